Background: an optimization exercise with open tools, aiming at small area, a short achievable clock period and few clock cycles per item. Do not read the settings as production practice.
The RTL was checked by simulation tests, not by an equivalence proof against the original design.
The runs stand in the order in which they began. Some may have run side by side, so a run need not build on the results above it, and the first need not be the original design.
The series may have gaps, and a smaller design here may also do less where the tests do not look.

==> flow/design.v <==
`default_nettype none
package gnhc_pkg;
    localparam int NUM_STATES_DEF = 6;
    localparam int CFG_W     = 16;
    localparam int CFG_IDX_W = 2;
    localparam int SCORE_W   = 32;
    localparam logic [CFG_IDX_W-1:0] CFG_SWITCH_PENALTY = 2'd0;
    localparam logic [CFG_IDX_W-1:0] CFG_EMISSION_SCALE = 2'd1;
    localparam logic [CFG_W-1:0] SWITCH_PENALTY_RST = 16'd16384;
    localparam logic [CFG_W-1:0] EMISSION_SCALE_RST = 16'd16384;
    localparam logic signed [SCORE_W-1:0] INIT_OTHER = -32'sd8192;
    typedef struct packed {
        logic [15:0] gc_fraction;
        logic [23:0] read_depth;
        logic        first_bin;
    } t_in_word;
    typedef struct packed {
        logic signed [16:0] log2_ratio;
        logic [2:0]         copy_state;
    } t_out_word;
    typedef struct packed {
        logic signed [16:0] obs;
        logic               first_bin;
    } t_obs_word;
    typedef struct packed {
        logic [CFG_W-1:0] switch_penalty;
        logic [CFG_W-1:0] emission_scale;
    } t_cfg;
    typedef enum logic [2:0] {
        F_IDLE,
        F_DIV,
        F_NORM,
        F_LOG,
        F_PUSH
    } t_front_state;
    typedef enum logic [2:0] {
        B_IDLE,
        B_EMIT,
        B_ACS,
        B_BEST,
        B_DONE
    } t_back_state;
    function automatic logic signed [16:0] mu_q11(input logic [2:0] k);
        logic signed [16:0] m;
        unique case (k)
            3'd0: m = -17'sd29261;
            3'd1: m = -17'sd2048;
            3'd2: m = 17'sd0;
            3'd3: m = 17'sd1198;
            3'd4: m = 17'sd2048;
            3'd5: m = 17'sd2707;
            3'd6: m = 17'sd3246;
            3'd7: m = 17'sd3701;
        endcase
        mu_q11 = m;
    endfunction
endpackage
`default_nettype wire
`default_nettype none
module gnhc_fifo (
    input  wire logic                i_clk,
    input  wire logic                i_rst_n,
    input  wire logic                i_push,
    input  wire gnhc_pkg::t_obs_word i_word,
    output logic                     o_full,
    input  wire logic                i_pop,
    output logic                     o_empty,
    output gnhc_pkg::t_obs_word      o_word
);
    logic [17:0] r_mem [0:1];
    logic      r_wr;
    logic      r_rd;
    logic [1:0] r_count;
    assign o_full  = (r_count == 2'd2);
    assign o_empty = (r_count == 2'd0);
    assign o_word  = r_mem[r_rd];
    always_ff @(posedge i_clk) begin
        if (i_push) begin
            r_mem[r_wr] <= i_word;
        end
    end
    always_ff @(posedge i_clk) begin
        if (!i_rst_n) begin
            r_wr    <= 1'b0;
            r_rd    <= 1'b0;
            r_count <= 2'd0;
        end else begin
            if (i_push) r_wr <= ~r_wr;
            if (i_pop)  r_rd <= ~r_rd;
            r_count <= r_count + 2'(i_push) - 2'(i_pop);
        end
    end
endmodule
`default_nettype wire
`default_nettype none
module gnhc_front (
    input  wire logic               i_clk,
    input  wire logic               i_rst_n,
    input  wire logic               i_valid,
    output logic                    o_ready,
    input  wire gnhc_pkg::t_in_word i_data,
    output logic                    o_push,
    input  wire logic               i_full,
    output gnhc_pkg::t_obs_word     o_word
);
    gnhc_pkg::t_front_state r_state, n_state;
    logic [21:0] r_e;
    logic [21:0] r_rem;
    logic [41:0] r_q;
    logic [5:0]  r_cnt;
    logic        r_first;
    logic [42:0] r_w;
    logic [5:0]  r_p;
    logic [30:0] r_m;
    logic [19:0] r_f;
    logic [31:0] gsq;
    logic [22:0] e_sum;
    logic [21:0] e_cl;
    logic [38:0] dn;
    logic [22:0] trial;
    logic        ge;
    logic [41:0] q_next;
    logic [61:0] sq;
    logic [31:0] msq;
    logic signed [8:0]  pd;
    logic signed [28:0] v;
    logic signed [28:0] vr;
    logic signed [19:0] r_raw;
    logic signed [16:0] r_sat;
    always_comb begin
        gsq   = 32'(i_data.gc_fraction) * 32'(i_data.gc_fraction);
        e_sum = 23'd3276800 + 23'(i_data.gc_fraction) - 23'(gsq[31:17]);
        e_cl  = (e_sum < 23'd65536) ? 22'd65536 : e_sum[21:0];
        dn    = 39'(i_data.read_depth) * 39'd25600;
        trial = {r_rem, r_q[41]};
        ge    = trial >= {1'b0, r_e};
        q_next = {r_q[40:0], ge};
        sq    = 62'(r_m) * 62'(r_m);
        msq   = sq[61:30];
        pd    = $signed({3'b000, r_p}) - 9'sd24;
        v     = $signed({pd, 20'd0}) + $signed({9'd0, r_f}) - 29'sd6966590;
        vr    = v + 29'sd256;
        r_raw = 20'(vr >>> 9);
        if (r_raw < -20'sd65536) begin
            r_sat = -17'sd65536;
        end else if (r_raw > 20'sd65535) begin
            r_sat = 17'sd65535;
        end else begin
            r_sat = r_raw[16:0];
        end
    end
    always_comb begin
        n_state = r_state;
        unique case (r_state)
            gnhc_pkg::F_IDLE: if (i_valid) n_state = gnhc_pkg::F_DIV;
            gnhc_pkg::F_DIV:  if (r_cnt == 6'd41) n_state = gnhc_pkg::F_NORM;
            gnhc_pkg::F_NORM: if (r_w[42]) n_state = gnhc_pkg::F_LOG;
            gnhc_pkg::F_LOG:  if (r_cnt == 6'd19) n_state = gnhc_pkg::F_PUSH;
            gnhc_pkg::F_PUSH: if (!i_full) n_state = gnhc_pkg::F_IDLE;
            default: n_state = gnhc_pkg::F_IDLE;
        endcase
    end
    always_comb begin
        o_ready          = (r_state == gnhc_pkg::F_IDLE);
        o_push           = (r_state == gnhc_pkg::F_PUSH) && !i_full;
        o_word.obs       = r_sat;
        o_word.first_bin = r_first;
    end
    always_ff @(posedge i_clk) begin
        if (!i_rst_n) begin
            r_state <= gnhc_pkg::F_IDLE;
        end else begin
            r_state <= n_state;
        end
    end
    always_ff @(posedge i_clk) begin
        unique case (r_state)
            gnhc_pkg::F_IDLE: begin
                r_e     <= e_cl;
                r_rem   <= 22'(dn[38:18]);
                r_q     <= {dn[17:0], 24'd0};
                r_cnt   <= '0;
                r_first <= i_data.first_bin;
            end
            gnhc_pkg::F_DIV: begin
                r_rem <= ge ? 22'(trial - {1'b0, r_e}) : trial[21:0];
                r_q   <= q_next;
                r_cnt <= r_cnt + 6'd1;
                r_w   <= 43'(q_next) + 43'd1678;
                r_p   <= 6'd42;
            end
            gnhc_pkg::F_NORM: begin
                if (r_w[42]) begin
                    r_m   <= r_w[42:12];
                    r_f   <= '0;
                    r_cnt <= '0;
                end else begin
                    r_w <= {r_w[41:0], 1'b0};
                    r_p <= r_p - 6'd1;
                end
            end
            gnhc_pkg::F_LOG: begin
                r_cnt <= r_cnt + 6'd1;
                r_f   <= {r_f[18:0], msq[31]};
                r_m   <= msq[31] ? msq[31:1] : msq[30:0];
            end
            gnhc_pkg::F_PUSH: begin
                r_cnt <= r_cnt;
            end
            default: begin
                r_cnt <= r_cnt;
            end
        endcase
    end
endmodule
`default_nettype wire
`default_nettype none
module gnhc_back #(
    parameter int NUM_STATES = gnhc_pkg::NUM_STATES_DEF
) (
    input  wire logic                i_clk,
    input  wire logic                i_rst_n,
    input  wire gnhc_pkg::t_cfg      i_cfg,
    input  wire logic                i_empty,
    input  wire gnhc_pkg::t_obs_word i_word,
    output logic                     o_pop,
    output logic                     o_valid,
    input  wire logic                i_ready,
    output gnhc_pkg::t_out_word      o_data
);
    localparam int SW   = (NUM_STATES > 1) ? $clog2(NUM_STATES) : 1;
    localparam int KW   = $clog2(NUM_STATES + 1);
    localparam int PREF = (NUM_STATES > 2) ? 2 : NUM_STATES - 1;
    gnhc_pkg::t_back_state r_state, n_state;
    logic signed [gnhc_pkg::SCORE_W-1:0] r_path [0:NUM_STATES-1];
    logic [27:0]               r_emiss [0:NUM_STATES-1];
    logic signed [33:0]        r_cur [0:NUM_STATES-1];
    logic signed [16:0]        r_obs;
    logic [KW-1:0]             r_k;
    logic [33:0]               r_sq;
    logic [SW-1:0]             r_sqi;
    logic signed [33:0]        r_best_val;
    logic [SW-1:0]             r_best_idx;
    logic                      r_out_valid;
    gnhc_pkg::t_out_word                 r_out;
    logic signed [17:0] diff;
    logic [16:0]        ad;
    logic [49:0]        prod;
    logic [49:0]        prod_r;
    logic signed [33:0] neg_sp;
    logic signed [33:0] acs [0:NUM_STATES-1];
    logic signed [33:0] bv;
    logic [SW-1:0]      bi;
    logic               load_out;
    always_comb begin
        diff   = 18'(r_obs) - 18'(gnhc_pkg::mu_q11(3'(r_k)));
        ad     = diff[17] ? 17'(-diff) : diff[16:0];
        prod   = 50'(r_sq) * 50'(i_cfg.emission_scale);
        prod_r = prod + 50'd2097152;
        neg_sp = -$signed({18'd0, i_cfg.switch_penalty});
        for (int k = 0; k < NUM_STATES; k++) begin
            acs[k] = ((34'(r_path[k]) > neg_sp) ? 34'(r_path[k]) : neg_sp)
                     - $signed({6'd0, r_emiss[k]});
        end
        bv = r_cur[PREF];
        bi = SW'(PREF);
        for (int k = 0; k < NUM_STATES; k++) begin
            if (r_cur[k] > bv) begin
                bv = r_cur[k];
                bi = SW'(k);
            end
        end
    end
    always_comb begin
        n_state = r_state;
        unique case (r_state)
            gnhc_pkg::B_IDLE: if (!i_empty) n_state = gnhc_pkg::B_EMIT;
            gnhc_pkg::B_EMIT: if (r_k == KW'(NUM_STATES)) n_state = gnhc_pkg::B_ACS;
            gnhc_pkg::B_ACS:  n_state = gnhc_pkg::B_BEST;
            gnhc_pkg::B_BEST: n_state = gnhc_pkg::B_DONE;
            gnhc_pkg::B_DONE: if (!r_out_valid || i_ready) n_state = gnhc_pkg::B_IDLE;
            default: n_state = gnhc_pkg::B_IDLE;
        endcase
    end
    always_comb begin
        o_pop    = (r_state == gnhc_pkg::B_IDLE) && !i_empty;
        load_out = (r_state == gnhc_pkg::B_DONE) && (!r_out_valid || i_ready);
        o_valid  = r_out_valid;
        o_data   = r_out;
    end
    always_ff @(posedge i_clk) begin
        if (!i_rst_n) begin
            r_state     <= gnhc_pkg::B_IDLE;
            r_out_valid <= 1'b0;
            for (int k = 0; k < NUM_STATES; k++) begin
                r_path[k] <= (k == PREF) ? '0 : gnhc_pkg::INIT_OTHER;
            end
        end else begin
            r_state <= n_state;
            if (load_out) begin
                r_out_valid <= 1'b1;
            end else if (i_ready) begin
                r_out_valid <= 1'b0;
            end
            if (o_pop && i_word.first_bin) begin
                for (int k = 0; k < NUM_STATES; k++) begin
                    r_path[k] <= (k == PREF) ? '0 : gnhc_pkg::INIT_OTHER;
                end
            end else if (load_out) begin
                for (int k = 0; k < NUM_STATES; k++) begin
                    if (35'(r_cur[k]) - 35'(r_best_val) < -35'sd2147483648) begin
                        r_path[k] <= 32'sh80000000;
                    end else begin
                        r_path[k] <= 32'(r_cur[k] - r_best_val);
                    end
                end
            end
        end
    end
    always_ff @(posedge i_clk) begin
        if (o_pop) begin
            r_obs <= i_word.obs;
            r_k   <= '0;
        end
        if (r_state == gnhc_pkg::B_EMIT) begin
            r_k <= r_k + KW'(1);
            if (r_k < KW'(NUM_STATES)) begin
                r_sq  <= 34'(ad) * 34'(ad);
                r_sqi <= SW'(r_k);
            end
            if (r_k != '0) begin
                r_emiss[r_sqi] <= prod_r[49:22];
            end
        end
        if (r_state == gnhc_pkg::B_ACS) begin
            for (int k = 0; k < NUM_STATES; k++) begin
                r_cur[k] <= acs[k];
            end
        end
        if (r_state == gnhc_pkg::B_BEST) begin
            r_best_val <= bv;
            r_best_idx <= bi;
        end
        if (load_out) begin
            r_out.log2_ratio <= r_obs;
            r_out.copy_state <= 3'(r_best_idx);
        end
    end
endmodule
`default_nettype wire
`default_nettype none
module gc_normalize_hmm_copy_state_core #(
    parameter int NUM_STATES = gnhc_pkg::NUM_STATES_DEF
) (
    input  wire logic                                i_clk,
    input  wire logic                                i_rst_n,
    input  wire logic                                i_in_valid,
    output logic                                     o_in_ready,
    input  wire gnhc_pkg::t_in_word                  i_in_data,
    output logic                                     o_out_valid,
    input  wire logic                                i_out_ready,
    output gnhc_pkg::t_out_word                      o_out_data,
    input  wire logic                                i_cfg_wr_en,
    input  wire logic [gnhc_pkg::CFG_IDX_W-1:0]      i_cfg_index,
    input  wire logic [gnhc_pkg::CFG_W-1:0]          i_cfg_data
);
    gnhc_pkg::t_cfg      r_cfg;
    logic      push;
    logic      full;
    logic      pop;
    logic      empty;
    gnhc_pkg::t_obs_word front_word;
    gnhc_pkg::t_obs_word queue_word;
    always_ff @(posedge i_clk) begin
        if (!i_rst_n) begin
            r_cfg.switch_penalty <= gnhc_pkg::SWITCH_PENALTY_RST;
            r_cfg.emission_scale <= gnhc_pkg::EMISSION_SCALE_RST;
        end else if (i_cfg_wr_en) begin
            if (i_cfg_index == gnhc_pkg::CFG_SWITCH_PENALTY) r_cfg.switch_penalty <= i_cfg_data;
            if (i_cfg_index == gnhc_pkg::CFG_EMISSION_SCALE) r_cfg.emission_scale <= i_cfg_data;
        end
    end
    gnhc_front u_front (
        .i_clk   (i_clk),
        .i_rst_n (i_rst_n),
        .i_valid (i_in_valid),
        .o_ready (o_in_ready),
        .i_data  (i_in_data),
        .o_push  (push),
        .i_full  (full),
        .o_word  (front_word)
    );
    gnhc_fifo u_fifo (
        .i_clk   (i_clk),
        .i_rst_n (i_rst_n),
        .i_push  (push),
        .i_word  (front_word),
        .o_full  (full),
        .i_pop   (pop),
        .o_empty (empty),
        .o_word  (queue_word)
    );
    gnhc_back #(
        .NUM_STATES (NUM_STATES)
    ) u_back (
        .i_clk   (i_clk),
        .i_rst_n (i_rst_n),
        .i_cfg   (r_cfg),
        .i_empty (empty),
        .i_word  (queue_word),
        .o_pop   (pop),
        .o_valid (o_out_valid),
        .i_ready (i_out_ready),
        .o_data  (o_out_data)
    );
endmodule
`default_nettype wire
`default_nettype none
module gnhc_top (
    input  wire logic        i_clk,
    input  wire logic        i_rst_n,
    input  wire logic        i_in_valid,
    output logic             o_in_ready,
    input  wire logic [15:0] i_gc_fraction,
    input  wire logic [23:0] i_read_depth,
    input  wire logic        i_first_bin,
    output logic             o_out_valid,
    input  wire logic        i_out_ready,
    output logic [16:0]      o_log2_ratio,
    output logic [2:0]       o_copy_state,
    input  wire logic        i_cfg_wr_en,
    input  wire logic [1:0]  i_cfg_index,
    input  wire logic [15:0] i_cfg_data
);
    gnhc_pkg::t_in_word  in_word;
    gnhc_pkg::t_out_word out_word;
    assign in_word.gc_fraction = i_gc_fraction;
    assign in_word.read_depth  = i_read_depth;
    assign in_word.first_bin   = i_first_bin;
    assign o_log2_ratio = out_word.log2_ratio;
    assign o_copy_state = out_word.copy_state;
    gc_normalize_hmm_copy_state_core #(
        .NUM_STATES (6)
    ) u_core (
        .i_clk       (i_clk),
        .i_rst_n     (i_rst_n),
        .i_in_valid  (i_in_valid),
        .o_in_ready  (o_in_ready),
        .i_in_data   (in_word),
        .o_out_valid (o_out_valid),
        .i_out_ready (i_out_ready),
        .o_out_data  (out_word),
        .i_cfg_wr_en (i_cfg_wr_en),
        .i_cfg_index (i_cfg_index),
        .i_cfg_data  (i_cfg_data)
    );
endmodule
`default_nettype wire
==> flow/run.sh <==
#!/bin/bash
# synth_recipe.tcl (not shown) runs the flow's synth.tcl, then flattens the netlist and writes it again
# the make line also repeats each setting of config.mk as NAME=value (left out here)
make -C /OpenROAD-flow-scripts/flow DESIGN_CONFIG=/design/flow/config.mk WORK_HOME=/design/flow/orfs CLKGATE_MAP_FILE= SYNTH_SCRIPT=/design/flow/synth_recipe.tcl finish
==> flow/config.mk <==
export PLATFORM = sky130hd
export DESIGN_NAME = gnhc_top
export DESIGN_NICKNAME = gnhc_top
export VERILOG_FILES = /design/flow/design.v
export SDC_FILE = /design/flow/constraint.sdc
export NUM_CORES = 4
export LEC_CHECK = 0
export CAP_MARGIN = 20
export CORE_MARGIN = 2
export CORE_UTILIZATION = 40
export SLEW_MARGIN = 20
==> flow/constraint.sdc <==
create_clock -name core_clock -period 20.0 [get_ports {i_clk}]
set_input_delay 4.0000 -clock core_clock [delete_from_list [all_inputs] [get_ports {i_clk}]]
set_output_delay 4.0000 -clock core_clock [all_outputs]
set_load 0.01 [all_outputs]
==> impl_metrics.env, run 1 <==
export IMPL_synthSimpleGateAreaFrac_pct=12.5
export IMPL_die_x_um=560
export IMPL_setup_viol=0
export IMPL_crit_top_cell="o21ai_0"
export IMPL_final_area_um2=134000
export IMPL_antenna_found_initial=26
export IMPL_slowest_stage="a2111oi_0"
export IMPL_yosys_warnings=7
export IMPL_cts_sink_count=957
export IMPL_htreeDepth=3
export IMPL_setup_ws_ps=1540
export IMPL_die_h_um=560
export IMPL_wl_um=366000
export IMPL_area_growth_synth_to_final_pct=8.34
export IMPL_clockBufferDepth=4
export IMPL_synth_area_per_cell_um2=9.27
export IMPL_grtUsageTotal_pct=23.4
export IMPL_maxSlewHeadroom_pct=17.7
export IMPL_endpoint_kind="flip-flop"
export IMPL_synth_mux_area_fraction_pct=1.66
export IMPL_ys_async_sr_fraction_pct=0
export IMPL_finalCritPeriodShare_pct=92.3
export IMPL_fin_setup_tns_ps=0
export IMPL_synth_adder_area_share_pct=40.8
export IMPL_path_clk_slew_ps=60
export IMPL_place_congestion=0.965
export IMPL_dieArea_um2=314000
export IMPL_ctsRootBufferMaster="clkbuf_16"
export IMPL_finClkSkew_ps=143
export IMPL_critPathMaxFanout=30
export IMPL_cap_violations=0
export IMPL_synth_flop_cell="edfxtp_1"
export IMPL_ys_seq_area_share_pct=21.2
export IMPL_drive_gt1_share_pct=4.30
export IMPL_synth_comb_area_leader="adder cells"
export IMPL_ios=86
export IMPL_synth_top_area_share_pct=25.4
export IMPL_firstDrtPassIters=6
export IMPL_initial_utilization_pct=40.1
export IMPL_yosys_register_bits=957
export IMPL_drt_iter0_drc=7020
export IMPL_dpl_worst_slack_ps=644
export IMPL_wl_per_cell_um=20.8
export IMPL_cts_made_buffers=120
export IMPL_crit_required_ps=20600
export IMPL_min_path_type="reg2reg"
export IMPL_yosysUniqueCellTypes=97
export IMPL_synth_most_common_cell="inv_1"
export IMPL_synthCells=13400
export IMPL_coreArea_um2=308000
export IMPL_ant_nets=0
export IMPL_rsz0062_at_grt="no"
export IMPL_finalNetCount=16500
export IMPL_postPlaceCellArea_um2=130000
export IMPL_hold_viol=0
export IMPL_place_inst=17300
export IMPL_crit_type="reg2reg"
export IMPL_via_count=92200
export IMPL_arrival_ps=19060
export IMPL_period_minus_slack_ps=18460
export IMPL_synth_area_um2=124000
export IMPL_clock_fmax_ghz=0.0542
export IMPL_fin_cells=17600
export IMPL_hpwl_um=285000
export IMPL_synth_fp_nets=16500
export IMPL_avgViaCountPerCell=5.24
export IMPL_grt_pass1_wl_um=566000
export IMPL_synth_xor_area_share_pct=3.51
export IMPL_place_port_buffers=85
export IMPL_clock_latency_ps=930
export IMPL_grt_ovfl_total=0
export IMPL_yosys_area_top_type="fa_1"
export IMPL_drc=0
export IMPL_max_stage_delay_ps=530
export IMPL_grt_pass1_vias=93700
export IMPL_synth_compound_area_share_pct=10.6
export IMPL_start_kind="flip-flop"
export IMPL_finalMaxSlewViolations=0
export IMPL_cts_tree="done"
export IMPL_synthTopCellsByCount="inv_1, fa_1, ha_1"
export IMPL_grt_start_max_net_pins=74
export IMPL_worst_pin_slew_ps=1230
export IMPL_status="finished clean"
export IMPL_synthTopCellsByArea="fa_1, edfxtp_1, ha_1, inv_1, dfxtp_1"
export IMPL_synth_edf_count=710
export IMPL_rows=204
[cells by family after synthesis]
logic type,Yosys count
compound gates,2102
mux,195
simple gates,3309
fa+ha+maj,3096
xor+xnor,496
buf+inv,3195
flops,957
[registers in the layout (all words and copies together) (netlist names), 22 cells and up, named ones only]
signal	count
u_core.u_back.r_best_val	34
u_core.u_front.r_w	43
u_core.u_fifo.r_mem	36
u_core.u_back.r_emiss	168
u_core.u_front.r_rem	22
u_core.u_back.r_cur	204
u_core.r_cfg	32
u_core.u_front.r_q	42
u_core.u_front.r_m	31
u_core.u_back.r_path	192
u_core.u_back.r_sq	33
[cells in the final DEF (no fill, tap or decap), types with 85 or more instances in the layout]
master              n
clkbuf_16         127
inv_1            2776
ha_1             1525
mux2i_1           117
o21ai_0           574
nand2_1          1230
a21o_1            209
clkdlybuf4s50_1    85
edfxtp_1          710
xnor2_1           327
a21boi_0          101
nand3_1           180
fa_1             1568
and2_1            428
nor3_1            132
o21a_1            101
dfxtp_1           247
nor2b_1           119
and3_1            100
nor2_1            738
nand4_1            90
a21oi_1           626
nand2b_1           94
buf_4             193
xor2_1            162
[metrics by stage]
step | util, % | hold slack [ps]
after global placement | 42.2 | 443
after floorplan | - | 400
after detailed placement | 42.2 | 454
after global routing | 43.5 | 493
after CTS | 43.4 | 463
final | 43.5 | 474
[area by class of cell]
type                       instances  area (um2)
fill                           30200      174000
multi-input combinational       9198       85800
sequential                       957       26300
inverter                        2797       10500
tap                             4120        5150
clock buffer                     168        3440
timing repair buffer             284        2390
clock inverter                    51         489
antenna                            7        17.5
[per-layer routing]
layer  up-vias  GRT usage [%]  routed length (um)
met4        20           7.66               13800
met5         -              0                 130
li1      43200              -                   -
met2      2827           36.8              162000
met3       588           3.95               26800
met1     45500           32.6              163000
[path summary, 6_finish.rpt]
check / depth (start not counted) / from / end / slack, ps
setup / recovery: 87 / u_core.u_back.r_cur[2][33]$_DFFE_PN_ / u_core.u_back.r_best_idx[2]$_SDFFCE_PP1P_ / 1540
hold / removal: 2 / u_core.u_back.r_path[3][0]$_SDFFE_PP0P_ / u_core.u_back.r_path[3][0]$_SDFFE_PP0P_ / 470
setup reg to reg: 87 / u_core.u_back.r_cur[2][33]$_DFFE_PN_ / u_core.u_back.r_best_idx[2]$_SDFFCE_PP1P_ / 1540
hold reg to reg: 2 / u_core.u_back.r_path[3][0]$_SDFFE_PP0P_ / u_core.u_back.r_path[3][0]$_SDFFE_PP0P_ / 470
[critical path, delay by kind of cell, from the launching register on]
kind	cells	cell delay (ps)
mux	3	930
xor+xnor	2	320
buf+inv	12	2130
flops	1	420
compound gates	34	7570
simple gates	30	4820
fa+ha+maj	6	1870
[repair_timing]
action,4_1_cts,5_1_grt
resized for setup,0,3
hold buffers,0,0
setup buffers,0,7
setup endpoints to repair,0,37
Testbench counts, summed over its fixed seeds: cycles 369,533, items 4,800.
Power of run 1 is not shown: default switching activity piles up to over one toggle a cycle in this logic, so the estimate is an artifact.
==> run 2: too many edits to list; what changed since run 1 <==
flow/design.v: 458 -> 2202 lines; modules unchanged: 0
  gnhc_fifo: edited, 34 -> 33 lines
  gnhc_front: edited, 120 -> 186 lines
  gnhc_sq31: new, 1634 lines, shown in part
  gnhc_back: edited, 132 -> 157 lines
  gc_normalize_hmm_copy_state_core: edited, 65 -> 83 lines
  gnhc_top: edited, 39 -> 33 lines
  code outside the modules changed too, not shown
==> module gnhc_fifo as of run 2 <==
module gnhc_fifo #(
    parameter int DEPTH = 24,
    parameter int W     = 20
) (
    input  wire logic         i_clk,
    input  wire logic         i_rst_n,
    input  wire logic         i_push,
    input  wire logic [W-1:0] i_word,
    input  wire logic         i_pop,
    output logic              o_valid,
    output logic [W-1:0]      o_word
);
    localparam int AW = $clog2(DEPTH);
    logic [W-1:0]  r_mem [0:DEPTH-1];
    logic [AW-1:0] r_wr, r_rd;
    logic [AW:0]   r_cnt;
    assign o_valid = (r_cnt != '0);
    assign o_word  = r_mem[r_rd];
    always_ff @(posedge i_clk) begin
        if (i_push) r_mem[r_wr] <= i_word;
    end
    always_ff @(posedge i_clk) begin
        if (!i_rst_n) begin
            r_wr  <= '0;
            r_rd  <= '0;
            r_cnt <= '0;
        end else begin
            if (i_push) r_wr <= (r_wr == AW'(DEPTH - 1)) ? '0 : r_wr + AW'(1);
            if (i_pop)  r_rd <= (r_rd == AW'(DEPTH - 1)) ? '0 : r_rd + AW'(1);
            r_cnt <= r_cnt + (AW+1)'(i_push) - (AW+1)'(i_pop);
        end
    end
endmodule
==> module gnhc_front as of run 2 <==
module gnhc_front #(
    parameter int DPS = 6                     
) (
    input  wire logic               i_clk,
    input  wire logic               i_rst_n,
    input  wire logic               i_acc,    
    input  wire logic [15:0]        i_gc,
    input  wire logic [23:0]        i_depth,
    input  wire logic               i_first,
    output logic                    o_valid,
    output logic signed [16:0]      o_obs,
    output logic                    o_first
);
    localparam int NSTEP = 32;
    localparam int NDS   = (NSTEP + DPS - 1) / DPS;
    localparam int NLS   = gnhc_pkg::LOG_SQ;
    logic        r0_v, r0_first;
    logic [15:0] r0_g;
    logic [23:0] r0_d;
    always_ff @(posedge i_clk) begin
        if (!i_rst_n) r0_v <= 1'b0;
        else          r0_v <= i_acc;
        if (i_acc) begin
            r0_g     <= i_gc;
            r0_d     <= i_depth;
            r0_first <= i_first;
        end
    end
    logic [31:0] a_gsq;
    logic [15:0] a_t;
    logic [4:0]  a_q;
    logic [28:0] a_d25;
    always_comb begin
        a_gsq = 32'(r0_g) * 32'(r0_g);
        a_t   = 16'(17'(r0_g) - 17'(a_gsq[31:17]));
        a_q   = '0;
        for (int i = 0; i < 24; i++) if (r0_d[i]) a_q = 5'(i);
        a_d25 = 29'(r0_d) * 29'd25;
    end
    logic        r1_v, r1_first, r1_dz;
    logic [15:0] r1_t;
    logic [4:0]  r1_q;
    logic [28:0] r1_d25;
    always_ff @(posedge i_clk) begin
        if (!i_rst_n) r1_v <= 1'b0;
        else          r1_v <= r0_v;
        r1_first <= r0_first;
        r1_dz    <= (r0_d == '0);
        r1_t     <= a_t;
        r1_q     <= a_q;
        r1_d25   <= a_d25;
    end
    logic [21:0] b_e;
    logic [32:0] b_le;
    logic [62:0] b_num;
    logic [93:0] b_ext;
    logic [53:0] b_win;
    logic [5:0]  b_p;
    always_comb begin
        b_e   = {6'b110010, r1_t};
        b_le  = 33'(b_e) * 33'd1678;
        b_num = {r1_d25, 1'b0, b_le};
        b_p   = 6'(r1_q) + 6'd17;
        b_ext = {b_num, 31'd0};
        b_win = 54'(b_ext >> b_p);
    end
    logic [NDS:0]       dv_v;
    logic [NDS:0]       dv_first;
    logic [NDS:0]       dv_dz;
    logic [NDS:0][15:0] dv_t;
    logic [NDS:0][5:0]  dv_p;
    logic [NDS:0][21:0] dv_r;
    logic [NDS:0][31:0] dv_qn;
    always_ff @(posedge i_clk) begin
        if (!i_rst_n) dv_v[0] <= 1'b0;
        else          dv_v[0] <= r1_v;
        dv_first[0] <= r1_first;
        dv_dz[0]    <= r1_dz;
        dv_t[0]     <= r1_t;
        dv_p[0]     <= b_p;
        dv_r[0]     <= b_win[53:32];
        dv_qn[0]    <= b_win[31:0];
    end
    for (genvar s = 0; s < NDS; s++) begin : g_div
        logic [21:0] r_n;
        logic [31:0] qn_n;
        always_comb begin
            logic [21:0] e;
            logic [22:0] trial;
            logic [23:0] diff;
            logic        ge;
            e    = {6'b110010, dv_t[s]};
            r_n  = dv_r[s];
            qn_n = dv_qn[s];
            for (int j = 0; j < DPS; j++) begin
                if (s * DPS + j < NSTEP) begin
                    trial = {r_n, qn_n[31]};
                    diff  = {1'b0, trial} - {2'b00, e};
                    ge    = !diff[23] && (dv_p[s] >= 6'(s * DPS + j));
                    r_n   = ge ? diff[21:0] : trial[21:0];
                    qn_n  = {qn_n[30:0], ge};
                end
            end
        end
        always_ff @(posedge i_clk) begin
            if (!i_rst_n) dv_v[s+1] <= 1'b0;
            else          dv_v[s+1] <= dv_v[s];
            dv_first[s+1] <= dv_first[s];
            dv_dz[s+1]    <= dv_dz[s];
            dv_t[s+1]     <= dv_t[s];
            dv_p[s+1]     <= dv_p[s];
            dv_r[s+1]     <= r_n;
            dv_qn[s+1]    <= qn_n;
        end
    end
    logic [30:0] n_m0;
    logic [5:0]  n_p;
    always_comb begin
        if (dv_dz[NDS]) begin
            n_m0 = 31'd1678 << 20;
            n_p  = 6'd10;
        end else if (dv_qn[NDS][31]) begin
            n_m0 = dv_qn[NDS][31:1];
            n_p  = dv_p[NDS];
        end else begin
            n_m0 = dv_qn[NDS][30:0];
            n_p  = dv_p[NDS] - 6'd1;
        end
    end
    logic [NLS:1]           lg_v;
    logic [NLS:1]           lg_first;
    logic [NLS:1][5:0]      lg_p;
    logic [NLS:1][30:0]     lg_m;
    logic [NLS:1][NLS-1:0]  lg_f;
    for (genvar s = 0; s < NLS; s++) begin : g_log
        logic           v_i, first_i;
        logic [5:0]     p_i;
        logic [30:0]    m_i;
        logic [NLS-1:0] f_i;
        logic [31:0]    msq;
        if (s == 0) begin : g_in0
            assign v_i = dv_v[NDS];
            assign first_i = dv_first[NDS];
            assign p_i = n_p;
            assign m_i = n_m0;
            assign f_i = '0;
        end else begin : g_in
            assign v_i = lg_v[s];
            assign first_i = lg_first[s];
            assign p_i = lg_p[s];
            assign m_i = lg_m[s];
            assign f_i = lg_f[s];
        end
        gnhc_sq31 u_sq (
            .a (m_i),
            .o (msq)
        );
        always_ff @(posedge i_clk) begin
            if (!i_rst_n) lg_v[s+1] <= 1'b0;
            else          lg_v[s+1] <= v_i;
            lg_first[s+1] <= first_i;
            lg_p[s+1]     <= p_i;
            lg_m[s+1]     <= msq[31] ? msq[31:1] : msq[30:0];
            lg_f[s+1]     <= {f_i[NLS-2:0], msq[31]};
        end
    end
    logic [gnhc_pkg::LOG_NT:1] t_ge;
    logic [4:0]         t_rank;
    logic [11:0]        t_h;      
    logic signed [16:0] t_obs;
    always_comb begin
        for (int i = 1; i <= gnhc_pkg::LOG_NT; i++) t_ge[i] = lg_m[NLS] >= gnhc_pkg::log_thr(i);
        t_rank = '0;
        for (int l = 4; l >= 0; l--) begin
            if (t_ge[t_rank + 5'(1 << l)]) t_rank = t_rank + 5'(1 << l);
        end
        t_h   = {1'b0, lg_f[NLS], t_rank[4:1]} + 12'(t_rank[0]);
        t_obs = 17'($signed({1'b0, lg_p[NLS], 11'd0}) - 18'sd49152 + $signed({6'd0, t_h}) - 18'sd13607);
    end
    always_ff @(posedge i_clk) begin
        if (!i_rst_n) o_valid <= 1'b0;
        else          o_valid <= lg_v[NLS];
        o_first <= lg_first[NLS];
        o_obs   <= t_obs;
    end
endmodule
==> module gnhc_sq31 as of run 2, first 118 of 1634 lines <==
module gnhc_sq31 (
    input  wire logic [30:0] a,
    output logic [31:0] o
);
    logic w1;
    logic w2;
    logic w3;
    logic w4;
    logic w5;
    logic w6;
    logic w7;
    logic w8;
    logic w9;
    logic w10;
    logic w11;
    logic w12;
    logic w13;
    logic w14;
    logic w15;
    logic w16;
    logic w17;
    logic w18;
    logic w19;
    logic w20;
    logic w21;
    logic w22;
    logic w23;
    logic w24;
    logic w25;
    logic w26;
    logic w27;
    logic w28;
    logic w29;
    logic w30;
    logic w31;
    logic w32;
    logic w33;
    logic w34;
    logic w35;
    logic w36;
    logic w37;
    logic w38;
    logic w39;
    logic w40;
    logic w41;
    logic w42;
    logic w43;
    logic w44;
    logic w45;
    logic w46;
    logic w47;
    logic w48;
    logic w49;
    logic w50;
    logic w51;
    logic w52;
    logic w53;
    logic w54;
    logic w55;
    logic w56;
    logic w57;
    logic w58;
    logic w59;
    logic w60;
    logic w61;
    logic w62;
    logic w63;
    logic w64;
    logic w65;
    logic w66;
    logic w67;
    logic w68;
    logic w69;
    logic w70;
    logic w71;
    logic w72;
    logic w73;
    logic w74;
    logic w75;
    logic w76;
    logic w77;
    logic w78;
    logic w79;
    logic w80;
    logic w81;
    logic w82;
    logic w83;
    logic w84;
    logic w85;
    logic w86;
    logic w87;
    logic w88;
    logic w89;
    logic w90;
    logic w91;
    logic w92;
    logic w93;
    logic w94;
    logic w95;
    logic w96;
    logic w97;
    logic w98;
    logic w99;
    logic w100;
    logic w101;
    logic w102;
    logic w103;
    logic w104;
    logic w105;
    logic w106;
    logic w107;
    logic w108;
    logic w109;
    logic w110;
    logic w111;
    logic w112;
    logic w113;
    logic w114;
==> module gnhc_back as of run 2 <==
module gnhc_back (
    input  wire logic               i_clk,
    input  wire logic               i_rst_n,
    input  wire logic [15:0]        i_pen,
    input  wire logic [15:0]        i_scale,
    input  wire logic               i_scale_wr,    
    input  wire logic               i_valid,
    input  wire logic signed [16:0] i_obs,
    input  wire logic               i_first,
    output logic                    o_valid,
    output logic signed [16:0]      o_obs,
    output logic [2:0]              o_state
);
    localparam int NS = 6;
    localparam int CW = gnhc_pkg::COST_W;
    localparam logic [45:0] B0_RST = 46'(gnhc_pkg::EMISSION_SCALE_RST) * 46'd856206121;
    localparam logic [36:0] B3_RST = 37'(gnhc_pkg::EMISSION_SCALE_RST) * 37'd1435204;
    localparam logic [38:0] B5_RST = 39'(gnhc_pkg::EMISSION_SCALE_RST) * 39'd7327849;
    logic [1:0]  r_cal;          
    logic [45:0] r_b0;
    logic [36:0] r_b3;
    logic [38:0] r_b5;
    always_ff @(posedge i_clk) begin
        if (!i_rst_n)        r_cal <= 2'd0;
        else if (i_scale_wr) r_cal <= 2'd1;
        else if (r_cal != 0) r_cal <= r_cal + 2'd1;
    end
    logic signed [16:0] e0_obs;
    logic [15:0]        e0_abs;
    always_comb begin
        unique case (r_cal)
            2'd1:    e0_obs = -17'sd29261;
            2'd2:    e0_obs = 17'sd1198;
            2'd3:    e0_obs = 17'sd2707;
            default: e0_obs = i_obs;
        endcase
        e0_abs = e0_obs[16] ? 16'(-e0_obs) : e0_obs[15:0];
    end
    logic               e1_v, e1_first;
    logic [1:0]         e1_cal;
    logic signed [16:0] e1_obs;
    logic [15:0]        e1_abs;
    logic [31:0]        e1_ya;
    always_ff @(posedge i_clk) begin
        if (!i_rst_n) begin
            e1_v   <= 1'b0;
            e1_cal <= 2'd0;
        end else begin
            e1_v   <= i_valid;
            e1_cal <= r_cal;
        end
        e1_first <= i_first;
        e1_obs   <= e0_obs;
        e1_abs   <= e0_abs;
        e1_ya    <= 32'(i_scale) * 32'(e0_abs);
    end
    logic [47:0]        e1_z;
    assign e1_z = 48'(e1_ya) * 48'(e1_abs);
    logic               e2_v, e2_first;
    logic signed [16:0] e2_obs;
    logic [47:0]        e2_z;
    logic signed [32:0] e2_y;
    always_ff @(posedge i_clk) begin
        if (!i_rst_n) e2_v <= 1'b0;
        else          e2_v <= e1_v;
        e2_first <= e1_first;
        e2_obs   <= e1_obs;
        e2_z     <= e1_z;
        e2_y     <= e1_obs[16] ? -$signed({1'b0, e1_ya}) : $signed({1'b0, e1_ya});
    end
    always_ff @(posedge i_clk) begin
        if (!i_rst_n) begin
            r_b0 <= B0_RST;
            r_b3 <= B3_RST;
            r_b5 <= B5_RST;
        end else begin
            if (e1_cal == 2'd1) r_b0 <= 46'(e1_z);
            if (e1_cal == 2'd2) r_b3 <= 37'(e1_z);
            if (e1_cal == 2'd3) r_b5 <= 39'(e1_z);
        end
    end
    logic signed [49:0] y, z;
    logic signed [49:0] t [0:NS-1];
    localparam logic signed [49:0] RND = 50'sd2097152;
    always_comb begin
        y = 50'(e2_y);
        z = $signed({2'b00, e2_z});
        t[0] = z + (y <<< 1) - (y <<< 3) + (y <<< 5) + (y <<< 7) + (y <<< 10) - (y <<< 13)
                 + (y <<< 16) + $signed({4'd0, r_b0}) + RND;
        t[1] = z + (y <<< 12) + $signed({12'd0, i_scale, 22'd0}) + RND;
        t[2] = z + RND;
        t[3] = z + (y <<< 2) + (y <<< 5) + (y <<< 7) - (y <<< 9) - (y <<< 11)
                 + $signed({13'd0, r_b3}) + RND;
        t[4] = z - (y <<< 12) + $signed({12'd0, i_scale, 22'd0}) + RND;
        t[5] = z + (y <<< 1) - (y <<< 3) - (y <<< 5) - (y <<< 8) - (y <<< 10) - (y <<< 12)
                 + $signed({11'd0, r_b5}) + RND;
    end
    logic [NS-1:0][26:0] e3_em;
    logic                e3_v, e3_first;
    logic signed [16:0]  e3_obs;
    always_ff @(posedge i_clk) begin
        if (!i_rst_n) e3_v <= 1'b0;
        else          e3_v <= e2_v;
        e3_first <= e2_first;
        e3_obs   <= e2_obs;
        for (int k = 0; k < NS; k++) e3_em[k] <= t[k][48:22];
    end
    logic [NS-1:0][CW-1:0] r_c;       
    logic [CW-1:0]         r_min;     
    logic [NS-1:0][CW-1:0] c_in;
    logic [CW-1:0]         min_in, minp;
    logic [NS-1:0][CW-1:0] c_new;
    logic [NS-1:0][NS-1:0] lt;        
    logic [NS-1:0]         win;
    logic [2:0]            best;
    logic [CW-1:0]         best_c;
    assign min_in = e3_first ? '0 : r_min;
    assign minp   = min_in + CW'(i_pen);
    for (genvar k = 0; k < NS; k++) begin : g_acs
        logic [CW-1:0] dk, a;
        assign c_in[k]  = e3_first ? ((k == 2) ? '0 : CW'(8192)) : r_c[k];
        assign dk       = c_in[k] - minp;
        assign a        = dk[CW-1] ? c_in[k] : minp;      
        assign c_new[k] = a + CW'(e3_em[k]);
    end
    for (genvar i = 0; i < NS; i++) begin : g_lt
        assign lt[i][i] = 1'b0;
        for (genvar j = i + 1; j < NS; j++) begin : g_pair
            logic [CW-1:0] dd;
            assign dd       = c_new[i] - c_new[j];
            assign lt[i][j] = dd[CW-1];
            assign lt[j][i] = ~dd[CW-1] & (dd != '0);
        end
    end
    assign win[0] = lt[0][2] & ~lt[1][0] & ~lt[3][0] & ~lt[4][0] & ~lt[5][0];
    assign win[1] = lt[1][2] & lt[1][0] & ~lt[3][1] & ~lt[4][1] & ~lt[5][1];
    assign win[2] = ~lt[0][2] & ~lt[1][2] & ~lt[3][2] & ~lt[4][2] & ~lt[5][2];
    assign win[3] = lt[3][2] & lt[3][0] & lt[3][1] & ~lt[4][3] & ~lt[5][3];
    assign win[4] = lt[4][2] & lt[4][0] & lt[4][1] & lt[4][3] & ~lt[5][4];
    assign win[5] = lt[5][2] & lt[5][0] & lt[5][1] & lt[5][3] & lt[5][4];
    assign best = {win[4] | win[5], win[2] | win[3], win[1] | win[3] | win[5]};
    assign best_c = ({CW{win[0]}} & c_new[0]) | ({CW{win[1]}} & c_new[1])
                  | ({CW{win[2]}} & c_new[2]) | ({CW{win[3]}} & c_new[3])
                  | ({CW{win[4]}} & c_new[4]) | ({CW{win[5]}} & c_new[5]);
    always_ff @(posedge i_clk) begin
        if (!i_rst_n) begin
            for (int k = 0; k < NS; k++) r_c[k] <= (k == 2) ? '0 : CW'(8192);
            r_min <= '0;
        end else if (e3_v) begin
            r_c   <= c_new;
            r_min <= best_c;
        end
    end
    assign o_valid = e3_v;
    assign o_obs   = e3_obs;
    assign o_state = best;
endmodule
==> module gc_normalize_hmm_copy_state_core as of run 2 <==
module gc_normalize_hmm_copy_state_core #(
    parameter int DPS   = 4,
    parameter int DEPTH = 28
) (
    input  wire logic        i_clk,
    input  wire logic        i_rst_n,
    input  wire logic        i_in_valid,
    output logic             o_in_ready,
    input  wire logic [15:0] i_gc_fraction,
    input  wire logic [23:0] i_read_depth,
    input  wire logic        i_first_bin,
    output logic             o_out_valid,
    input  wire logic        i_out_ready,
    output logic [16:0]      o_log2_ratio,
    output logic [2:0]       o_copy_state,
    input  wire logic        i_cfg_wr_en,
    input  wire logic [1:0]  i_cfg_index,
    input  wire logic [15:0] i_cfg_data
);
    localparam int CNT_W = $clog2(DEPTH + 1);
    logic [15:0]      r_pen, r_scale;
    logic [CNT_W-1:0] r_owed;
    logic             acc, take;
    logic               f_valid, f_first;
    logic signed [16:0] f_obs;
    logic               b_valid;
    logic signed [16:0] b_obs;
    logic [2:0]         b_state;
    always_ff @(posedge i_clk) begin
        if (!i_rst_n) begin
            r_pen   <= gnhc_pkg::SWITCH_PENALTY_RST;
            r_scale <= gnhc_pkg::EMISSION_SCALE_RST;
        end else if (i_cfg_wr_en) begin
            if (i_cfg_index == gnhc_pkg::CFG_SWITCH_PENALTY) r_pen   <= i_cfg_data;
            if (i_cfg_index == gnhc_pkg::CFG_EMISSION_SCALE) r_scale <= i_cfg_data;
        end
    end
    assign o_in_ready = (r_owed < CNT_W'(DEPTH));
    assign acc  = i_in_valid && o_in_ready;
    assign take = o_out_valid && i_out_ready;
    always_ff @(posedge i_clk) begin
        if (!i_rst_n) r_owed <= '0;
        else          r_owed <= r_owed + CNT_W'(acc) - CNT_W'(take);
    end
    gnhc_front #(
        .DPS (DPS)
    ) u_front (
        .i_clk   (i_clk),
        .i_rst_n (i_rst_n),
        .i_acc   (acc),
        .i_gc    (i_gc_fraction),
        .i_depth (i_read_depth),
        .i_first (i_first_bin),
        .o_valid (f_valid),
        .o_obs   (f_obs),
        .o_first (f_first)
    );
    gnhc_back u_back (
        .i_clk   (i_clk),
        .i_rst_n (i_rst_n),
        .i_pen   (r_pen),
        .i_scale (r_scale),
        .i_scale_wr (i_cfg_wr_en && (i_cfg_index == gnhc_pkg::CFG_EMISSION_SCALE)),
        .i_valid (f_valid),
        .i_obs   (f_obs),
        .i_first (f_first),
        .o_valid (b_valid),
        .o_obs   (b_obs),
        .o_state (b_state)
    );
    gnhc_fifo #(
        .DEPTH (DEPTH),
        .W     (20)
    ) u_fifo (
        .i_clk   (i_clk),
        .i_rst_n (i_rst_n),
        .i_push  (b_valid),
        .i_word  ({b_obs, b_state}),
        .i_pop   (take),
        .o_valid (o_out_valid),
        .o_word  ({o_log2_ratio, o_copy_state})
    );
endmodule
==> module gnhc_top as of run 2 <==
module gnhc_top (
    input  wire logic        i_clk,
    input  wire logic        i_rst_n,
    input  wire logic        i_in_valid,
    output logic             o_in_ready,
    input  wire logic [15:0] i_gc_fraction,
    input  wire logic [23:0] i_read_depth,
    input  wire logic        i_first_bin,
    output logic             o_out_valid,
    input  wire logic        i_out_ready,
    output logic [16:0]      o_log2_ratio,
    output logic [2:0]       o_copy_state,
    input  wire logic        i_cfg_wr_en,
    input  wire logic [1:0]  i_cfg_index,
    input  wire logic [15:0] i_cfg_data
);
    gc_normalize_hmm_copy_state_core u_core (
        .i_clk         (i_clk),
        .i_rst_n       (i_rst_n),
        .i_in_valid    (i_in_valid),
        .o_in_ready    (o_in_ready),
        .i_gc_fraction (i_gc_fraction),
        .i_read_depth  (i_read_depth),
        .i_first_bin   (i_first_bin),
        .o_out_valid   (o_out_valid),
        .i_out_ready   (i_out_ready),
        .o_log2_ratio  (o_log2_ratio),
        .o_copy_state  (o_copy_state),
        .i_cfg_wr_en   (i_cfg_wr_en),
        .i_cfg_index   (i_cfg_index),
        .i_cfg_data    (i_cfg_data)
    );
endmodule
==> impl_metrics.env, run 2 <==
export IMPL_yosys_area_top_type="fa_1"
export IMPL_yosys_register_bits=2389
export IMPL_ant_nets=0
export IMPL_max_stage_delay_ps=860
export IMPL_synthCells=34800
export IMPL_cts_made_buffers=303
export IMPL_ys_async_sr_fraction_pct=0
export IMPL_finalCritPeriodShare_pct=88.5
export IMPL_final_cell_mix="inv_1, fa_1, ha_1"
export IMPL_path_clk_slew_ps=60
export IMPL_period_minus_slack_ps=17700
export IMPL_place_port_buffers=85
export IMPL_grtUsageTotal_pct=25.2
export IMPL_synth_area_um2=312000
export IMPL_synth_edf_count=601
export IMPL_clock_latency_ps=1050
export IMPL_postPlaceCellArea_um2=326000
export IMPL_synth_area_per_cell_um2=8.95
export IMPL_wl_um=1010000
export IMPL_synth_top_area_share_pct=25.5
export IMPL_grt_pass1_wl_um=1540000
export IMPL_yosys_warnings=5
export IMPL_grt_ovfl_total=0
export IMPL_crit_required_ps=20670
export IMPL_cap_violations=0
export IMPL_setup_viol=0
export IMPL_firstDrtPassIters=6
export IMPL_antenna_found_initial=89
export IMPL_largestRegisters="u_core.u_fifo.r_mem: 560 flops, u_core.u_front.dv_qn: 288 flops, u_core.u_front.lg_m: 217 flops"
export IMPL_synthTopCellsByCount="inv_1, fa_1, ha_1"
export IMPL_synth_most_common_cell="inv_1"
export IMPL_final_common_cell="inv_1"
export IMPL_coreArea_um2=778000
export IMPL_finalMaxSlewViolations=0
export IMPL_crit_top_cell="nand2_1"
export IMPL_area_growth_synth_to_final_pct=7.89
export IMPL_cts_sink_count=2389
export IMPL_maxSlewHeadroom_pct=15.7
export IMPL_slowest_stage="nor4b_1"
export IMPL_ys_seq_area_share_pct=17.3
export IMPL_crit_type="reg2reg"
export IMPL_die_x_um=887
export IMPL_fin_setup_tns_ps=0
export IMPL_r2r_start="u_core.u_back.e3_first$_DFF_P_"
export IMPL_avgViaCountPerCell=5.51
export IMPL_cp_top_family="compound AO/OA/AOI/OAI gates"
export IMPL_drive_gt1_share_pct=5.69
export IMPL_hold_buffers=0
export IMPL_hpwl_um=769000
export IMPL_wl_per_cell_um=22.3
export IMPL_initial_utilization_pct=40.1
export IMPL_start_kind="flip-flop"
export IMPL_endpoint_kind="flip-flop"
export IMPL_ios=86
export IMPL_grt_start_max_net_pins=75
export IMPL_top_register="u_core.u_fifo.r_mem"
export IMPL_clock_fmax_ghz=0.0565
export IMPL_drt_iter0_drc=18500
export IMPL_cts_resized=0
export IMPL_grt_pass1_vias=254000
export IMPL_via_count=248000
export IMPL_worst_pin_slew_ps=1250
export IMPL_synth_fp_nets=41900
export IMPL_status="finished clean"
export IMPL_yosysUniqueCellTypes=124
export IMPL_final_area_um2=336000
export IMPL_place_congestion=0.956
export IMPL_clockBufferDepth=4
export IMPL_drc=0
export IMPL_synth_flop_cell="dfxtp_1"
export IMPL_post_cts_setup_buffers=0
export IMPL_startpoint="u_core.u_back.e3_first$_DFF_P_"
export IMPL_path_buf_inv=5
export IMPL_arrival_ps=18370
export IMPL_r2r_setup_slack_ps=2300
export IMPL_dieArea_um2=786000
export IMPL_finalNetCount=41600
export IMPL_min_path_type="reg2reg"
export IMPL_hold_viol=0
export IMPL_synthTopCellsByArea="fa_1, ha_1, dfxtp_1, inv_1, edfxtp_1"
export IMPL_die_h_um=887
export IMPL_nFillCells=75900
export IMPL_finClkSkew_ps=110
export IMPL_rsz0062_at_grt="no"
export IMPL_min_delay_start="u_core.u_front.lg_f[24]$_DFF_P_"
export IMPL_critPathMaxFanout=38
export IMPL_largest_reg_flops=560
export IMPL_ctsRootBufferMaster="clkbuf_16"
export IMPL_htreeDepth=5
export IMPL_cts_tree="done"
export IMPL_rows=324
## run 2: layout make-up
class,count,area [um2],area share [%]
Inverter,4997,18800,5.58
Clock buffer,389,8300,2.47
Clock inverter,156,2040,0.607
Sequential cell,2389,53900,16.0
Antenna cell,45,113,0.0335
Tap cell,10300,12800,3.82
Multi-Input combinational cell,26000,234000,69.7
Timing Repair Buffer,737,5780,1.72
## run 2: final timing paths
| check | end | cells past startpoint |
|---|---|---|
| max | u_core.u_fifo.r_mem[24][2]$_DFFE_PP_ | 62 |
| min | u_core.u_front.lg_f[32]$_DFF_P_ | 0 |
| max reg2reg | u_core.u_fifo.r_mem[24][2]$_DFFE_PP_ | 62 |
| min reg2reg | u_core.u_front.lg_f[32]$_DFF_P_ | 0 |
## run 2: layer usage
| layer | vias up | wire, um | track usage [%] | part of all wire (%) |
|---|---|---|---|---|
| met5 | - | 143 | 0 | 0.014 |
| met4 | 18 | 33700 | 7.44 | 3.4 |
| met3 | 1384 | 67500 | 3.21 | 6.7 |
| met2 | 7620 | 449000 | 40.4 | 45 |
| met1 | 125000 | 456000 | 35.7 | 45 |
| li1 | 114000 | - | - | - |
## run 2: worst register-to-register path: cells and delay by family (launching register included)
kind,cells,cell delay (ps)
AO/OA/AOI/OAI,25,6590
XOR/XNOR,2,290
adder cells (fa/ha/maj),5,1830
buffers and inverters,5,1410
flip-flops,1,680
multiplexers,2,700
AND/OR/NAND/NOR,23,5810
## run 2: cells by family (layout without fill, tap and decap cells)
logic type      count (synthesis)  count (layout)  synth area share (%)
flops                        2389            2389                  17.3
buf+inv                      6408            6279                  7.74
fa+ha+maj                    7044            7044                  37.8
mux                           826             826                  3.48
other cells                     0              45                     0
xor+xnor                     1392            1392                  3.98
compound gates               6165            6165                  12.8
simple gates                10600           10600                  16.9
## run 2: stage by stage
stage,instances,setup WS (ps),utilization (%),hold slack [ps]
global route,45000,1600,43.2,308
finish,45000,2300,43.2,293
floorplan,34800,5070,-,310
detailed placement,44400,2680,41.9,312
CTS,45000,2510,43.2,290
global placement,44400,2400,41.9,310
Testbench counts for the RTL of run 2, summed over its fixed seeds: cycles 4,984, items 4,800.
Power of run 2 is left out for the same reason.
==> inputs of run 3 (changes only) <==
--- a/flow/design.v
+++ b/flow/design.v
@@ -7,7 +7,7 @@
     localparam logic [CFG_IDX_W-1:0] CFG_EMISSION_SCALE = 2'd1;
     localparam logic [CFG_W-1:0] SWITCH_PENALTY_RST = 16'd16384;
     localparam logic [CFG_W-1:0] EMISSION_SCALE_RST = 16'd16384;
-    localparam int COST_W = 30;
+    localparam int COST_W = 28;
     localparam int LOG_SQ = 7;
     localparam int LOG_NT = 31;
     function automatic logic [30:0] log_thr(input int i);
@@ -109,6 +109,7 @@
     input  wire logic               i_first,
     output logic                    o_valid,
     output logic signed [16:0]      o_obs,
+    output logic [15:0]             o_abs,    
     output logic                    o_first
 );
     localparam int NSTEP = 32;
@@ -164,13 +165,13 @@
         b_ext = {b_num, 31'd0};
         b_win = 54'(b_ext >> b_p);
     end
-    logic [NDS:0]       dv_v;
-    logic [NDS:0]       dv_first;
-    logic [NDS:0]       dv_dz;
-    logic [NDS:0][15:0] dv_t;
-    logic [NDS:0][5:0]  dv_p;
-    logic [NDS:0][21:0] dv_r;
-    logic [NDS:0][31:0] dv_qn;
+    logic [NDS-1:0]       dv_v;
+    logic [NDS-1:0]       dv_first;
+    logic [NDS-1:0]       dv_dz;
+    logic [NDS-1:0][15:0] dv_t;
+    logic [NDS-1:0][5:0]  dv_p;
+    logic [NDS-1:0][21:0] dv_r;
+    logic [NDS-1:0][31:0] dv_qn;
     always_ff @(posedge i_clk) begin
         if (!i_rst_n) dv_v[0] <= 1'b0;
         else          dv_v[0] <= r1_v;
@@ -181,6 +182,9 @@
         dv_r[0]     <= b_win[53:32];
         dv_qn[0]    <= b_win[31:0];
     end
+    logic [30:0] n_m0, r_m0;
+    logic [5:0]  n_p, r_p0;
+    logic        n_v, n_first;
     for (genvar s = 0; s < NDS; s++) begin : g_div
         logic [21:0] r_n;
         logic [31:0] qn_n;
@@ -196,35 +200,45 @@
                 if (s * DPS + j < NSTEP) begin
                     trial = {r_n, qn_n[31]};
                     diff  = {1'b0, trial} - {2'b00, e};
-                    ge    = !diff[23] && (dv_p[s] >= 6'(s * DPS + j));
+                    ge    = !diff[23];
                     r_n   = ge ? diff[21:0] : trial[21:0];
                     qn_n  = {qn_n[30:0], ge};
                 end
             end
         end
-        always_ff @(posedge i_clk) begin
-            if (!i_rst_n) dv_v[s+1] <= 1'b0;
-            else          dv_v[s+1] <= dv_v[s];
-            dv_first[s+1] <= dv_first[s];
-            dv_dz[s+1]    <= dv_dz[s];
-            dv_t[s+1]     <= dv_t[s];
-            dv_p[s+1]     <= dv_p[s];
-            dv_r[s+1]     <= r_n;
-            dv_qn[s+1]    <= qn_n;
-        end
-    end
-    logic [30:0] n_m0;
-    logic [5:0]  n_p;
-    always_comb begin
-        if (dv_dz[NDS]) begin
-            n_m0 = 31'd1678 << 20;
-            n_p  = 6'd10;
-        end else if (dv_qn[NDS][31]) begin
-            n_m0 = dv_qn[NDS][31:1];
-            n_p  = dv_p[NDS];
-        end else begin
-            n_m0 = dv_qn[NDS][30:0];
-            n_p  = dv_p[NDS] - 6'd1;
+        if (s < NDS - 1) begin : g_mid
+            always_ff @(posedge i_clk) begin
+                if (!i_rst_n) dv_v[s+1] <= 1'b0;
+                else          dv_v[s+1] <= dv_v[s];
+                dv_first[s+1] <= dv_first[s];
+                dv_dz[s+1]    <= dv_dz[s];
+                dv_t[s+1]     <= dv_t[s];
+                dv_p[s+1]     <= dv_p[s];
+                dv_r[s+1]     <= r_n;
+                dv_qn[s+1]    <= qn_n;
+            end
+        end else begin : g_last
+            logic [31:0] q;
+            always_comb begin
+                for (int i = 0; i < NSTEP; i++) q[31-i] = qn_n[31-i] & (dv_p[s] >= 6'(i));
+                if (dv_dz[s]) begin
+                    n_m0 = 31'd1678 << 20;
+                    n_p  = 6'd10;
+                end else if (q[31]) begin
+                    n_m0 = q[31:1];
+                    n_p  = dv_p[s];
+                end else begin
+                    n_m0 = q[30:0];
+                    n_p  = dv_p[s] - 6'd1;
+                end
+            end
+            always_ff @(posedge i_clk) begin
+                if (!i_rst_n) n_v <= 1'b0;
+                else          n_v <= dv_v[s];
+                n_first <= dv_first[s];
+                r_m0    <= n_m0;
+                r_p0    <= n_p;
+            end
         end
     end
     logic [NLS:1]           lg_v;
@@ -239,10 +253,10 @@
         logic [NLS-1:0] f_i;
         logic [31:0]    msq;
         if (s == 0) begin : g_in0
-            assign v_i = dv_v[NDS];
-            assign first_i = dv_first[NDS];
-            assign p_i = n_p;
-            assign m_i = n_m0;
+            assign v_i = n_v;
+            assign first_i = n_first;
+            assign p_i = r_p0;
+            assign m_i = r_m0;
             assign f_i = '0;
         end else begin : g_in
             assign v_i = lg_v[s];
@@ -282,6 +296,7 @@
         else          o_valid <= lg_v[NLS];
         o_first <= lg_first[NLS];
         o_obs   <= t_obs;
+        o_abs   <= t_obs[16] ? 16'(-t_obs) : t_obs[15:0];
     end
 endmodule
 `default_nettype wire
@@ -1930,6 +1945,7 @@
     input  wire logic               i_scale_wr,    
     input  wire logic               i_valid,
     input  wire logic signed [16:0] i_obs,
+    input  wire logic [15:0]        i_abs,         
     input  wire logic               i_first,
     output logic                    o_valid,
     output logic signed [16:0]      o_obs,
@@ -1953,12 +1969,11 @@
     logic [15:0]        e0_abs;
     always_comb begin
         unique case (r_cal)
-            2'd1:    e0_obs = -17'sd29261;
-            2'd2:    e0_obs = 17'sd1198;
-            2'd3:    e0_obs = 17'sd2707;
-            default: e0_obs = i_obs;
+            2'd1:    begin e0_obs = -17'sd29261; e0_abs = 16'd29261; end
+            2'd2:    begin e0_obs = 17'sd1198;   e0_abs = 16'd1198;  end
+            2'd3:    begin e0_obs = 17'sd2707;   e0_abs = 16'd2707;  end
+            default: begin e0_obs = i_obs;       e0_abs = i_abs;     end
         endcase
-        e0_abs = e0_obs[16] ? 16'(-e0_obs) : e0_obs[15:0];
     end
     logic               e1_v, e1_first;
     logic [1:0]         e1_cal;
@@ -2019,7 +2034,7 @@
         t[5] = z + (y <<< 1) - (y <<< 3) - (y <<< 5) - (y <<< 8) - (y <<< 10) - (y <<< 12)
                  + $signed({11'd0, r_b5}) + RND;
     end
-    logic [NS-1:0][26:0] e3_em;
+    logic [NS-1:0][26:0] e3_em;       
     logic                e3_v, e3_first;
     logic signed [16:0]  e3_obs;
     always_ff @(posedge i_clk) begin
@@ -2031,21 +2046,21 @@
     end
     logic [NS-1:0][CW-1:0] r_c;       
     logic [CW-1:0]         r_min;     
-    logic [NS-1:0][CW-1:0] c_in;
-    logic [CW-1:0]         min_in, minp;
-    logic [NS-1:0][CW-1:0] c_new;
+    logic [CW-1:0]         r_minp;    
+    logic [NS-1:0][CW-1:0] c_in, c_new, cp_new;
+    logic [CW-1:0]         minp_in;
     logic [NS-1:0][NS-1:0] lt;        
     logic [NS-1:0]         win;
     logic [2:0]            best;
-    logic [CW-1:0]         best_c;
-    assign min_in = e3_first ? '0 : r_min;
-    assign minp   = min_in + CW'(i_pen);
+    logic [CW-1:0]         best_c, best_cp;
+    assign minp_in = e3_first ? CW'(i_pen) : r_minp;
     for (genvar k = 0; k < NS; k++) begin : g_acs
-        logic [CW-1:0] dk, a;
-        assign c_in[k]  = e3_first ? ((k == 2) ? '0 : CW'(8192)) : r_c[k];
-        assign dk       = c_in[k] - minp;
-        assign a        = dk[CW-1] ? c_in[k] : minp;      
-        assign c_new[k] = a + CW'(e3_em[k]);
+        logic [CW-1:0] dk;
+        assign c_in[k]   = e3_first ? ((k == 2) ? '0 : CW'(8192)) : r_c[k];
+        assign dk        = c_in[k] - minp_in;
+        assign c_new[k]  = dk[CW-1] ? c_in[k] + CW'(e3_em[k]) : minp_in + CW'(e3_em[k]);
+        assign cp_new[k] = dk[CW-1] ? c_in[k] + CW'(e3_em[k]) + CW'(i_pen)
+                                    : minp_in + CW'(e3_em[k]) + CW'(i_pen);
     end
     for (genvar i = 0; i < NS; i++) begin : g_lt
         assign lt[i][i] = 1'b0;
@@ -2063,26 +2078,40 @@
     assign win[4] = lt[4][2] & lt[4][0] & lt[4][1] & lt[4][3] & ~lt[5][4];
     assign win[5] = lt[5][2] & lt[5][0] & lt[5][1] & lt[5][3] & lt[5][4];
     assign best = {win[4] | win[5], win[2] | win[3], win[1] | win[3] | win[5]};
-    assign best_c = ({CW{win[0]}} & c_new[0]) | ({CW{win[1]}} & c_new[1])
-                  | ({CW{win[2]}} & c_new[2]) | ({CW{win[3]}} & c_new[3])
-                  | ({CW{win[4]}} & c_new[4]) | ({CW{win[5]}} & c_new[5]);
+    always_comb begin
+        best_c  = '0;
+        best_cp = '0;
+        for (int k = 0; k < NS; k++) begin
+            best_c  = best_c  | ({CW{win[k]}} & c_new[k]);
+            best_cp = best_cp | ({CW{win[k]}} & cp_new[k]);
+        end
+    end
     always_ff @(posedge i_clk) begin
         if (!i_rst_n) begin
             for (int k = 0; k < NS; k++) r_c[k] <= (k == 2) ? '0 : CW'(8192);
-            r_min <= '0;
-        end else if (e3_v) begin
-            r_c   <= c_new;
-            r_min <= best_c;
+            r_min  <= '0;
+            r_minp <= CW'(gnhc_pkg::SWITCH_PENALTY_RST);
+            o_valid <= 1'b0;
+        end else begin
+            o_valid <= e3_v;
+            if (e3_v) begin
+                r_c    <= c_new;
+                r_min  <= best_c;
+                r_minp <= best_cp;
+            end else begin
+                r_minp <= r_min + CW'(i_pen);
+            end
         end
     end
-    assign o_valid = e3_v;
-    assign o_obs   = e3_obs;
-    assign o_state = best;
+    always_ff @(posedge i_clk) begin
+        o_obs   <= e3_obs;
+        o_state <= best;
+    end
 endmodule
 `default_nettype wire
 `default_nettype none
 module gc_normalize_hmm_copy_state_core #(
-    parameter int DPS   = 4,
+    parameter int DPS   = 3,
     parameter int DEPTH = 28
 ) (
     input  wire logic        i_clk,
@@ -2106,6 +2135,7 @@
     logic             acc, take;
     logic               f_valid, f_first;
     logic signed [16:0] f_obs;
+    logic [15:0]        f_abs;
     logic               b_valid;
     logic signed [16:0] b_obs;
     logic [2:0]         b_state;
@@ -2136,6 +2166,7 @@
         .i_first (i_first_bin),
         .o_valid (f_valid),
         .o_obs   (f_obs),
+        .o_abs   (f_abs),
         .o_first (f_first)
     );
     gnhc_back u_back (
@@ -2146,6 +2177,7 @@
         .i_scale_wr (i_cfg_wr_en && (i_cfg_index == gnhc_pkg::CFG_EMISSION_SCALE)),
         .i_valid (f_valid),
         .i_obs   (f_obs),
+        .i_abs   (f_abs),
         .i_first (f_first),
         .o_valid (b_valid),
         .o_obs   (b_obs),
==> impl_metrics.env, run 3 <==
export IMPL_drive_gt1_share_pct=5.45
export IMPL_top_register="u_core.u_fifo.r_mem"
export IMPL_finalNetCount=42100
export IMPL_postPlaceCellArea_um2=332000
export IMPL_via_count=251000
export IMPL_top_layer="met5"
export IMPL_synth_top_area_share_pct=24.9
export IMPL_endpoint_kind="flip-flop"
export IMPL_crit_required_ps=20900
export IMPL_worst_pin_slew_ps=1190
export IMPL_hold_viol=0
export IMPL_clock_fmax_ghz=0.0637
export IMPL_rows=327
export IMPL_r2r_cells=43
export IMPL_status="finished clean"
export IMPL_crit_top_cell="buf_4"
export IMPL_clock_latency_ps=1040
export IMPL_finClkSkew_ps=101
export IMPL_yosys_register_bits=2674
export IMPL_yosys_area_top_type="fa_1"
export IMPL_final_area_um2=344000
export IMPL_hold_path_cell_count=0
export IMPL_ys_async_sr_fraction_pct=0
export IMPL_die_h_um=896
export IMPL_cts_resized=0
export IMPL_grt_pass1_vias=255000
export IMPL_yosysUniqueCellTypes=118
export IMPL_yosys_warnings=5
export IMPL_max_stage_delay_ps=920
export IMPL_largest_reg_flops=560
export IMPL_hold_buffers=0
export IMPL_rsz0062_at_grt="no"
export IMPL_period_minus_slack_ps=15690
export IMPL_place_congestion=0.984
export IMPL_grt_start_max_net_pins=91
export IMPL_min_path_type="reg2reg"
export IMPL_hpwl_um=758000
export IMPL_wl_met1_um=442000
export IMPL_wl_per_cell_um=22.0
export IMPL_cap_violations=0
export IMPL_drc=0
export IMPL_setup_viol=0
export IMPL_antenna_found_initial=74
export IMPL_cts_tree="done"
export IMPL_final_cell_mix="inv_1, fa_1, ha_1"
export IMPL_slowest_stage="and2_1"
export IMPL_ys_seq_area_share_pct=18.7
export IMPL_coreArea_um2=793000
export IMPL_grtUsageTotal_pct=24.7
export IMPL_finalCritPeriodShare_pct=78.4
export IMPL_synth_most_common_cell="inv_1"
export IMPL_synthCells=35300
export IMPL_post_cts_setup_buffers=0
export IMPL_arrival_ps=16590
export IMPL_synth_fp_nets=42400
export IMPL_cts_made_buffers=327
export IMPL_path_clk_slew_ps=60
export IMPL_maxSlewHeadroom_pct=20.5
export IMPL_finalMaxSlewViolations=0
export IMPL_synthTopCellsByCount="inv_1, fa_1, ha_1"
export IMPL_dieArea_um2=803000
export IMPL_grt_ovfl_total=0
export IMPL_area_growth_synth_to_final_pct=7.92
export IMPL_ios=86
export IMPL_die_x_um=896
export IMPL_clockBufferDepth=4
export IMPL_timing_hold_ws_ps=249
export IMPL_grt_pass1_wl_um=1540000
export IMPL_synth_area_per_cell_um2=9.03
export IMPL_cts_sink_count=2674
export IMPL_ant_nets=0
export IMPL_drt_iter0_drc=19200
export IMPL_synth_flop_cell="dfxtp_1"
export IMPL_start_kind="flip-flop"
export IMPL_crit_type="reg2reg"
export IMPL_largestRegisters="u_core.u_fifo.r_mem: 560 flops, u_core.u_front.dv_qn: 352 flops, u_core.u_front.dv_r: 242 flops"
export IMPL_ctsRootBufferMaster="clkbuf_16"
export IMPL_synthTopCellsByArea="fa_1, dfxtp_1, ha_1, inv_1, and2_1"
export IMPL_firstDrtPassIters=8
export IMPL_met2_length_um=452000
export IMPL_wl_um=1010000
export IMPL_critPathMaxFanout=54
export IMPL_final_common_cell="inv_1"
export IMPL_routed_wl_met3_um=72000
export IMPL_place_port_buffers=85
export IMPL_htreeDepth=5
export IMPL_synth_area_um2=319000
export IMPL_synth_edf_count=601
export IMPL_initial_utilization_pct=40.1
export IMPL_fin_setup_tns_ps=0
export IMPL_avgViaCountPerCell=5.48
[run 3: layer usage]
metal  vias up  GRT usage [%]
li1     115000              -
met5         -              0
met1    126000           34.0
met4        29           8.48
met2      8112           39.6
met3      1586           3.65
[run 3: through the flow]
stage	utilization [%]	setup slack [ps]	std cells
2_1_floorplan	-	8730	35300
5_1_grt	43.3	4090	45700
4_1_cts	43.3	4680	45700
6_report	43.3	4310	45700
3_5_place_dp	41.9	4740	45100
3_3_place_gp	41.9	4450	45100
[run 3: cell type report]
class / count / area [um2]
Inverter: 5079 / 19100
Fill cell: 76800 / 450000
Multi-Input combinational cell: 26100 / 235000
Tap cell: 10500 / 13200
Timing Repair Buffer: 718 / 5640
Clock inverter: 181 / 2330
Clock buffer: 405 / 8980
Sequential cell: 2674 / 59600
Antenna cell: 29 / 72.6
[run 3: path summary, 6_finish.rpt]
check | startpoint | to | slack [ps]
worst max register to register | u_core.u_back.e3_first$_DFF_P_ | u_core.u_back.r_min[13]$_SDFFE_PN0P_ | 4310
worst min register to register | u_core.u_front.dv_qn[97]$_DFF_P_ | u_core.u_front.dv_qn[132]$_DFF_P_ | 250
worst max-delay path | u_core.u_back.e3_first$_DFF_P_ | u_core.u_back.r_min[13]$_SDFFE_PN0P_ | 4310
worst min-delay path | u_core.u_front.dv_qn[97]$_DFF_P_ | u_core.u_front.dv_qn[132]$_DFF_P_ | 250
[run 3: worst max-delay path, delay by kind of cell (launching register included)]
family	cells	cell delay (ps)
DFF	1	810
xor gates and xnor gates	2	1050
buffers and inverters	7	3090
adders and majority gates	3	1270
AOI/OAI and AO/OA	21	6480
and+or+nand+nor	10	2690
[run 3: cells by family after synthesis]
| logic type | count (synthesis) | synth area share, % |
|---|---|---|
| buffers and inverters | 6500 | 7.70 |
| flip-flops | 2674 | 18.7 |
| multiplexers | 699 | 2.97 |
| XOR/XNOR | 1455 | 4.04 |
| AND/OR/NAND/NOR | 10500 | 16.5 |
| adder cells (fa/ha/maj) | 7111 | 37.3 |
| AO/OA/AOI/OAI | 6363 | 12.8 |
Testbench counts for the RTL of run 3, summed over its fixed seeds: cycles 5,016, items 4,800.
Power of run 3 is left out for the same reason.
==> inputs of run 4 (changes only) <==
--- a/flow/design.v
+++ b/flow/design.v
@@ -8,42 +8,138 @@
     localparam logic [CFG_W-1:0] SWITCH_PENALTY_RST = 16'd16384;
     localparam logic [CFG_W-1:0] EMISSION_SCALE_RST = 16'd16384;
     localparam int COST_W = 28;
-    localparam int LOG_SQ = 7;
-    localparam int LOG_NT = 31;
+    localparam int LOG_SQ = 5;
+    localparam int LOG_NT = 127;
     function automatic logic [30:0] log_thr(input int i);
         logic [30:0] v;
         case (i)
-            1: v = 31'd1079389461;
-            2: v = 31'd1121280437;
-            3: v = 31'd1127178115;
-            4: v = 31'd1170923763;
-            5: v = 31'd1177082554;
-            6: v = 31'd1222764987;
-            7: v = 31'd1229196451;
-            8: v = 31'd1276901417;
-            9: v = 31'd1283617627;
-            10: v = 31'd1333434673;
-            11: v = 31'd1340448235;
-            12: v = 31'd1392470870;
-            13: v = 31'd1399794948;
-            14: v = 31'd1454120822;
-            15: v = 31'd1461769165;
-            16: v = 31'd1518500250;
-            17: v = 31'd1526487215;
-            18: v = 31'd1585730001;
-            19: v = 31'd1594070578;
-            20: v = 31'd1655936265;
-            21: v = 31'd1664646112;
-            22: v = 31'd1729250828;
-            23: v = 31'd1738346291;
-            24: v = 31'd1805811302;
-            25: v = 31'd1815309457;
-            26: v = 31'd1885761399;
-            27: v = 31'd1895680073;
-            28: v = 31'd1969251189;
-            29: v = 31'd1979609000;
-            30: v = 31'd2056437388;
-            31: v = 31'd2067253778;
+            1: v = 31'd1075150958;
+            2: v = 31'd1085434107;
+            3: v = 31'd1086858584;
+            4: v = 31'd1097253709;
+            5: v = 31'd1098693698;
+            6: v = 31'd1109202019;
+            7: v = 31'd1110657688;
+            8: v = 31'd1121280437;
+            9: v = 31'd1122751957;
+            10: v = 31'd1133490380;
+            11: v = 31'd1134977924;
+            12: v = 31'd1145833281;
+            13: v = 31'd1147337024;
+            14: v = 31'd1158310587;
+            15: v = 31'd1159830705;
+            16: v = 31'd1170923763;
+            17: v = 31'd1172460433;
+            18: v = 31'd1183674287;
+            19: v = 31'd1185227690;
+            20: v = 31'd1196563654;
+            21: v = 31'd1198133974;
+            22: v = 31'd1209593379;
+            23: v = 31'd1211180797;
+            24: v = 31'd1222764987;
+            25: v = 31'd1224369691;
+            26: v = 31'd1236080024;
+            27: v = 31'd1237702203;
+            28: v = 31'd1249540053;
+            29: v = 31'd1251179896;
+            30: v = 31'd1263146653;
+            31: v = 31'd1264804352;
+            32: v = 31'd1276901417;
+            33: v = 31'd1278577168;
+            34: v = 31'd1290805963;
+            35: v = 31'd1292499961;
+            36: v = 31'd1304861918;
+            37: v = 31'd1306574363;
+            38: v = 31'd1319070932;
+            39: v = 31'd1320802025;
+            40: v = 31'd1333434673;
+            41: v = 31'd1335184616;
+            42: v = 31'd1347954825;
+            43: v = 31'd1349723823;
+            44: v = 31'd1362633091;
+            45: v = 31'd1364421352;
+            46: v = 31'd1377471192;
+            47: v = 31'd1379278926;
+            48: v = 31'd1392470870;
+            49: v = 31'd1394298289;
+            50: v = 31'd1407633883;
+            51: v = 31'd1409481202;
+            52: v = 31'd1422962011;
+            53: v = 31'd1424829446;
+            54: v = 31'd1438457052;
+            55: v = 31'd1440344821;
+            56: v = 31'd1454120822;
+            57: v = 31'd1456029148;
+            58: v = 31'd1469955160;
+            59: v = 31'd1471884266;
+            60: v = 31'd1485961922;
+            61: v = 31'd1487912035;
+            62: v = 31'd1502142986;
+            63: v = 31'd1504114334;
+            64: v = 31'd1518500250;
+            65: v = 31'd1520493066;
+            66: v = 31'd1535035635;
+            67: v = 31'd1537050149;
+            68: v = 31'd1551751077;
+            69: v = 31'd1553787529;
+            70: v = 31'd1568648538;
+            71: v = 31'd1570707166;
+            72: v = 31'd1585730001;
+            73: v = 31'd1587811045;
+            74: v = 31'd1602997468;
+            75: v = 31'd1605101173;
+            76: v = 31'd1620452966;
+            77: v = 31'd1622579579;
+            78: v = 31'd1638098542;
+            79: v = 31'd1640248312;
+            80: v = 31'd1655936265;
+            81: v = 31'd1658109445;
+            82: v = 31'd1673968230;
+            83: v = 31'd1676165074;
+            84: v = 31'd1692196548;
+            85: v = 31'd1694417315;
+            86: v = 31'd1710623361;
+            87: v = 31'd1712868309;
+            88: v = 31'd1729250828;
+            89: v = 31'd1731520222;
+            90: v = 31'd1748081134;
+            91: v = 31'd1750375241;
+            92: v = 31'd1767116490;
+            93: v = 31'd1769435578;
+            94: v = 31'd1786359127;
+            95: v = 31'd1788703468;
+            96: v = 31'd1805811302;
+            97: v = 31'd1808181172;
+            98: v = 31'd1825475299;
+            99: v = 31'd1827870974;
+            100: v = 31'd1845353421;
+            101: v = 31'd1847775184;
+            102: v = 31'd1865448002;
+            103: v = 31'd1867896136;
+            104: v = 31'd1885761399;
+            105: v = 31'd1888236191;
+            106: v = 31'd1906295994;
+            107: v = 31'd1908797736;
+            108: v = 31'd1927054197;
+            109: v = 31'd1929583180;
+            110: v = 31'd1948038441;
+            111: v = 31'd1950594963;
+            112: v = 31'd1969251189;
+            113: v = 31'd1971835550;
+            114: v = 31'd1990694929;
+            115: v = 31'd1993307431;
+            116: v = 31'd2012372175;
+            117: v = 31'd2015013126;
+            118: v = 31'd2034285471;
+            119: v = 31'd2036955180;
+            120: v = 31'd2056437388;
+            121: v = 31'd2059136168;
+            122: v = 31'd2078830523;
+            123: v = 31'd2081558691;
+            124: v = 31'd2101467503;
+            125: v = 31'd2104225379;
+            126: v = 31'd2124350984;
+            127: v = 31'd2127138891;
             default: v = '1;
         endcase
         log_thr = v;
@@ -279,16 +375,17 @@
         end
     end
     logic [gnhc_pkg::LOG_NT:1] t_ge;
-    logic [4:0]         t_rank;
+    localparam int RW = 12 - NLS;    
+    logic [RW-1:0]      t_rank;
     logic [11:0]        t_h;      
     logic signed [16:0] t_obs;
     always_comb begin
         for (int i = 1; i <= gnhc_pkg::LOG_NT; i++) t_ge[i] = lg_m[NLS] >= gnhc_pkg::log_thr(i);
         t_rank = '0;
-        for (int l = 4; l >= 0; l--) begin
-            if (t_ge[t_rank + 5'(1 << l)]) t_rank = t_rank + 5'(1 << l);
+        for (int l = RW - 1; l >= 0; l--) begin
+            if (t_ge[t_rank + RW'(1 << l)]) t_rank = t_rank + RW'(1 << l);
         end
-        t_h   = {1'b0, lg_f[NLS], t_rank[4:1]} + 12'(t_rank[0]);
+        t_h   = {1'b0, lg_f[NLS], t_rank[RW-1:1]} + 12'(t_rank[0]);
         t_obs = 17'($signed({1'b0, lg_p[NLS], 11'd0}) - 18'sd49152 + $signed({6'd0, t_h}) - 18'sd13607);
     end
     always_ff @(posedge i_clk) begin
@@ -1994,18 +2091,34 @@
         e1_ya    <= 32'(i_scale) * 32'(e0_abs);
     end
     logic [47:0]        e1_z;
-    assign e1_z = 48'(e1_ya) * 48'(e1_abs);
-    logic               e2_v, e2_first;
+    logic [47:0]        e1_w0;    
+    logic [43:0]        e1_w3;    
+    logic [44:0]        e1_w5;    
+    always_comb begin
+        logic [47:0] ya;
+        ya    = 48'(e1_ya);
+        e1_z  = ya * 48'(e1_abs);
+        e1_w0 = (ya << 1) - (ya << 3) + (ya << 5) + (ya << 7) + (ya << 10) - (ya << 13) + (ya << 16);
+        e1_w3 = 44'(- (ya << 2) - (ya << 5) - (ya << 7) + (ya << 9) + (ya << 11));
+        e1_w5 = 45'(- (ya << 1) + (ya << 3) + (ya << 5) + (ya << 8) + (ya << 10) + (ya << 12));
+    end
+    logic               e2_v, e2_first, e2_neg;
     logic signed [16:0] e2_obs;
-    logic [47:0]        e2_z;
-    logic signed [32:0] e2_y;
+    logic [47:0]        e2_z, e2_w0;
+    logic [43:0]        e2_w3;
+    logic [44:0]        e2_w5;
+    logic [31:0]        e2_ya;
     always_ff @(posedge i_clk) begin
         if (!i_rst_n) e2_v <= 1'b0;
         else          e2_v <= e1_v;
         e2_first <= e1_first;
         e2_obs   <= e1_obs;
+        e2_neg   <= e1_obs[16];
         e2_z     <= e1_z;
-        e2_y     <= e1_obs[16] ? -$signed({1'b0, e1_ya}) : $signed({1'b0, e1_ya});
+        e2_ya    <= e1_ya;
+        e2_w0    <= e1_w0;
+        e2_w3    <= e1_w3;
+        e2_w5    <= e1_w5;
     end
     always_ff @(posedge i_clk) begin
         if (!i_rst_n) begin
@@ -2018,21 +2131,27 @@
             if (e1_cal == 2'd3) r_b5 <= 39'(e1_z);
         end
     end
-    logic signed [49:0] y, z;
-    logic signed [49:0] t [0:NS-1];
-    localparam logic signed [49:0] RND = 50'sd2097152;
+    logic [49:0] t [0:NS-1];
+    logic [49:0] z, pw0, pw3, pw5, pw1, nw1, c0, c3, c5, c1, c4;
+    localparam logic [49:0] RND = 50'd2097152;
     always_comb begin
-        y = 50'(e2_y);
-        z = $signed({2'b00, e2_z});
-        t[0] = z + (y <<< 1) - (y <<< 3) + (y <<< 5) + (y <<< 7) + (y <<< 10) - (y <<< 13)
-                 + (y <<< 16) + $signed({4'd0, r_b0}) + RND;
-        t[1] = z + (y <<< 12) + $signed({12'd0, i_scale, 22'd0}) + RND;
+        z   = 50'(e2_z);
+        pw0 = 50'(e2_w0) ^ {50{e2_neg}};
+        pw3 = 50'(e2_w3) ^ {50{~e2_neg}};
+        pw5 = 50'(e2_w5) ^ {50{~e2_neg}};
+        pw1 = {6'd0, e2_ya, 12'd0} ^ {50{e2_neg}};
+        nw1 = {6'd0, e2_ya, 12'd0} ^ {50{~e2_neg}};
+        c0  = 50'(e2_neg);
+        c1  = 50'(e2_neg);
+        c3  = 50'(~e2_neg);
+        c4  = 50'(~e2_neg);
+        c5  = 50'(~e2_neg);
+        t[0] = z + pw0 + c0 + 50'(r_b0) + RND;
+        t[1] = z + pw1 + c1 + {12'd0, i_scale, 22'd0} + RND;
         t[2] = z + RND;
-        t[3] = z + (y <<< 2) + (y <<< 5) + (y <<< 7) - (y <<< 9) - (y <<< 11)
-                 + $signed({13'd0, r_b3}) + RND;
-        t[4] = z - (y <<< 12) + $signed({12'd0, i_scale, 22'd0}) + RND;
-        t[5] = z + (y <<< 1) - (y <<< 3) - (y <<< 5) - (y <<< 8) - (y <<< 10) - (y <<< 12)
-                 + $signed({11'd0, r_b5}) + RND;
+        t[3] = z + pw3 + c3 + 50'(r_b3) + RND;
+        t[4] = z + nw1 + c4 + {12'd0, i_scale, 22'd0} + RND;
+        t[5] = z + pw5 + c5 + 50'(r_b5) + RND;
     end
     logic [NS-1:0][26:0] e3_em;       
     logic                e3_v, e3_first;
@@ -2047,36 +2166,40 @@
     logic [NS-1:0][CW-1:0] r_c;       
     logic [CW-1:0]         r_min;     
     logic [CW-1:0]         r_minp;    
-    logic [NS-1:0][CW-1:0] c_in, c_new, cp_new;
-    logic [CW-1:0]         minp_in;
-    logic [NS-1:0][NS-1:0] lt;        
+    logic [NS-1:0][CW-1:0] c_new, cp_new;
+    logic [NS-1:0][NS-1:0] kl;        
     logic [NS-1:0]         win;
     logic [2:0]            best;
     logic [CW-1:0]         best_c, best_cp;
-    assign minp_in = e3_first ? CW'(i_pen) : r_minp;
     for (genvar k = 0; k < NS; k++) begin : g_acs
-        logic [CW-1:0] dk;
-        assign c_in[k]   = e3_first ? ((k == 2) ? '0 : CW'(8192)) : r_c[k];
-        assign dk        = c_in[k] - minp_in;
-        assign c_new[k]  = dk[CW-1] ? c_in[k] + CW'(e3_em[k]) : minp_in + CW'(e3_em[k]);
-        assign cp_new[k] = dk[CW-1] ? c_in[k] + CW'(e3_em[k]) + CW'(i_pen)
-                                    : minp_in + CW'(e3_em[k]) + CW'(i_pen);
+        logic [CW-1:0] dk, x, y, xp, yp;
+        assign dk = r_c[k] - r_minp;
+        assign x  = r_c[k] + CW'(e3_em[k]);
+        assign y  = r_min + CW'(i_pen) + CW'(e3_em[k]);
+        assign xp = r_c[k] + CW'(e3_em[k]) + CW'(i_pen);
+        assign yp = r_minp + CW'(i_pen) + CW'(e3_em[k]);
+        assign c_new[k]  = dk[CW-1] ? x : y;            
+        assign cp_new[k] = dk[CW-1] ? xp : yp;
     end
-    for (genvar i = 0; i < NS; i++) begin : g_lt
-        assign lt[i][i] = 1'b0;
+    function automatic int rank_of(input int k);
+        rank_of = (k == 2) ? 0 : (k < 2) ? k + 1 : k;
+    endfunction
+    for (genvar i = 0; i < NS; i++) begin : g_kl
+        assign kl[i][i] = 1'b1;
         for (genvar j = i + 1; j < NS; j++) begin : g_pair
             logic [CW-1:0] dd;
-            assign dd       = c_new[i] - c_new[j];
-            assign lt[i][j] = dd[CW-1];
-            assign lt[j][i] = ~dd[CW-1] & (dd != '0);
+            if (rank_of(i) < rank_of(j)) begin : g_le
+                assign dd = c_new[i] + ~c_new[j];           
+            end else begin : g_lt
+                assign dd = c_new[i] - c_new[j];            
+            end
+            assign kl[i][j] = dd[CW-1];
+            assign kl[j][i] = ~dd[CW-1];
         end
     end
-    assign win[0] = lt[0][2] & ~lt[1][0] & ~lt[3][0] & ~lt[4][0] & ~lt[5][0];
-    assign win[1] = lt[1][2] & lt[1][0] & ~lt[3][1] & ~lt[4][1] & ~lt[5][1];
-    assign win[2] = ~lt[0][2] & ~lt[1][2] & ~lt[3][2] & ~lt[4][2] & ~lt[5][2];
-    assign win[3] = lt[3][2] & lt[3][0] & lt[3][1] & ~lt[4][3] & ~lt[5][3];
-    assign win[4] = lt[4][2] & lt[4][0] & lt[4][1] & lt[4][3] & ~lt[5][4];
-    assign win[5] = lt[5][2] & lt[5][0] & lt[5][1] & lt[5][3] & lt[5][4];
+    for (genvar k = 0; k < NS; k++) begin : g_win
+        assign win[k] = &kl[k];
+    end
     assign best = {win[4] | win[5], win[2] | win[3], win[1] | win[3] | win[5]};
     always_comb begin
         best_c  = '0;
@@ -2087,23 +2210,21 @@
         end
     end
     always_ff @(posedge i_clk) begin
-        if (!i_rst_n) begin
+        if (!i_rst_n || (e2_v && e2_first)) begin
             for (int k = 0; k < NS; k++) r_c[k] <= (k == 2) ? '0 : CW'(8192);
             r_min  <= '0;
-            r_minp <= CW'(gnhc_pkg::SWITCH_PENALTY_RST);
-            o_valid <= 1'b0;
+            r_minp <= i_rst_n ? CW'(i_pen) : CW'(gnhc_pkg::SWITCH_PENALTY_RST);
+        end else if (e3_v) begin
+            r_c    <= c_new;
+            r_min  <= best_c;
+            r_minp <= best_cp;
         end else begin
-            o_valid <= e3_v;
-            if (e3_v) begin
-                r_c    <= c_new;
-                r_min  <= best_c;
-                r_minp <= best_cp;
-            end else begin
-                r_minp <= r_min + CW'(i_pen);
-            end
+            r_minp <= r_min + CW'(i_pen);
         end
     end
     always_ff @(posedge i_clk) begin
+        if (!i_rst_n) o_valid <= 1'b0;
+        else          o_valid <= e3_v;
         o_obs   <= e3_obs;
         o_state <= best;
     end
@@ -2111,8 +2232,8 @@
 `default_nettype wire
 `default_nettype none
 module gc_normalize_hmm_copy_state_core #(
-    parameter int DPS   = 3,
-    parameter int DEPTH = 28
+    parameter int DPS   = 2,
+    parameter int DEPTH = 31
 ) (
     input  wire logic        i_clk,
     input  wire logic        i_rst_n,
==> impl_metrics.env, run 4 <==
export IMPL_status="finished clean"
export IMPL_clock_latency_ps=1100
export IMPL_ios=86
export IMPL_yosys_warnings=5
export IMPL_crit_required_ps=20900
export IMPL_finClkSkew_ps=132
export IMPL_synthTopCellsByArea="fa_1, dfxtp_1, ha_1, edfxtp_1, inv_1"
export IMPL_path_clk_slew_ps=60
export IMPL_fin_setup_tns_ps=0
export IMPL_start_kind="flip-flop"
export IMPL_hold_buffers=0
export IMPL_grt_ovfl_total=0
export IMPL_cts_resized=0
export IMPL_antenna_found_initial=94
export IMPL_place_port_buffers=85
export IMPL_min_delay_start="u_core.u_front.dv_qn[195]$_DFF_P_"
export IMPL_cts_made_buffers=371
export IMPL_drc=0
export IMPL_hpwl_um=875000
export IMPL_yosysUniqueCellTypes=124
export IMPL_wl_um=1130000
export IMPL_yosys_register_bits=3165
export IMPL_drt_iter0_drc=20700
export IMPL_final_cell_mix="inv_1, ha_1, fa_1"
export IMPL_post_cts_setup_buffers=0
export IMPL_synth_flop_cell="dfxtp_1"
export IMPL_synth_top_area_share_pct=20.2
export IMPL_fin_cells=45200
export IMPL_htreeDepth=5
export IMPL_synth_area_per_cell_um2=9.05
export IMPL_maxSlewHeadroom_pct=7.11
export IMPL_area_growth_synth_to_final_pct=9.00
export IMPL_nFillCells=75500
export IMPL_finalNetCount=41100
export IMPL_via_count=250000
export IMPL_register_area_um2=70100
export IMPL_hold_path_cell_count=0
export IMPL_cts_sink_count=3165
export IMPL_clock_fmax_ghz=0.0726
export IMPL_period_minus_slack_ps=13770
export IMPL_synthTopCellsByCount="inv_1, ha_1, fa_1"
export IMPL_hold_viol=0
export IMPL_dieArea_um2=789000
export IMPL_synth_fp_nets=41300
export IMPL_avgViaCountPerCell=5.52
export IMPL_yosys_area_top_type="fa_1"
export IMPL_clockBufferDepth=4
export IMPL_synthCells=34600
export IMPL_slowest_stage="nor4_1"
export IMPL_die_h_um=889
export IMPL_place_congestion=1.01
export IMPL_largestRegisters="u_core.u_fifo.r_mem: 620 flops, u_core.u_front.dv_qn: 512 flops, u_core.u_front.dv_r: 352 flops"
export IMPL_top_register="u_core.u_fifo.r_mem"
export IMPL_synth_most_common_cell="inv_1"
export IMPL_r2r_cells=41
export IMPL_rsz0062_at_grt="no"
export IMPL_cts_tree="done"
export IMPL_initial_utilization_pct=40.2
export IMPL_ys_async_sr_fraction_pct=0
export IMPL_grt_pass1_vias=252000
export IMPL_grtUsageTotal_pct=27.9
export IMPL_die_x_um=889
export IMPL_finalMaxSlewViolations=0
export IMPL_place_inst=44500
export IMPL_ys_seq_area_share_pct=22.4
export IMPL_ant_nets=0
export IMPL_startpoint="u_core.u_front.lg_m[140]$_DFF_P_"
export IMPL_wl_per_cell_um=24.9
export IMPL_max_stage_delay_ps=1050
export IMPL_multi_input_area_um2=220000
export IMPL_synth_area_um2=313000
export IMPL_r2r_setup_slack_ps=6230
export IMPL_critPathMaxFanout=35
export IMPL_r2r_start="u_core.u_front.lg_m[140]$_DFF_P_"
export IMPL_arrival_ps=14670
export IMPL_final_common_cell="inv_1"
export IMPL_firstDrtPassIters=8
export IMPL_grt_pass1_wl_um=1660000
export IMPL_crit_type="reg2reg"
export IMPL_largest_reg_flops=620
export IMPL_min_path_type="reg2reg"
export IMPL_finalCritPeriodShare_pct=68.9
export IMPL_rows=324
export IMPL_setup_viol=0
export IMPL_endpoint_kind="flip-flop"
export IMPL_cap_violations=0
export IMPL_worst_pin_slew_ps=1380
export IMPL_ctsRootBufferMaster="clkbuf_16"
export IMPL_synth_edf_count=661
export IMPL_grt_start_max_net_pins=107
export IMPL_drive_gt1_share_pct=6.16
export IMPL_coreArea_um2=779000
## run 4: layout make-up
cell class / instances / share of cell area [%]
Inverter: 4896 / 5.39
Timing Repair Buffer: 811 / 1.86
Antenna cell: 33 / 0.0242
Multi-Input combinational cell: 25200 / 64.6
Clock inverter: 194 / 0.686
Sequential cell: 3165 / 20.5
Tap cell: 10400 / 3.83
Clock buffer: 493 / 3.06
## run 4: path summary, 6_finish.rpt
check / to
worst max-delay path: u_core.u_front.o_abs[4]$_DFF_P_
worst min-delay path: u_core.u_front.dv_qn[229]$_DFF_P_
worst max register to register: u_core.u_front.o_abs[4]$_DFF_P_
worst min register to register: u_core.u_front.dv_qn[229]$_DFF_P_
## run 4: per-layer routing
metal | up-vias | track usage, % | wire, um
met2 | 8154 | 44.3 | 499000
met5 | - | 0 | 249
met1 | 125000 | 39.0 | 504000
li1 | 115000 | - | -
met4 | 36 | 9.00 | 42300
met3 | 1620 | 4.51 | 81600
## run 4: critical path: cells and delay by family (launching register included)
kind	cells	cell delay (ps)
multiplexers	1	410
flip-flops	1	290
XOR/XNOR	3	930
AO/OA/AOI/OAI	12	4180
buffers and inverters	6	1850
AND/OR/NAND/NOR	17	5210
adder cells (fa/ha/maj)	2	690
## run 4: cell families after synthesis
logic type,synth area share (%)
compound gates,13.2
xor+xnor,4.68
fa+ha+maj,34.1
buf+inv,7.50
flops,22.4
mux,2.74
simple gates,15.5
## run 4: through the flow
stage	setup slack [ps]	utilization [%]	area, um2	hold WS (ps)
floorplan	10840	-	313000	310
finish	6230	43.8	341000	248
global placement	6320	42.1	328000	310
global route	5630	43.8	341000	228
detailed placement	6560	42.1	328000	312
CTS	6440	43.8	341000	228
Testbench counts for the RTL of run 4, summed over its fixed seeds: cycles 5,040, items 4,800.
Power of run 4 is left out for the same reason.
==> inputs of run 5 (changes only) <==
--- a/flow/design.v
+++ b/flow/design.v
@@ -2092,19 +2092,22 @@
     end
     logic [47:0]        e1_z;
     logic [47:0]        e1_w0;    
+    logic [39:0]        e1_v0;
     logic [43:0]        e1_w3;    
     logic [44:0]        e1_w5;    
     always_comb begin
         logic [47:0] ya;
         ya    = 48'(e1_ya);
         e1_z  = ya * 48'(e1_abs);
-        e1_w0 = (ya << 1) - (ya << 3) + (ya << 5) + (ya << 7) + (ya << 10) - (ya << 13) + (ya << 16);
+        e1_w0 = (ya << 16) - (ya << 13) + (ya << 10);
+        e1_v0 = 40'((ya << 7) + (ya << 5) - (ya << 3) + (ya << 1));
         e1_w3 = 44'(- (ya << 2) - (ya << 5) - (ya << 7) + (ya << 9) + (ya << 11));
         e1_w5 = 45'(- (ya << 1) + (ya << 3) + (ya << 5) + (ya << 8) + (ya << 10) + (ya << 12));
     end
     logic               e2_v, e2_first, e2_neg;
     logic signed [16:0] e2_obs;
     logic [47:0]        e2_z, e2_w0;
+    logic [39:0]        e2_v0;
     logic [43:0]        e2_w3;
     logic [44:0]        e2_w5;
     logic [31:0]        e2_ya;
@@ -2117,6 +2120,7 @@
         e2_z     <= e1_z;
         e2_ya    <= e1_ya;
         e2_w0    <= e1_w0;
+        e2_v0    <= e1_v0;
         e2_w3    <= e1_w3;
         e2_w5    <= e1_w5;
     end
@@ -2132,21 +2136,22 @@
         end
     end
     logic [49:0] t [0:NS-1];
-    logic [49:0] z, pw0, pw3, pw5, pw1, nw1, c0, c3, c5, c1, c4;
+    logic [49:0] z, pw0, pv0, pw3, pw5, pw1, nw1, c0, c3, c5, c1, c4;
     localparam logic [49:0] RND = 50'd2097152;
     always_comb begin
         z   = 50'(e2_z);
         pw0 = 50'(e2_w0) ^ {50{e2_neg}};
+        pv0 = 50'(e2_v0) ^ {50{e2_neg}};
         pw3 = 50'(e2_w3) ^ {50{~e2_neg}};
         pw5 = 50'(e2_w5) ^ {50{~e2_neg}};
         pw1 = {6'd0, e2_ya, 12'd0} ^ {50{e2_neg}};
         nw1 = {6'd0, e2_ya, 12'd0} ^ {50{~e2_neg}};
-        c0  = 50'(e2_neg);
+        c0  = {48'd0, e2_neg, 1'b0};
         c1  = 50'(e2_neg);
         c3  = 50'(~e2_neg);
         c4  = 50'(~e2_neg);
         c5  = 50'(~e2_neg);
-        t[0] = z + pw0 + c0 + 50'(r_b0) + RND;
+        t[0] = z + pw0 + pv0 + c0 + 50'(r_b0) + RND;
         t[1] = z + pw1 + c1 + {12'd0, i_scale, 22'd0} + RND;
         t[2] = z + RND;
         t[3] = z + pw3 + c3 + 50'(r_b3) + RND;
--- a/flow/config.mk
+++ b/flow/config.mk
@@ -5,6 +5,7 @@
 export SDC_FILE = /design/flow/constraint.sdc
 export NUM_CORES = 4
 export LEC_CHECK = 0
+export ABC_AREA = 1
 export CAP_MARGIN = 20
 export CORE_MARGIN = 2
 export CORE_UTILIZATION = 40
==> impl_metrics.env, run 5 <==
export IMPL_status="finished clean"
export IMPL_maxSlewHeadroom_pct=7.00
export IMPL_largestRegisters="u_core.u_fifo.r_mem: 620 flops, u_core.u_front.dv_qn: 512 flops, u_core.u_front.dv_r: 352 flops"
export IMPL_yosysUniqueCellTypes=81
export IMPL_holdPathEnd="u_core.u_back.e3_obs[6]$_DFF_P_"
export IMPL_cts_made_buffers=376
export IMPL_grt_start_max_net_pins=126
export IMPL_hpwl_um=946000
export IMPL_ant_nets=0
export IMPL_place_port_buffers=85
export IMPL_area_growth_synth_to_final_pct=8.67
export IMPL_hold_viol=0
export IMPL_htreeDepth=5
export IMPL_synthTopCellsByCount="nand2_1, inv_1, ha_1"
export IMPL_synthTopCellsByArea="fa_1, dfxtp_1, ha_1, nand2_1, inv_1"
export IMPL_ys_seq_area_share_pct=22.3
export IMPL_cts_resized=0
export IMPL_synth_area_per_cell_um2=7.90
export IMPL_grt_ovfl_total=0
export IMPL_finalMaxSlewViolations=0
export IMPL_max_stage_delay_ps=820
export IMPL_nFillCells=79000
export IMPL_final_cell_mix="nand2_1, inv_1, ha_1"
export IMPL_ys_async_sr_fraction_pct=0
export IMPL_synth_area_um2=317000
export IMPL_final_common_cell="nand2_1"
export IMPL_finClkSkew_ps=110
export IMPL_rsz0062_at_grt="no"
export IMPL_finalCritPeriodShare_pct=55.9
export IMPL_path_clk_slew_ps=60
export IMPL_hold_buffers=0
export IMPL_ctsRootBufferMaster="clkbuf_16"
export IMPL_slowest_stage="nor2_2"
export IMPL_die_x_um=894
export IMPL_dieArea_um2=799000
export IMPL_crit_type="reg2reg"
export IMPL_cts_tree="done"
export IMPL_grt_pass1_wl_um=1770000
export IMPL_top_register="u_core.u_fifo.r_mem"
export IMPL_setup_ws_ps=8820
export IMPL_wl_um=1200000
export IMPL_synth_fp_nets=46800
export IMPL_setup_viol=0
export IMPL_yosys_area_top_type="fa_1"
export IMPL_post_cts_setup_buffers=0
export IMPL_synth_edf_count=661
export IMPL_wl_per_cell_um=23.6
export IMPL_dpl_worst_slack_ps=8850
export IMPL_initial_utilization_pct=40.2
export IMPL_synthCells=40100
export IMPL_start_kind="flip-flop"
export IMPL_place_congestion=0.993
export IMPL_period_minus_slack_ps=11180
export IMPL_drc=0
export IMPL_cts_sink_count=3193
export IMPL_worst_pin_slew_ps=1390
export IMPL_rows=326
export IMPL_finalNetCount=46500
export IMPL_firstDrtPassIters=9
export IMPL_min_path_type="reg2reg"
export IMPL_drt_iter0_drc=21900
export IMPL_min_delay_start="u_core.u_back.e2_obs[6]$_DFF_P_"
export IMPL_fin_setup_tns_ps=0
export IMPL_arrival_ps=12160
export IMPL_grtUsageTotal_pct=29.3
export IMPL_synth_flop_cell="dfxtp_1"
export IMPL_largest_reg_flops=620
export IMPL_yosys_warnings=5
export IMPL_critPathMaxFanout=30
export IMPL_cap_violations=0
export IMPL_utilization_pct=43.7
export IMPL_crit_top_cell="a21oi_1"
export IMPL_r2r_setup_slack_ps=8820
export IMPL_drive_gt1_share_pct=4.12
export IMPL_clockBufferDepth=4
export IMPL_endpoint_kind="flip-flop"
export IMPL_clock_latency_ps=1100
export IMPL_hold_path_cell_count=0
export IMPL_die_h_um=894
export IMPL_ios=86
export IMPL_coreArea_um2=789000
export IMPL_r2r_start="u_core.r_pen[0]$_SDFFE_PN0P_"
export IMPL_r2r_cells=38
export IMPL_synth_most_common_cell="nand2_1"
export IMPL_avgViaCountPerCell=5.30
export IMPL_rr_endpoint="u_core.u_back.r_min[0]$_SDFFE_PN0P_"
export IMPL_clock_fmax_ghz=0.0895
export IMPL_via_count=269000
export IMPL_grt_pass1_vias=273000
export IMPL_antenna_found_initial=89
export IMPL_crit_required_ps=20990
export IMPL_yosys_register_bits=3193
export IMPL_synth_top_area_share_pct=20.1
[run 5: changes by cell type in the layout (fill, tap and decap cells not counted), sizes merged, moves of 251 or more]
cell | before | now
a211oi | 392 | 141
a21o | 633 | 86
a21oi | 1852 | 2882
and2 | 2191 | 15
inv | 4908 | 8106
nand2 | 2829 | 8096
nand2b | 375 | 0
nand3 | 415 | 1183
nor2b | 320 | 2
nor3 | 490 | 204
o21ai | 1564 | 2384
xnor2 | 1145 | 742
xor2 | 518 | 1261
[run 5: how the worst max path moves through the flow]
stage                                     start                             endpoint  slack [ps]  cells after the start
3_5_place_dp       u_core.r_pen[0]$_SDFFE_PN0P_  u_core.u_back.r_min[0]$_SDFFE_PN0P_        8850                     34
4_1_cts            u_core.r_pen[0]$_SDFFE_PN0P_  u_core.u_back.r_min[0]$_SDFFE_PN0P_        8800                     34
6_report           u_core.r_pen[0]$_SDFFE_PN0P_  u_core.u_back.r_min[0]$_SDFFE_PN0P_        8820                     38
3_3_place_gp   u_core.u_front.lg_m[130]$_DFF_P_     u_core.u_front.o_abs[13]$_DFF_P_        8830                     57
2_1_floorplan    u_core.u_back.e1_ya[7]$_DFF_P_       u_core.u_back.e2_z[47]$_DFF_P_       12380                     32
5_1_grt            u_core.r_pen[2]$_SDFFE_PN0P_  u_core.u_back.r_min[0]$_SDFFE_PN0P_        8330                     41
[run 5: through the flow]
step	hold slack (ps)	area, um2	instances
floorplan	310	317000	40100
global placement	310	331000	50000
detailed placement	312	331000	50000
CTS	249	344000	50700
global route	261	344000	50700
finish	258	344000	50700
[run 5: kinds of logic after synthesis]
group | synth area share [%]
XOR/XNOR | 5.54
flip-flops | 22.3
multiplexers | 0.222
AND/OR/NAND/NOR | 15.3
adder cells (fa/ha/maj) | 33.6
AO/OA/AOI/OAI | 11.9
buffers and inverters | 11.2
[run 5: final cells by class]
class | count | area (um2) | share of cell area (%)
clock buffers | 477 | 10400 | 3.01
diodes | 36 | 90.1 | 0.0262
clock inverters | 209 | 2870 | 0.832
well taps | 10500 | 13100 | 3.81
flip-flops and latches | 3193 | 70600 | 20.5
repair buffers | 691 | 5460 | 1.59
inverters | 8104 | 30400 | 8.84
multi-input cells | 27500 | 211000 | 61.4
[run 5: critical path, delay by kind of cell, from the launching register on]
kind / cells / cell delay, ps
and+or+nand+nor: 12 / 2800
adders and majority gates: 3 / 1110
DFF: 1 / 680
xor gates and xnor gates: 3 / 970
buffers and inverters: 4 / 1160
AOI/OAI and AO/OA: 16 / 4380
[run 5: per-layer routing]
layer  part of all wire, %  GRT usage, %  up-vias  wire length [um]
met4                   4.0          9.87       36             47400
met1                    44          39.9   132000            522000
met3                   7.1          4.53     1653             85100
met2                    45          47.7     8873            542000
met5                 0.020             0        -               237
li1                      -             -   126000                 -
Testbench counts for the RTL of run 5, summed over its fixed seeds: cycles 5,040, items 4,800.
Power of run 5 is left out for the same reason.
==> inputs of run 6 (changes only) <==
--- a/flow/design.v
+++ b/flow/design.v
@@ -8,138 +8,266 @@
     localparam logic [CFG_W-1:0] SWITCH_PENALTY_RST = 16'd16384;
     localparam logic [CFG_W-1:0] EMISSION_SCALE_RST = 16'd16384;
     localparam int COST_W = 28;
-    localparam int LOG_SQ = 5;
-    localparam int LOG_NT = 127;
+    localparam int LOG_SQ = 4;
+    localparam int LOG_NT = 255;
     function automatic logic [30:0] log_thr(input int i);
         logic [30:0] v;
         case (i)
-            1: v = 31'd1075150958;
-            2: v = 31'd1085434107;
-            3: v = 31'd1086858584;
-            4: v = 31'd1097253709;
-            5: v = 31'd1098693698;
-            6: v = 31'd1109202019;
-            7: v = 31'd1110657688;
-            8: v = 31'd1121280437;
-            9: v = 31'd1122751957;
-            10: v = 31'd1133490380;
-            11: v = 31'd1134977924;
-            12: v = 31'd1145833281;
-            13: v = 31'd1147337024;
-            14: v = 31'd1158310587;
-            15: v = 31'd1159830705;
-            16: v = 31'd1170923763;
-            17: v = 31'd1172460433;
-            18: v = 31'd1183674287;
-            19: v = 31'd1185227690;
-            20: v = 31'd1196563654;
-            21: v = 31'd1198133974;
-            22: v = 31'd1209593379;
-            23: v = 31'd1211180797;
-            24: v = 31'd1222764987;
-            25: v = 31'd1224369691;
-            26: v = 31'd1236080024;
-            27: v = 31'd1237702203;
-            28: v = 31'd1249540053;
-            29: v = 31'd1251179896;
-            30: v = 31'd1263146653;
-            31: v = 31'd1264804352;
-            32: v = 31'd1276901417;
-            33: v = 31'd1278577168;
-            34: v = 31'd1290805963;
-            35: v = 31'd1292499961;
-            36: v = 31'd1304861918;
-            37: v = 31'd1306574363;
-            38: v = 31'd1319070932;
-            39: v = 31'd1320802025;
-            40: v = 31'd1333434673;
-            41: v = 31'd1335184616;
-            42: v = 31'd1347954825;
-            43: v = 31'd1349723823;
-            44: v = 31'd1362633091;
-            45: v = 31'd1364421352;
-            46: v = 31'd1377471192;
-            47: v = 31'd1379278926;
-            48: v = 31'd1392470870;
-            49: v = 31'd1394298289;
-            50: v = 31'd1407633883;
-            51: v = 31'd1409481202;
-            52: v = 31'd1422962011;
-            53: v = 31'd1424829446;
-            54: v = 31'd1438457052;
-            55: v = 31'd1440344821;
-            56: v = 31'd1454120822;
-            57: v = 31'd1456029148;
-            58: v = 31'd1469955160;
-            59: v = 31'd1471884266;
-            60: v = 31'd1485961922;
-            61: v = 31'd1487912035;
-            62: v = 31'd1502142986;
-            63: v = 31'd1504114334;
-            64: v = 31'd1518500250;
-            65: v = 31'd1520493066;
-            66: v = 31'd1535035635;
-            67: v = 31'd1537050149;
-            68: v = 31'd1551751077;
-            69: v = 31'd1553787529;
-            70: v = 31'd1568648538;
-            71: v = 31'd1570707166;
-            72: v = 31'd1585730001;
-            73: v = 31'd1587811045;
-            74: v = 31'd1602997468;
-            75: v = 31'd1605101173;
-            76: v = 31'd1620452966;
-            77: v = 31'd1622579579;
-            78: v = 31'd1638098542;
-            79: v = 31'd1640248312;
-            80: v = 31'd1655936265;
-            81: v = 31'd1658109445;
-            82: v = 31'd1673968230;
-            83: v = 31'd1676165074;
-            84: v = 31'd1692196548;
-            85: v = 31'd1694417315;
-            86: v = 31'd1710623361;
-            87: v = 31'd1712868309;
-            88: v = 31'd1729250828;
-            89: v = 31'd1731520222;
-            90: v = 31'd1748081134;
-            91: v = 31'd1750375241;
-            92: v = 31'd1767116490;
-            93: v = 31'd1769435578;
-            94: v = 31'd1786359127;
-            95: v = 31'd1788703468;
-            96: v = 31'd1805811302;
-            97: v = 31'd1808181172;
-            98: v = 31'd1825475299;
-            99: v = 31'd1827870974;
-            100: v = 31'd1845353421;
-            101: v = 31'd1847775184;
-            102: v = 31'd1865448002;
-            103: v = 31'd1867896136;
-            104: v = 31'd1885761399;
-            105: v = 31'd1888236191;
-            106: v = 31'd1906295994;
-            107: v = 31'd1908797736;
-            108: v = 31'd1927054197;
-            109: v = 31'd1929583180;
-            110: v = 31'd1948038441;
-            111: v = 31'd1950594963;
-            112: v = 31'd1969251189;
-            113: v = 31'd1971835550;
-            114: v = 31'd1990694929;
-            115: v = 31'd1993307431;
-            116: v = 31'd2012372175;
-            117: v = 31'd2015013126;
-            118: v = 31'd2034285471;
-            119: v = 31'd2036955180;
-            120: v = 31'd2056437388;
-            121: v = 31'd2059136168;
-            122: v = 31'd2078830523;
-            123: v = 31'd2081558691;
-            124: v = 31'd2101467503;
-            125: v = 31'd2104225379;
-            126: v = 31'd2124350984;
-            127: v = 31'd2127138891;
+            1: v = 31'd1074446160;
+            2: v = 31'd1079572137;
+            3: v = 31'd1080280297;
+            4: v = 31'd1085434107;
+            5: v = 31'd1086146112;
+            6: v = 31'd1091327907;
+            7: v = 31'd1092043778;
+            8: v = 31'd1097253709;
+            9: v = 31'd1097973467;
+            10: v = 31'd1103211688;
+            11: v = 31'd1103935355;
+            12: v = 31'd1109202019;
+            13: v = 31'd1109929615;
+            14: v = 31'd1115224876;
+            15: v = 31'd1115956423;
+            16: v = 31'd1121280437;
+            17: v = 31'd1122015956;
+            18: v = 31'd1127368879;
+            19: v = 31'd1128108391;
+            20: v = 31'd1133490380;
+            21: v = 31'd1134233909;
+            22: v = 31'd1139645121;
+            23: v = 31'd1140392686;
+            24: v = 31'd1145833281;
+            25: v = 31'd1146584906;
+            26: v = 31'd1152055042;
+            27: v = 31'd1152810749;
+            28: v = 31'd1158310587;
+            29: v = 31'd1159070397;
+            30: v = 31'd1164600100;
+            31: v = 31'd1165364035;
+            32: v = 31'd1170923763;
+            33: v = 31'd1171691846;
+            34: v = 31'd1177281763;
+            35: v = 31'd1178054017;
+            36: v = 31'd1183674287;
+            37: v = 31'd1184450734;
+            38: v = 31'd1190101521;
+            39: v = 31'd1190882184;
+            40: v = 31'd1196563654;
+            41: v = 31'd1197348557;
+            42: v = 31'd1203060877;
+            43: v = 31'd1203850041;
+            44: v = 31'd1209593379;
+            45: v = 31'd1210386828;
+            46: v = 31'd1216161351;
+            47: v = 31'd1216959108;
+            48: v = 31'd1222764987;
+            49: v = 31'd1223567076;
+            50: v = 31'd1229404480;
+            51: v = 31'd1230210924;
+            52: v = 31'd1236080024;
+            53: v = 31'd1236890848;
+            54: v = 31'd1242791817;
+            55: v = 31'd1243607043;
+            56: v = 31'd1249540053;
+            57: v = 31'd1250359706;
+            58: v = 31'd1256324932;
+            59: v = 31'd1257149036;
+            60: v = 31'd1263146653;
+            61: v = 31'd1263975231;
+            62: v = 31'd1270005414;
+            63: v = 31'd1270838491;
+            64: v = 31'd1276901417;
+            65: v = 31'd1277739018;
+            66: v = 31'd1283834866;
+            67: v = 31'd1284677015;
+            68: v = 31'd1290805963;
+            69: v = 31'd1291652684;
+            70: v = 31'd1297814911;
+            71: v = 31'd1298666231;
+            72: v = 31'd1304861918;
+            73: v = 31'd1305717860;
+            74: v = 31'd1311947189;
+            75: v = 31'd1312807778;
+            76: v = 31'd1319070932;
+            77: v = 31'd1319936195;
+            78: v = 31'd1326233357;
+            79: v = 31'd1327103318;
+            80: v = 31'd1333434673;
+            81: v = 31'd1334309357;
+            82: v = 31'd1340675092;
+            83: v = 31'd1341554526;
+            84: v = 31'd1347954825;
+            85: v = 31'd1348839034;
+            86: v = 31'd1355274086;
+            87: v = 31'd1356163096;
+            88: v = 31'd1362633091;
+            89: v = 31'd1363526928;
+            90: v = 31'd1370032053;
+            91: v = 31'd1370930744;
+            92: v = 31'd1377471192;
+            93: v = 31'd1378374763;
+            94: v = 31'd1384950724;
+            95: v = 31'd1385859201;
+            96: v = 31'd1392470870;
+            97: v = 31'd1393384280;
+            98: v = 31'd1400031849;
+            99: v = 31'd1400950219;
+            100: v = 31'd1407633883;
+            101: v = 31'd1408557240;
+            102: v = 31'd1415277196;
+            103: v = 31'd1416205566;
+            104: v = 31'd1422962011;
+            105: v = 31'd1423895422;
+            106: v = 31'd1430688554;
+            107: v = 31'd1431627034;
+            108: v = 31'd1438457052;
+            109: v = 31'd1439400627;
+            110: v = 31'd1446267731;
+            111: v = 31'd1447216430;
+            112: v = 31'd1454120822;
+            113: v = 31'd1455074672;
+            114: v = 31'd1462016554;
+            115: v = 31'd1462975584;
+            116: v = 31'd1469955160;
+            117: v = 31'd1470919396;
+            118: v = 31'd1477936871;
+            119: v = 31'd1478906343;
+            120: v = 31'd1485961922;
+            121: v = 31'd1486936658;
+            122: v = 31'd1494030548;
+            123: v = 31'd1495010578;
+            124: v = 31'd1502142986;
+            125: v = 31'd1503128337;
+            126: v = 31'd1510299474;
+            127: v = 31'd1511290175;
+            128: v = 31'd1518500250;
+            129: v = 31'd1519496332;
+            130: v = 31'd1526745557;
+            131: v = 31'd1527747047;
+            132: v = 31'd1535035635;
+            133: v = 31'd1536042562;
+            134: v = 31'd1543370727;
+            135: v = 31'd1544383121;
+            136: v = 31'd1551751077;
+            137: v = 31'd1552768969;
+            138: v = 31'd1560176932;
+            139: v = 31'd1561200350;
+            140: v = 31'd1568648538;
+            141: v = 31'd1569677514;
+            142: v = 31'd1577166144;
+            143: v = 31'd1578200708;
+            144: v = 31'd1585730001;
+            145: v = 31'd1586770182;
+            146: v = 31'd1594340358;
+            147: v = 31'd1595386187;
+            148: v = 31'd1602997468;
+            149: v = 31'd1604048976;
+            150: v = 31'd1611701586;
+            151: v = 31'd1612758803;
+            152: v = 31'd1620452966;
+            153: v = 31'd1621515924;
+            154: v = 31'd1629251865;
+            155: v = 31'd1630320595;
+            156: v = 31'd1638098542;
+            157: v = 31'd1639173075;
+            158: v = 31'd1646993256;
+            159: v = 31'd1648073623;
+            160: v = 31'd1655936265;
+            161: v = 31'd1657022499;
+            162: v = 31'd1664927836;
+            163: v = 31'd1666019968;
+            164: v = 31'd1673968230;
+            165: v = 31'd1675066292;
+            166: v = 31'd1683057711;
+            167: v = 31'd1684161736;
+            168: v = 31'd1692196548;
+            169: v = 31'd1693306568;
+            170: v = 31'd1701385008;
+            171: v = 31'd1702501055;
+            172: v = 31'd1710623361;
+            173: v = 31'd1711745467;
+            174: v = 31'd1719911876;
+            175: v = 31'd1721040075;
+            176: v = 31'd1729250828;
+            177: v = 31'd1730385153;
+            178: v = 31'd1738640488;
+            179: v = 31'd1739780973;
+            180: v = 31'd1748081134;
+            181: v = 31'd1749227812;
+            182: v = 31'd1757573042;
+            183: v = 31'd1758725946;
+            184: v = 31'd1767116490;
+            185: v = 31'd1768275654;
+            186: v = 31'd1776711758;
+            187: v = 31'd1777877216;
+            188: v = 31'd1786359127;
+            189: v = 31'd1787530913;
+            190: v = 31'd1796058880;
+            191: v = 31'd1797237029;
+            192: v = 31'd1805811302;
+            193: v = 31'd1806995849;
+            194: v = 31'd1815616680;
+            195: v = 31'd1816807657;
+            196: v = 31'd1825475299;
+            197: v = 31'd1826672744;
+            198: v = 31'd1835387449;
+            199: v = 31'd1836591396;
+            200: v = 31'd1845353421;
+            201: v = 31'd1846563906;
+            202: v = 31'd1855373507;
+            203: v = 31'd1856590565;
+            204: v = 31'd1865448002;
+            205: v = 31'd1866671668;
+            206: v = 31'd1875577200;
+            207: v = 31'd1876807510;
+            208: v = 31'd1885761399;
+            209: v = 31'd1886998389;
+            210: v = 31'd1896000897;
+            211: v = 31'd1897244605;
+            212: v = 31'd1906295994;
+            213: v = 31'd1907546455;
+            214: v = 31'd1916646993;
+            215: v = 31'd1917904243;
+            216: v = 31'd1927054197;
+            217: v = 31'd1928318274;
+            218: v = 31'd1937517910;
+            219: v = 31'd1938788851;
+            220: v = 31'd1948038441;
+            221: v = 31'd1949316283;
+            222: v = 31'd1958616097;
+            223: v = 31'd1959900878;
+            224: v = 31'd1969251189;
+            225: v = 31'd1970542946;
+            226: v = 31'd1979944029;
+            227: v = 31'd1981242799;
+            228: v = 31'd1990694929;
+            229: v = 31'd1992000752;
+            230: v = 31'd2001504205;
+            231: v = 31'd2002817119;
+            232: v = 31'd2012372175;
+            233: v = 31'd2013692217;
+            234: v = 31'd2023299157;
+            235: v = 31'd2024626367;
+            236: v = 31'd2034285471;
+            237: v = 31'd2035619888;
+            238: v = 31'd2045331440;
+            239: v = 31'd2046673103;
+            240: v = 31'd2056437388;
+            241: v = 31'd2057786335;
+            242: v = 31'd2067603640;
+            243: v = 31'd2068959912;
+            244: v = 31'd2078830523;
+            245: v = 31'd2080194159;
+            246: v = 31'd2090118367;
+            247: v = 31'd2091489408;
+            248: v = 31'd2101467503;
+            249: v = 31'd2102845989;
+            250: v = 31'd2112878264;
+            251: v = 31'd2114264235;
+            252: v = 31'd2124350984;
+            253: v = 31'd2125744480;
+            254: v = 31'd2135886000;
+            255: v = 31'd2137287063;
             default: v = '1;
         endcase
         log_thr = v;
@@ -2238,7 +2366,7 @@
 `default_nettype none
 module gc_normalize_hmm_copy_state_core #(
     parameter int DPS   = 2,
-    parameter int DEPTH = 31
+    parameter int DEPTH = 30
 ) (
     input  wire logic        i_clk,
     input  wire logic        i_rst_n,
--- a/flow/config.mk
+++ b/flow/config.mk
@@ -8,5 +8,5 @@
 export ABC_AREA = 1
 export CAP_MARGIN = 20
 export CORE_MARGIN = 2
-export CORE_UTILIZATION = 40
+export CORE_UTILIZATION = 55
 export SLEW_MARGIN = 20
==> impl_metrics.env, run 6 <==
export IMPL_firstDrtPassIters=7
export IMPL_ys_async_sr_fraction_pct=0
export IMPL_cts_sink_count=3129
export IMPL_htreeDepth=5
export IMPL_arrival_ps=15850
export IMPL_top_register="u_core.u_fifo.r_mem"
export IMPL_antenna_found_initial=138
export IMPL_slowest_stage="nand3_4"
export IMPL_place_port_buffers=85
export IMPL_setup_viol=0
export IMPL_synth_flop_cell="dfxtp_1"
export IMPL_grtUsageTotal_pct=42.3
export IMPL_yosys_warnings=5
export IMPL_final_cell_mix="nand2_1, inv_1, ha_1"
export IMPL_synth_area_um2=300000
export IMPL_finClkSkew_ps=152
export IMPL_hold_buffers=0
export IMPL_crit_type="reg2reg"
export IMPL_clock_fmax_ghz=0.0670
export IMPL_crit_top_cell="nand2_1"
export IMPL_min_path_type="reg2reg"
export IMPL_avgViaCountPerCell=5.91
export IMPL_clockBufferDepth=4
export IMPL_yosysUniqueCellTypes=79
export IMPL_wl_per_cell_um=26.3
export IMPL_synthCells=37600
export IMPL_worst_pin_slew_ps=1400
export IMPL_finalNetCount=43800
export IMPL_fin_setup_tns_ps=0
export IMPL_drc=0
export IMPL_cts_resized=0
export IMPL_max_stage_delay_ps=610
export IMPL_synth_edf_count=641
export IMPL_synth_top_area_share_pct=18.9
export IMPL_nFillCells=46600
export IMPL_cts_tree="done"
export IMPL_die_h_um=742
export IMPL_finalMaxSlewViolations=0
export IMPL_crit_required_ps=20920
export IMPL_status="finished clean"
export IMPL_synth_fp_nets=43800
export IMPL_synthTopCellsByCount="nand2_1, inv_1, ha_1"
export IMPL_grt_ovfl_total=0
export IMPL_hold_viol=0
export IMPL_hpwl_um=938000
export IMPL_cts_made_buffers=345
export IMPL_rows=271
export IMPL_coreArea_um2=544000
export IMPL_grt_pass1_vias=264000
export IMPL_synth_area_per_cell_um2=7.96
export IMPL_ys_seq_area_share_pct=23.0
export IMPL_final_common_cell="nand2_1"
export IMPL_path_clk_slew_ps=70
export IMPL_wl_um=1190000
export IMPL_drive_gt1_share_pct=4.55
export IMPL_clock_latency_ps=1090
export IMPL_start_kind="flip-flop"
export IMPL_die_x_um=742
export IMPL_maxSlewHeadroom_pct=6.45
export IMPL_yosys_area_top_type="fa_1"
export IMPL_rsz0062_at_grt="no"
export IMPL_synthTopCellsByArea="fa_1, dfxtp_1, ha_1, nand2_1, inv_1"
export IMPL_grt_start_max_net_pins=154
export IMPL_largestRegisters="u_core.u_fifo.r_mem: 600 flops, u_core.u_front.dv_qn: 512 flops, u_core.u_front.dv_r: 352 flops"
export IMPL_drt_iter0_drc=30600
export IMPL_grt_pass1_wl_um=1730000
export IMPL_initial_utilization_pct=55.1
export IMPL_finalCritPeriodShare_pct=74.6
export IMPL_area_growth_synth_to_final_pct=7.87
export IMPL_critPathMaxFanout=46
export IMPL_synth_most_common_cell="nand2_1"
export IMPL_ctsRootBufferMaster="clkbuf_16"
export IMPL_post_cts_setup_buffers=0
export IMPL_dieArea_um2=551000
export IMPL_via_count=267000
export IMPL_largest_reg_flops=600
export IMPL_endpoint_kind="flip-flop"
export IMPL_place_congestion=1.08
export IMPL_yosys_register_bits=3129
export IMPL_ant_nets=0
export IMPL_period_minus_slack_ps=14920
export IMPL_cap_violations=0
export IMPL_ios=86
-- run 6: changes by cell type in the layout (fill, tap and decap cells not counted), sizes merged, moves of 94 or more --
cell / delta
buf: +130
ha: -94
nand3: -194
a21oi: -217
nor2: -142
inv: -752
fa: -363
nand2: -744
-- run 6: worst paths after layout --
path / from / slack (ps) / depth (start not counted) / end
worst max register to register: u_core.u_front.lg_m[114]$_DFF_P_ / 5080 / 68 / u_core.u_front.o_abs[8]$_DFF_P_
worst min-delay path: u_core.u_front.dv_qn[324]$_DFF_P_ / 250 / 0 / u_core.u_front.dv_qn[358]$_DFF_P_
worst max-delay path: u_core.u_front.lg_m[114]$_DFF_P_ / 5080 / 68 / u_core.u_front.o_abs[8]$_DFF_P_
worst min register to register: u_core.u_front.dv_qn[324]$_DFF_P_ / 250 / 0 / u_core.u_front.dv_qn[358]$_DFF_P_
-- run 6: cell families after synthesis --
family	Yosys count	synth area share, %
AO/OA/AOI/OAI	6818	12.8
XOR/XNOR	1984	5.80
adder cells (fa/ha/maj)	6134	32.7
buffers and inverters	8592	10.8
flip-flops	3129	23.0
multiplexers	73	0.246
AND/OR/NAND/NOR	10900	14.6
-- run 6: cell type report --
type                            count  area, um2  share of cell area, %
Multi-Input combinational cell  25900     199000                   61.5
Sequential cell                  3129      69100                   21.4
Inverter                         7356      27600                   8.55
Clock buffer                      430       9380                   2.90
Tap cell                         7234       9050                   2.80
Timing Repair Buffer              821       6430                   1.99
Clock inverter                    205       2730                  0.843
Antenna cell                       63        158                 0.0488
-- run 6: routing by layer --
metal,up-vias,global-route usage (%),wire length (um)
met4,76,22.6,78300
met1,129000,55.9,479000
met2,14600,65.0,512000
li1,120000,-,-
met3,3232,9.04,119000
met5,-,0,658
-- run 6: critical path, delay by kind of cell (launching register included) --
| family | cells | cell delay, ps |
|---|---|---|
| xor gates and xnor gates | 2 | 270 |
| adders and majority gates | 3 | 660 |
| AOI/OAI and AO/OA | 6 | 1170 |
| and+or+nand+nor | 45 | 9480 |
| buffers and inverters | 12 | 2520 |
| DFF | 1 | 430 |
-- run 6: metrics by stage --
step | hold WS, ps | setup slack, ps | instances | instance area, um2 | utilization [%]
floorplan | 310 | 11740 | 37600 | 300000 | -
global placement | 310 | 5020 | 44500 | 311000 | 57.2
detailed placement | 312 | 5530 | 44500 | 311000 | 57.2
CTS | 260 | 5460 | 45100 | 323000 | 59.4
global route | 262 | 4440 | 45100 | 323000 | 59.4
finish | 253 | 5080 | 45200 | 323000 | 59.4
Testbench counts for the RTL of run 6, summed over its fixed seeds: cycles 5,032, items 4,800.
Power of run 6 is left out for the same reason.

[what the ideal ports hide]
The flow's constraints put no driver on any port. The routed layouts listed below were extracted and timed again, unchanged, in two steps. Step 1, drivers: a clkbuf_16 drives i_clk and a buf_2 each remaining input, both assumed. Step 2 adds t to the input delays and takes it off the output delays; t is the mean of the earliest and latest rising clock arrival at the registers after step 1. Input paths then give back, and output paths get back, about the clock's delay inside the block. a / b / c = no drivers / after step 1 / after step 2; a / b = the first two.
run | t, ns | setup WS [ns] | worst hold slack (ns)
run 1 | 0.953 | 1.542 / 1.542 / 1.542 | 0.474 / 0.474 / 0.474
run 2 | 1.145 | 2.296 / 2.296 / 2.296 | 0.293 / 0.293 / 0.293
run 3 | 1.117 | 4.313 / 4.313 / 4.313 | 0.249 / 0.249 / 0.249
run 4 | 1.151 | 6.227 / 6.227 / 6.227 | 0.248 / 0.248 / 0.248
run 5 | 1.216 | 8.822 / 8.822 / 8.822 | 0.258 / 0.258 / 0.258
run 6 | 1.153 | 5.075 / 5.075 / 5.075 | 0.253 / 0.253 / 0.253
After both steps every run listed still meets setup and hold.
